This is an optimization exercise on Yosys and OpenROAD, whose aim is small area, not a production implementation.
RTL that was checked went through simulation tests only; none was proved equivalent to the original.
The runs stand in the order in which they began. Some may have run side by side, so a run need not build on the results above it, and the first need not be the original design.
The series may have gaps, and a smaller design here may also do less where the tests do not look.
Only the layout flow was run in run 2; the RTL was not checked for function there.
Power is estimated from default activity; no workload was simulated. No driver is modelled on the clock port, so clocking that relies on it looks cheaper here than on a real chip.

## flow/config.mk

```make
export PLATFORM = sky130hd
export DESIGN_NAME = branch_predictor
export DESIGN_NICKNAME = branch_predictor
export VERILOG_FILES = /design/flow/design.v
export SDC_FILE = /design/flow/constraint.sdc
export NUM_CORES = 4
export LEC_CHECK = 0
export CAP_MARGIN = 20
export CORE_MARGIN = 2
export CORE_UTILIZATION = 30
export SLEW_MARGIN = 20
```

## flow/constraint.sdc

```tcl
create_clock -name core_clock -period 12.0 [get_ports {clk}]
set_input_delay 2.4000 -clock core_clock [delete_from_list [all_inputs] [get_ports {clk}]]
set_output_delay 2.4000 -clock core_clock [all_outputs]
set_load 0.01 [all_outputs]
```

## flow/design.v

```verilog
package bp_pkg;
  localparam int unsigned BP_TAG_W = 10;
  localparam int unsigned BP_CNT_W = 2;
  localparam logic [2:0] B_NONE = 3'd0;
  localparam logic [2:0] B_EQNE = 3'd1;
  localparam logic [2:0] B_LTGE = 3'd2;
  localparam logic [2:0] B_JUMP = 3'd3;
  localparam logic [2:0] B_JREG = 3'd4;
  typedef struct packed {
    logic                valid;
    logic [BP_TAG_W-1:0] tag;
    logic [BP_CNT_W-1:0] cnt;
    logic [31:0]         target;
  } btb_entry_t;
  function automatic int unsigned sat_inc(input int unsigned v, input int unsigned max_v);
    sat_inc = (v >= max_v) ? max_v : v + 1;
  endfunction
  function automatic int unsigned sat_dec(input int unsigned v);
    sat_dec = (v == 0) ? 0 : v - 1;
  endfunction
  function automatic logic is_cond_type(input logic [2:0] t);
    is_cond_type = (t == B_EQNE) || (t == B_LTGE);
  endfunction
  function automatic logic is_jump_type(input logic [2:0] t);
    is_jump_type = (t == B_JUMP) || (t == B_JREG);
  endfunction
endpackage
module sat_counter
#(
  parameter int unsigned CNT_W = 2
) (
  input  logic [CNT_W-1:0] cnt_i,
  input  logic             inc,
  input  logic             dec,
  input  logic             force_max,
  input  logic             init,
  output logic [CNT_W-1:0] cnt_c
);
  localparam int unsigned MAX_V  = (1 << CNT_W) - 1;
  localparam int unsigned WEAK_V = 1 << (CNT_W - 1);
  always_comb begin
    cnt_c = cnt_i;
    if (force_max) begin
      cnt_c = CNT_W'(MAX_V);
    end else if (init) begin
      cnt_c = CNT_W'(WEAK_V);
    end else if (inc) begin
      cnt_c = CNT_W'(bp_pkg::sat_inc(32'(cnt_i), MAX_V));
    end else if (dec) begin
      cnt_c = CNT_W'(bp_pkg::sat_dec(32'(cnt_i)));
    end
  end
endmodule
module branch_predictor
#(
  parameter int unsigned ENTRIES = 64,
  parameter int unsigned TAG_W   = 10,
  parameter int unsigned CNT_W   = 2,
  parameter int unsigned PERF_W  = 32
) (
  input  logic              clk,
  input  logic              rst_n,
  input  logic [31:0]       if_pc,
  output logic              pred_hit,
  output logic              pred_taken,
  output logic [31:0]       pred_target,
  input  logic              upd_valid,
  input  logic [31:0]       upd_pc,
  input  logic [2:0]        upd_branch_type,
  input  logic              upd_taken,
  input  logic [31:0]       upd_target,
  input  logic              upd_pred_taken,
  input  logic [31:0]       upd_pred_target,
  output logic              mispredict,
  output logic [31:0]       redirect_pc,
  output logic [PERF_W-1:0] perf_branches,
  output logic [PERF_W-1:0] perf_mispredicts
);
  localparam int unsigned IDX_W   = $clog2(ENTRIES);
  localparam int unsigned TAG_LSB = IDX_W + 2;
  logic [ENTRIES-1:0]       valid_q;
  logic [ENTRIES*TAG_W-1:0] tag_q;
  logic [ENTRIES*CNT_W-1:0] cnt_q;
  logic [ENTRIES*32-1:0]    target_q;
  logic [PERF_W-1:0] perf_branches_q, perf_branches_d;
  logic [PERF_W-1:0] perf_mispredicts_q, perf_mispredicts_d;
  logic [IDX_W-1:0] look_idx_c;
  logic [TAG_W-1:0] look_tag_c;
  logic [IDX_W-1:0] upd_idx_c;
  logic [TAG_W-1:0] upd_tag_c;
  logic             upd_hit_c;
  logic             upd_cond_c;
  logic             upd_jump_c;
  logic             wr_en_c;
  logic [CNT_W-1:0] cnt_nxt_c;
  assign look_idx_c = if_pc[TAG_LSB-1:2];
  assign look_tag_c = if_pc[TAG_LSB +: TAG_W];
  assign upd_idx_c  = upd_pc[TAG_LSB-1:2];
  assign upd_tag_c  = upd_pc[TAG_LSB +: TAG_W];
  always_comb begin
    pred_hit    = valid_q[look_idx_c] && (tag_q[look_idx_c*TAG_W +: TAG_W] == look_tag_c);
    pred_taken  = pred_hit && cnt_q[look_idx_c*CNT_W + CNT_W - 1];
    pred_target = pred_hit ? target_q[look_idx_c*32 +: 32] : if_pc + 32'd8;
  end
  always_comb begin
    upd_hit_c  = valid_q[upd_idx_c] && (tag_q[upd_idx_c*TAG_W +: TAG_W] == upd_tag_c);
    upd_cond_c = bp_pkg::is_cond_type(upd_branch_type);
    upd_jump_c = bp_pkg::is_jump_type(upd_branch_type);
    wr_en_c    = upd_valid && (upd_cond_c || upd_jump_c) && (upd_hit_c || upd_taken);
  end
  sat_counter #(.CNT_W(CNT_W)) u_sat_counter (
    .cnt_i     (cnt_q[upd_idx_c*CNT_W +: CNT_W]),
    .inc       (upd_hit_c && upd_cond_c && upd_taken),
    .dec       (upd_hit_c && upd_cond_c && !upd_taken),
    .force_max (upd_jump_c),
    .init      (!upd_hit_c && upd_cond_c),
    .cnt_c     (cnt_nxt_c)
  );
  always_comb begin
    mispredict  = 1'b0;
    redirect_pc = 32'd0;
    if (upd_valid) begin
      mispredict  = (upd_taken != upd_pred_taken) ||
                    (upd_taken && (upd_target != upd_pred_target));
      redirect_pc = upd_taken ? upd_target : upd_pc + 32'd8;
    end
  end
  always_comb begin
    perf_branches_d    = perf_branches_q;
    perf_mispredicts_d = perf_mispredicts_q;
    if (upd_valid) begin
      perf_branches_d = perf_branches_q + PERF_W'(1);
    end
    if (mispredict) begin
      perf_mispredicts_d = perf_mispredicts_q + PERF_W'(1);
    end
  end
  for (genvar g = 0; g < ENTRIES; g++) begin : g_entry
    logic             e_valid_q;
    logic [TAG_W-1:0] e_tag_q;
    logic [CNT_W-1:0] e_cnt_q;
    logic [31:0]      e_target_q;
    logic             e_wr_c;
    assign e_wr_c = wr_en_c && (upd_idx_c == IDX_W'(g));
    always_ff @(posedge clk) begin
      if (!rst_n) begin
        e_valid_q  <= 1'b0;
        e_tag_q    <= '0;
        e_cnt_q    <= '0;
        e_target_q <= 32'd0;
      end else if (e_wr_c) begin
        e_valid_q <= 1'b1;
        e_tag_q   <= upd_tag_c;
        e_cnt_q   <= cnt_nxt_c;
        if (upd_taken || upd_jump_c) begin
          e_target_q <= upd_target;
        end
      end
    end
    assign valid_q[g]                  = e_valid_q;
    assign tag_q[g*TAG_W +: TAG_W]     = e_tag_q;
    assign cnt_q[g*CNT_W +: CNT_W]     = e_cnt_q;
    assign target_q[g*32 +: 32]        = e_target_q;
  end
  always_ff @(posedge clk) begin
    if (!rst_n) begin
      perf_branches_q    <= '0;
      perf_mispredicts_q <= '0;
    end else begin
      perf_branches_q    <= perf_branches_d;
      perf_mispredicts_q <= perf_mispredicts_d;
    end
  end
  assign perf_branches    = perf_branches_q;
  assign perf_mispredicts = perf_mispredicts_q;
endmodule
```

## flow/run.sh

```bash
#!/bin/bash
# synth_recipe.tcl (not shown) runs the flow's synth.tcl, then flattens the netlist and writes it again
# the make line also repeats each setting of config.mk as NAME=value (left out here)
make -C /OpenROAD-flow-scripts/flow DESIGN_CONFIG=/design/flow/config.mk WORK_HOME=/design/flow/orfs CLKGATE_MAP_FILE= SYNTH_SCRIPT=/design/flow/synth_recipe.tcl finish
```

==> summary.md, run 1 <==
The tools report the weighted congestion reported at the end of routability-driven placement as 1.02. The first global-routing pass estimated 841 mm of wire. For the number of hold violations in the final report, the log shows 0. The run gives 322 as the number of buffers inserted during clock tree synthesis. The number of clock sinks was 2,944.

After floorplanning, the core was divided into 255 placement rows. Total via count after detailed routing: 122,000. The tools report the number of distinct library cells after synthesis as 76. Measured against its own limit, the worst slew margin works out to 11.6%. The run gives 115,000 as the via count of the first global-routing pass.

The tools report the residual overflow from global routing as 0. After detailed routing, the total wire length is 589 mm. Arrival time of data at the critical path endpoint: 8170 ps. The placed wire-length estimate after detailed placement is 352 mm, and the top fanout value on the critical path is 99.

The worst path required time is 9600 ps, and the number of hold buffers added after cts is 0. After layout, the worst path uses 88.1% of the clock period. The slew at the pin with the worst max-slew slack was 1330 ps; the final period demand of the worst path was 10,570 ps. Pin count of the biggest net entering global routing: 211. The maximum buffer depth of the clock tree came out at 4. The most frequent standard cell in the layout excluding fill and tap cells is sky130_fd_sc_hd__dfxtp_1. Leaving out fill and tap cells, the most frequent cells in the layout are 2,944 x sky130_fd_sc_hd__dfxtp_1, 2,193 x sky130_fd_sc_hd__mux2i_1, 2,080 x sky130_fd_sc_hd__nand2_1. The post-route clock skew is 61.6 ps. The tools report the clock tree root driver cell as sky130_fd_sc_hd__clkbuf_16. For this run, the post-layout net count is 13,900. The number of storage elements in the synthesis netlist works out to 2,944.

Counting flops with an async set or reset pin after synthesis yields a share of 0%. Post-CTS repair changed the size of 0 cells. The flow ran to the end and the layout has no timing, DRC or antenna violations.

The tool flagged a number of max-cap violations equal to 0. TritonCTS built the clock tree. The layout-stage area growth over the synthesis result is 11.9%.

The number of max-slew violations in the final report was 0. The H-tree was split into 5 levels. On the final layout, the worst hold slack is 456 ps. The worst setup path is of the primary input to output port kind.

In the synthesized netlist, the number of instances is 14,600. After the first detailed-routing iteration, the DRC count stood at 16,900. The logs give 0 for the number of buffers inserted by post-CTS setup repair and 94.6 MHz for the maximum clock frequency. The vertical extent of the die works out to 699 um. STA classifies the critical path endpoint as an output port. Setup violations remaining at the end of the flow were counted as 0. After detailed routing, the average wire length per cell comes to 28.8 um.

Yosys mapped a number of flops with a built-in enable equal to 0. The clock insertion delay at the later pin of the skew report was 970 ps; the detail-routed via count per cell was 5.97. The fraction of final layout cells with drive strength greater than 1 is 13.9%, and the static leakage power is 63.3 nW. For this run, the leading register cell type out of synthesis is sky130_fd_sc_hd__dfxtp_1. The tools report the initial standard-cell utilization of the core as 30.1%. The netlist area before placement came out at 145,000 um2. Setup repair after global routing left no endpoint under its margin. Setup total negative slack on the finished layout was measured at 0 ps. Dividing total power by cell area gives a power density of 134 nW/um2. The logs give 0 for the remaining design rule violation count and 267 for the number of top-level pins. The worst hold path belongs to the class flip-flop to flip-flop.

The first-pass iteration count of the detailed router is 8, and the net count of the mapped netlist is 14,700. The area of the die is 488,000 um2. The number of warnings printed during yosys synthesis is 2. The clock transition at the registers of the reported paths was 60 ps. The detail route stage leaves a number of antenna-violating nets equal to 0.

The average instance area after synthesis was 9.95 um2; the share of the yosys chip area belonging to registers was 40.7%. The number of antenna violations at the first check in global routing was 51. STA classifies the critical path startpoint as a primary input. The overall fraction of global-route tracks in use was 23.0%; the standard cell core area was 482,000 um2.

The maximum resistive drop on vdd was 0.000102 V; the chip width was 699 um. Buffers placed on the I/O ports in this run total 266.
routing by layer:
| metal | global-route usage, % | routed length [um] |
|---|---|---|
| met1 | 29.7 | 232000 |
| met2 | 34.1 | 250000 |
| met3 | 6.92 | 67800 |
| met4 | 12.5 | 38900 |
| met5 | 0 | 220 |
cells by family (layout without fill, tap and decap cells):
kind of cell / Yosys count / count (layout) / synth area share (%)
other: 0 / 15 / 0
and+or+nand+nor: 3846 / 3846 / 11.8
xor gates and xnor gates: 157 / 157 / 0.949
muxes: 3052 / 3052 / 28.4
DFF: 2944 / 2944 / 40.7
AOI/OAI and AO/OA: 2763 / 2763 / 12.4
adders and majority gates: 5 / 5 / 0.0415
buffers and inverters: 1800 / 1257 / 5.77
critical path, cell delays in order:
cell and delay [ps]:
sky130_fd_sc_hd__buf_16 440, sky130_fd_sc_hd__mux4_2 600, sky130_fd_sc_hd__mux4_2 500, sky130_fd_sc_hd__a211oi_1 980, sky130_fd_sc_hd__nor3_1 100, sky130_fd_sc_hd__or4_1 620, sky130_fd_sc_hd__nor4_4 320, sky130_fd_sc_hd__buf_4 350
sky130_fd_sc_hd__mux2_2 380, sky130_fd_sc_hd__mux2i_1 440, sky130_fd_sc_hd__clkdlybuf4s50_1 640
cell usage after synthesis, drive strengths merged, types with 2 or more instances:
master / number / area [um2]
a211o: 2 / 17.5
xnor2: 50 / 438
nor3: 102 / 510
o211ai: 62 / 898
o22ai: 85 / 532
nor2: 149 / 562
and2: 35 / 219
o221ai: 62 / 543
a221oi: 34 / 298
o32ai: 4 / 42.6
nand2: 2106 / 7910
nand4: 91 / 584
or3: 14 / 87.6
nand3b: 2 / 15.0
dfxtp: 2944 / 58900
clkbuf: 1256 / 4710
a22oi: 96 / 721
o31ai: 2 / 28.8
inv: 43 / 161
a31oi: 14 / 87.6
or2: 6 / 37.5
nand2b: 12 / 75.1
a211oi: 62 / 465
nor2b: 19 / 119
and3: 38 / 238
ha: 4 / 50.1
a41oi: 2 / 17.5
nand4b: 3 / 26.3
mux4: 848 / 19100
a311oi: 5 / 43.8
nand3: 1144 / 5730
a2111oi: 13 / 226
mux2: 11 / 124
xor2: 107 / 937
mux2i: 2193 / 22000
nor4: 66 / 455
a21o: 2 / 15.0
o211a: 11 / 110
and4: 56 / 490
buf: 499 / 3470
clkinv: 2 / 7.51
o21a: 56 / 420
a21oi: 1129 / 5650
o21ai: 593 / 2970
o2111ai: 522 / 4750
power breakdown:
group / internal, W / leakage, nW / switching [W]
Combinational: 0.000388 / 34.3 / 0.00119
Sequential: 0.00979 / 23.7 / 0.0000101
Clock: 0.00592 / 5.31 / 0.00438
state kept, by name, indices dropped and copies added (netlist names):
register,count
g_entry.e_tag_q,640
perf_mispredicts_q,32
g_entry.e_valid_q,64
g_entry.e_cnt_q,128
g_entry.e_target_q,2048
perf_branches_q,32
area by class of cell:
| cell class | count | area (um2) |
|---|---|---|
| antenna | 15 | 37.5 |
| clock buffer | 472 | 9550 |
| clock inverter | 100 | 1210 |
| fill | 48600 | 320000 |
| inverter | 45 | 193 |
| multi-input combinational | 9823 | 78300 |
| sequential | 2944 | 58900 |
| tap | 6425 | 8040 |
| timing repair buffer | 640 | 5880 |
metrics by stage:
step	area, um2	cells	utilization [%]	worst slack [ps]	power [W]
final	162000	20500	33.6	1430	0.0217
after global routing	162000	20500	33.6	1250	0.0221
after CTS	162000	20400	33.6	1610	0.0217
after detailed placement	151000	19900	31.4	1640	0.0115
after global placement	151000	19900	31.3	1480	0.0115
after floorplan	145000	14600	-	3800	0.0109
final timing paths:
check / startpoint / endpoint / slack, ps / cells after the start
worst min register to register: g_entry[35].e_target_q[28] / g_entry[35].e_target_q[28] / 460 / 2
worst min-delay path: g_entry[35].e_target_q[28] / g_entry[35].e_target_q[28] / 460 / 2
worst max register to register: g_entry[46].e_valid_q / g_entry[30].e_target_q[2] / 6260 / 11
worst max-delay path: if_pc[2] / pred_target[7] / 1430 / 11
==> inputs of run 2 (changes only) <==
==> flow/design.v (replaced) <==
package bp_pkg;
  localparam logic [2:0] B_EQNE = 3'd1;
  localparam logic [2:0] B_LTGE = 3'd2;
  localparam logic [2:0] B_JUMP = 3'd3;
  localparam logic [2:0] B_JREG = 3'd4;
endpackage
module sat_counter (
  input  logic [1:0] cnt_i,
  input  logic       up,
  input  logic       force_max,
  input  logic       init,
  output logic [1:0] cnt_c
);
  always_comb begin
    if (force_max)      cnt_c = 2'd3;
    else if (init)      cnt_c = 2'd2;
    else if (up)        cnt_c = (cnt_i == 2'd3) ? 2'd3 : cnt_i + 2'd1;
    else                cnt_c = (cnt_i == 2'd0) ? 2'd0 : cnt_i - 2'd1;
  end
endmodule
module branch_predictor (
  input  logic        clk,
  input  logic        rst_n,
  input  logic [31:0] if_pc,
  output logic        pred_hit,
  output logic        pred_taken,
  output logic [31:0] pred_target,
  input  logic        upd_valid,
  input  logic [31:0] upd_pc,
  input  logic [2:0]  upd_branch_type,
  input  logic        upd_taken,
  input  logic [31:0] upd_target,
  input  logic        upd_pred_taken,
  input  logic [31:0] upd_pred_target,
  output logic        mispredict,
  output logic [31:0] redirect_pc,
  output logic [31:0] perf_branches,
  output logic [31:0] perf_mispredicts
);
  logic [63:0]    valid_q;
  logic [9:0]     tag_q    [64];
  logic [1:0]     cnt_q    [64];
  logic [31:0]    target_q [64];
  logic [31:0] perf_branches_q, perf_mispredicts_q;
  logic [5:0] look_idx, upd_idx;
  logic [9:0] look_tag, upd_tag;
  logic       upd_hit, upd_cond, upd_jump, wr_en, tgt_en;
  logic [1:0] cnt_nxt;
  assign look_idx = if_pc[7:2];
  assign look_tag = if_pc[17:8];
  assign upd_idx  = upd_pc[7:2];
  assign upd_tag  = upd_pc[17:8];
  logic [63:0] look_sel_n, upd_sel_n;
  for (genvar g = 0; g < 64; g++) begin : g_sel
    assign look_sel_n[g] = (look_idx != 6'(g));
    assign upd_sel_n[g]  = (upd_idx  != 6'(g));
  end
  logic        look_valid, upd_valid_e;
  logic [9:0]  look_tag_e, upd_tag_e;
  logic        look_cnt1;
  logic [1:0]  upd_cnt_e;
  logic [31:0] look_target;
  always_comb begin
    look_valid  = 1'b1;
    look_tag_e  = '1;
    look_cnt1   = 1'b1;
    look_target = '1;
    upd_valid_e = 1'b1;
    upd_tag_e   = '1;
    upd_cnt_e   = '1;
    for (int g = 0; g < 64; g++) begin
      look_valid  &= valid_q[g]     | look_sel_n[g];
      look_tag_e  &= tag_q[g]       | {10{look_sel_n[g]}};
      look_cnt1   &= cnt_q[g][1]    | look_sel_n[g];
      look_target &= target_q[g]    | {32{look_sel_n[g]}};
      upd_valid_e &= valid_q[g]     | upd_sel_n[g];
      upd_tag_e   &= tag_q[g]       | {10{upd_sel_n[g]}};
      upd_cnt_e   &= cnt_q[g]       | {2{upd_sel_n[g]}};
    end
  end
  assign pred_hit    = look_valid && (look_tag_e == look_tag);
  assign pred_taken  = pred_hit && look_cnt1;
  assign pred_target = pred_hit ? look_target : if_pc + 32'd8;
  assign upd_hit  = upd_valid_e && (upd_tag_e == upd_tag);
  assign upd_cond = (upd_branch_type == bp_pkg::B_EQNE) || (upd_branch_type == bp_pkg::B_LTGE);
  assign upd_jump = (upd_branch_type == bp_pkg::B_JUMP) || (upd_branch_type == bp_pkg::B_JREG);
  assign wr_en    = upd_valid && (upd_cond || upd_jump) && (upd_hit || upd_taken);
  assign tgt_en   = upd_taken || upd_jump;
  sat_counter u_sat_counter (
    .cnt_i     (upd_cnt_e),
    .up        (upd_taken),
    .force_max (upd_jump),
    .init      (!upd_hit),
    .cnt_c     (cnt_nxt)
  );
  assign mispredict  = upd_valid && ((upd_taken != upd_pred_taken) ||
                                     (upd_taken && (upd_target != upd_pred_target)));
  assign redirect_pc = !upd_valid ? 32'd0 : (upd_taken ? upd_target : upd_pc + 32'd8);
  for (genvar g = 0; g < 64; g++) begin : g_entry
    logic e_wr;
    assign e_wr = wr_en && !upd_sel_n[g];
    always_ff @(posedge clk) begin
      if (!rst_n)    valid_q[g] <= 1'b0;
      else if (e_wr) valid_q[g] <= 1'b1;
    end
    always_ff @(posedge clk) begin
      if (e_wr) begin
        tag_q[g] <= upd_tag;
        cnt_q[g] <= cnt_nxt;
        if (tgt_en) target_q[g] <= upd_target;
      end
    end
  end
  always_ff @(posedge clk) begin
    if (!rst_n) begin
      perf_branches_q    <= '0;
      perf_mispredicts_q <= '0;
    end else begin
      if (upd_valid)  perf_branches_q    <= perf_branches_q + 32'd1;
      if (mispredict) perf_mispredicts_q <= perf_mispredicts_q + 32'd1;
    end
  end
  assign perf_branches    = perf_branches_q;
  assign perf_mispredicts = perf_mispredicts_q;
endmodule
--- a/flow/config.mk
+++ b/flow/config.mk
@@ -8,4 +8,6 @@
 export CAP_MARGIN = 20
 export CORE_MARGIN = 2
-export CORE_UTILIZATION = 30
+export CORE_UTILIZATION = 60
+export CTS_BUF_LIST = sky130_fd_sc_hd__clkbuf_4 sky130_fd_sc_hd__clkbuf_8
+export PLACE_DENSITY = 0.7
 export SLEW_MARGIN = 20
==> run 2 against run 1 <==
  * The flow now stops in 5_1_grt
  * Synthesized area down 22%
  * Synthesized cell count is 48% lower
==> summary.md, run 2 <==
The run stopped with a tool error. Last stage reached: 5_1_grt. The tool reported: "[ERROR GRT-0232] Routing congestion too high. Check the congestion heatmap in the GUI". The run gives 0 (unchanged) as the number of hold buffers added after cts. The number of input and output port buffers inserted was 266 (unchanged).

The run gives 159 (-38%) as the row count. The net count of the mapped netlist came out at 7,669 (-48%). The async set or reset register ratio after synthesis works out to 0% (unchanged).

The number of distinct library cells after synthesis is 78 (+2.6%), and the number of warnings printed during yosys synthesis is 5 (+3). The most area-hungry cell type in the Yosys netlist was sky130_fd_sc_hd__edfxtp_1. The initial standard-cell utilization of the core is 60.3% (+30 points).

The primary flip-flop cell chosen by synthesis mapping is sky130_fd_sc_hd__edfxtp_1. Netlist area before placement: 113,000 um2 (-22%). Ranked by total cell area, the synthesized netlist is headed by sky130_fd_sc_hd__edfxtp_1 75%, sky130_fd_sc_hd__o22ai_1 8.6%, sky130_fd_sc_hd__dfxtp_1 2.3%. For the number of resized instances in the post-cts repair step, the log shows 0 (unchanged).

The cell sitting at the root of the clock tree is a sky130_fd_sc_hd__clkbuf_8. The run gives 402 mm (+14%) as the placed wire-length estimate after detailed placement. The maximum buffer depth of the clock tree was 4 (unchanged); the number of antenna violations at the first check in global routing was 156.

The share of the yosys chip area belonging to registers was 76.9% (+36 points); the pin count of the biggest net entering global routing was 84. The synthesized netlist cell count was 7,529 (-48%). Among all cell types in the netlist, the one instantiated most often is sky130_fd_sc_hd__edfxtp_1.

The vertical extent of the die came out at 439 um (-37%). The logs give 267 (unchanged) for the number of top-level pins and 5 (unchanged) for the CTS H-tree depth. The share of the synthesized area in the top cell type is 74.6% (+34 points).

The run gives 0 (unchanged) as the number of buffers inserted by post-CTS setup repair. The chip width was 439 um (-37%). The number of buffers inserted during clock tree synthesis is 446 (+39%). The logs give 1.11 (+9.7%) for the weighted congestion reported at the end of routability-driven placement and 123,000 um2 (-18%) for the instance area after placement. Average instance area after synthesis: 15.1 um2 (+51%).

The run gives 80.1% as the overall fraction of global-route tracks in use. The commonest cells after synthesis are 2,816 x sky130_fd_sc_hd__edfxtp_1, 1,559 x sky130_fd_sc_hd__o22ai_1, 580 x sky130_fd_sc_hd__nor2_1. For the number of clock sinks, the log shows 2,944 (unchanged). The number of flops mapped to enable cells by yosys is 2,816 (+2,816). Number of storage elements in the synthesis netlist: 2,944 (unchanged). For this run the aggregate overflow at the end of global routing stands at 173.
-- run 2: routing by layer --
layer | overflow | global-route usage, %
met1 | 20 | 81.7
met4 | 73 | 75.5
met5 | 1 | 50.6
met3 | 13 | 69.9
met2 | 66 | 91.3
-- run 2: cell families after synthesis --
family | Yosys count | share of synthesized area [%]
flops | 2944 | 76.9
simple gates | 2112 | 9.57
compound gates | 1783 | 10.1
buf+inv | 469 | 1.67
xor+xnor | 154 | 1.19
mux | 61 | 0.572
fa+ha+maj | 6 | 0.0618
-- run 2: worst min-delay path by stage --
stage | startpoint | endpoint | cells after the start | slack, ps
2_1_floorplan | valid_q[0] | valid_q[0] | 2 | 440
3_3_place_gp | valid_q[6] | valid_q[6] | 2 | 450
3_5_place_dp | valid_q[34] | valid_q[34] | 2 | 460
4_1_cts | valid_q[34] | valid_q[34] | 2 | 470
-- run 2: through the flow --
| stage | std cells | hold slack (ps) | worst slack, ps | utilization [%] | power, W |
|---|---|---|---|---|---|
| after floorplan | 7529 | 439 | 3820 | - | 0.0118 |
| after global placement | 10400 | 454 | 717 | 65.7 | 0.0124 |
| after detailed placement | 10400 | 464 | 773 | 65.7 | 0.0125 |
| after CTS | 11100 | 473 | 691 | 70.4 | 0.0209 |
-- run 2: power by group through the flow --
stage | registers (W) | clock network (W) | logic, W
after global placement | 0.0115 | 0 | 0.000943
after detailed placement | 0.0115 | 0 | 0.000967
after CTS | 0.0113 | 0.00868 | 0.000983
after floorplan | 0.0115 | 0 | 0.000307
==> inputs of run 3 (changes only) <==
--- a/flow/design.v
+++ b/flow/design.v
@@ -18,4 +18,28 @@
     else                cnt_c = (cnt_i == 2'd0) ? 2'd0 : cnt_i - 2'd1;
   end
+endmodule
+module bp_read4 (
+  input  logic [3:0] d,
+  input  logic [3:0] sel_n,
+  output logic       y
+);
+  assign y = &(d | sel_n);
+endmodule
+module bp_nand16 (
+  input  logic [15:0] a,
+  output logic        y
+);
+  assign y = !(&a);
+endmodule
+module bp_read64 (
+  input  logic [63:0] d,
+  input  logic [63:0] sel_n,
+  output logic        y_n
+);
+  logic [15:0] q;
+  for (genvar i = 0; i < 16; i++) begin : g_q
+    bp_read4 u_rd (.d(d[4*i +: 4]), .sel_n(sel_n[4*i +: 4]), .y(q[i]));
+  end
+  bp_nand16 u_out (.a(q), .y(y_n));
 endmodule
 module branch_predictor (
@@ -61,22 +85,43 @@
   logic [1:0]  upd_cnt_e;
   logic [31:0] look_target;
-  always_comb begin
-    look_valid  = 1'b1;
-    look_tag_e  = '1;
-    look_cnt1   = 1'b1;
-    look_target = '1;
-    upd_valid_e = 1'b1;
-    upd_tag_e   = '1;
-    upd_cnt_e   = '1;
-    for (int g = 0; g < 64; g++) begin
-      look_valid  &= valid_q[g]     | look_sel_n[g];
-      look_tag_e  &= tag_q[g]       | {10{look_sel_n[g]}};
-      look_cnt1   &= cnt_q[g][1]    | look_sel_n[g];
-      look_target &= target_q[g]    | {32{look_sel_n[g]}};
-      upd_valid_e &= valid_q[g]     | upd_sel_n[g];
-      upd_tag_e   &= tag_q[g]       | {10{upd_sel_n[g]}};
-      upd_cnt_e   &= cnt_q[g]       | {2{upd_sel_n[g]}};
+  logic [63:0] col_tag [10];
+  logic [63:0] col_cnt [2];
+  logic [63:0] col_tgt [32];
+  for (genvar g = 0; g < 64; g++) begin : g_col
+    for (genvar b = 0; b < 10; b++) begin : g_t
+      assign col_tag[b][g] = tag_q[g][b];
+    end
+    for (genvar b = 0; b < 2; b++) begin : g_c
+      assign col_cnt[b][g] = cnt_q[g][b];
+    end
+    for (genvar b = 0; b < 32; b++) begin : g_x
+      assign col_tgt[b][g] = target_q[g][b];
     end
   end
+  logic        look_valid_n, upd_valid_n;
+  logic [9:0]  look_tag_n, upd_tag_n;
+  logic        look_cnt1_n;
+  logic [1:0]  upd_cnt_n;
+  logic [31:0] look_target_n;
+  bp_read64 u_look_valid (.d(valid_q), .sel_n(look_sel_n), .y_n(look_valid_n));
+  bp_read64 u_upd_valid  (.d(valid_q), .sel_n(upd_sel_n),  .y_n(upd_valid_n));
+  for (genvar b = 0; b < 10; b++) begin : g_rtag
+    bp_read64 u_look (.d(col_tag[b]), .sel_n(look_sel_n), .y_n(look_tag_n[b]));
+    bp_read64 u_upd  (.d(col_tag[b]), .sel_n(upd_sel_n),  .y_n(upd_tag_n[b]));
+  end
+  bp_read64 u_look_cnt (.d(col_cnt[1]), .sel_n(look_sel_n), .y_n(look_cnt1_n));
+  for (genvar b = 0; b < 2; b++) begin : g_rcnt
+    bp_read64 u_upd (.d(col_cnt[b]), .sel_n(upd_sel_n), .y_n(upd_cnt_n[b]));
+  end
+  for (genvar b = 0; b < 32; b++) begin : g_rtgt
+    bp_read64 u_look (.d(col_tgt[b]), .sel_n(look_sel_n), .y_n(look_target_n[b]));
+  end
+  assign look_valid  = !look_valid_n;
+  assign upd_valid_e = !upd_valid_n;
+  assign look_tag_e  = ~look_tag_n;
+  assign upd_tag_e   = ~upd_tag_n;
+  assign look_cnt1   = !look_cnt1_n;
+  assign upd_cnt_e   = ~upd_cnt_n;
+  assign look_target = ~look_target_n;
   assign pred_hit    = look_valid && (look_tag_e == look_tag);
   assign pred_taken  = pred_hit && look_cnt1;
--- a/flow/config.mk
+++ b/flow/config.mk
@@ -8,6 +8,8 @@
 export CAP_MARGIN = 20
 export CORE_MARGIN = 2
-export CORE_UTILIZATION = 60
-export CTS_BUF_LIST = sky130_fd_sc_hd__clkbuf_4 sky130_fd_sc_hd__clkbuf_8
-export PLACE_DENSITY = 0.7
+export CORE_UTILIZATION = 50
+export CTS_BUF_LIST = sky130_fd_sc_hd__clkbuf_16
+export CTS_CLUSTER_DIAMETER = 100
+export CTS_CLUSTER_SIZE = 30
 export SLEW_MARGIN = 20
+export SYNTH_HIERARCHICAL = 1
==> run 3 against run 2 <==
  * The run now finishes clean
  * Synthesized cell count shrank 4.4%
  * Synthesized area shrank 2.5%
==> summary.md, run 3 <==
The run finished with no timing, DRC or antenna violations. Once detail routing completed, the nets flagged for antenna violations numbered 0. After clock tree synthesis, the clock-pin slew on the worst setup and hold paths is 110 ps.

The synthesized netlist cell count was 7,201 (-4.4%). The area growth from synthesis to layout is 11.3%. The first global-routing pass estimated 546 mm of wire.

The number of antenna violations at the first check in global routing was 54. The logs give 20 (+15) for the number of warnings printed during yosys synthesis and 113 (-75%) for the number of buffers inserted during clock tree synthesis. Setup violations remaining at the end of the flow were counted as 0. Dividing the detail-routed via count by the number of cells gives 6.79.

The average instance area after synthesis works out to 15.4 um2 (+2.0%). Startpoint of the lowest-slack register-to-register path: tag_q[20][6]. The core region is 220,000 um2. The ratio of total power to cell area was 139 nW/um2; the flip-flop count of the largest register after layout was 2,048. The tools report the weighted congestion reported at the end of routability-driven placement as 1.04 (-6.9%). For this run, the leading register cell type out of synthesis is sky130_fd_sc_hd__edfxtp_1.

The number of buffers inserted by post-CTS setup repair was 0 (unchanged); the share of the synthesized area in the top cell type was 76.5% (+1.9 points). The clock arrives with 58.1 ps of skew. For the post-route setup TNS, the log shows 0 ps. The register ranked first by flip-flop count is target_q.

Across all setup checks in the final design, the least slack found is 1330 ps. Headroom to the max-slew limit came out at 15.6%. The instance area after placement came out at 119,000 um2 (-3.2%).

The CTS H-tree depth was 3 (-2). The number of top-level pins was 267 (unchanged). In the layout the commonest cells are 2,816 x sky130_fd_sc_hd__edfxtp_1, 1,824 x sky130_fd_sc_hd__o22ai_1, 1,036 x sky130_fd_sc_hd__nor2_1. The tree is rooted in a sky130_fd_sc_hd__clkbuf_16.

Async set or reset register ratio after synthesis: 0% (unchanged). The number of input and output port buffers inserted is 266 (unchanged), and the share of the yosys chip area belonging to registers is 78.8% (+1.9 points). The run gives 0 as the residual overflow from global routing.

In the synthesized netlist, the cells that appear most often are 2,816 x sky130_fd_sc_hd__edfxtp_1, 1,824 x sky130_fd_sc_hd__o22ai_1, 1,121 x sky130_fd_sc_hd__nor2_1. The run gives 8270 ps as the arrival time of data at the critical path endpoint. The tools report the overall fraction of global-route tracks in use as 35.2%. The maximum resistive drop on vdd came out at 0.000138 V. By area the synthesized netlist is led by sky130_fd_sc_hd__edfxtp_1 76%, sky130_fd_sc_hd__o22ai_1 10%, sky130_fd_sc_hd__nor2_1 3.8%.

The number of storage elements in the synthesis netlist is 2,944 (unchanged), and the number of hold buffers added after cts is 0 (unchanged). The number of instances on the worst hold path came out at 2. For the maximum buffer depth of the clock tree, the log shows 3 (-1). STA puts the critical path data required time at 9600 ps. The max-cap check violation count was 0. Reg-to-reg critical path endpoint: target_q[48][7]. The type of the worst min-delay path was flip-flop to flip-flop. The run gives 67,700 as the via count of the first global-routing pass. Summing over every cut layer, the via total after detailed routing is 73,900. STA classifies the critical path startpoint as a primary input. The logs give 6 for the first-pass iteration count of the detailed router and 50.3% (-10 points) for the initial standard-cell utilization of the core.

The run gives 1500 ps (+722 ps) as the post-placement setup slack. Setup repair after global routing left no endpoint under its margin. The top fanout value on the critical path is 26, and the maximum clock frequency is 93.7 MHz. In the routed design, unresolved DRC markers number 0.

For the count of nets after finishing, the log shows 7,934. The number of max-slew violations in the final report was 0. The net count of the mapped netlist is 7,341 (-4.3%), and the netlist area before placement is 111,000 um2 (-2.5%). The die covers 225,000 um2. The number of hold violations in the final report came out at 0.

Dividing the detail-routed wire length by the instance count gives 37.0 um. The number of flops mapped to enable cells by yosys works out to 2,816 (unchanged). The chip width is 474 um (+8.1%). The fraction of final layout cells with drive strength greater than 1 was 8.58%; the post-route fraction of the period consumed by the critical path was 88.9%.

The tools report the endpoint type of the worst setup path as an output port. The row count was 172 (+8.2%); the final period demand of the worst path was 10,670 ps. The static leakage power is 37.9 nW, and the pin count of the biggest net entering global routing is 84. Most area-hungry cell type in the Yosys netlist: sky130_fd_sc_hd__edfxtp_1. Number of resized instances in the post-cts repair step: 0 (unchanged). The tools report the beginning of the worst hold path as valid_q[3].

For the pin with the worst max-slew slack, the measured transition is 1260 ps. The cell with the most instances after synthesis was sky130_fd_sc_hd__edfxtp_1. Leaving out fill and tap cells, the most frequent cell in the layout is sky130_fd_sc_hd__edfxtp_1. The clock insertion delay at the later pin of the skew report was 850 ps. The class of the most critical setup path is primary input to output port. The vertical extent of the die works out to 474 um (+8.1%).

TritonCTS built the clock tree. The largest registers in the layout are target_q: 2048 flops, tag_q: 640 flops, cnt_q: 128 flops. Setup slack on the worst reg-to-reg path comes out at 6260 ps.

The number of distinct library cells after synthesis was 53 (-32%); the post-layout total power was 0.0170 W. The worst-case reg-to-reg path depth was 11; the number of clock sinks was 2,944 (unchanged). For this block, the routed nets add up to 403 mm of wire.

For the violation count after the first detailed-route iteration, the log shows 11,500. Summing all non-filler instances in the final layout gives an area of 123,000 um2. The path with the worst hold slack has its endpoint at valid_q[3].

The tools report the placed wire-length estimate after detailed placement as 270 mm (-33%).
-- run 3: changes by cell type after synthesis, moves of 122 or more --
| cell | delta |
|---|---|
| sky130_fd_sc_hd__clkbuf_1 | -226 |
| sky130_fd_sc_hd__nand4_1 | +122 |
| sky130_fd_sc_hd__nor2_1 | +541 |
| sky130_fd_sc_hd__nor3_1 | -289 |
| sky130_fd_sc_hd__nor4_1 | -210 |
| sky130_fd_sc_hd__o22ai_1 | +265 |
-- run 3: how the worst max path moves through the flow --
stage,start,to,cells past startpoint
2_1_floorplan,if_pc[6],pred_target[18],15
4_1_cts,if_pc[3],pred_target[28],15
5_1_grt,if_pc[5],pred_target[26],14
3_3_place_gp,if_pc[3],pred_target[11],16
3_5_place_dp,if_pc[3],pred_target[28],15
6_report,if_pc[5],pred_target[28],14
-- run 3: metal layers --
metal,part of all wire (%),global-route usage (%)
met1,37,46.9
met4,7.3,21.6
met3,10,5.98
met5,0.043,0
met2,46,54.3
-- run 3: worst max-delay path: stages --
cell,delay (ps)
sky130_fd_sc_hd__clkdlybuf4s50_1,790
sky130_fd_sc_hd__nand2_1,330
sky130_fd_sc_hd__nor3_1,870
sky130_fd_sc_hd__nand2_2,760
sky130_fd_sc_hd__o22ai_1,370
sky130_fd_sc_hd__nor2_1,90
sky130_fd_sc_hd__nand4_1,300
sky130_fd_sc_hd__or4_1,200
sky130_fd_sc_hd__xnor2_1,80
sky130_fd_sc_hd__nor4_1,310
sky130_fd_sc_hd__and3_2,450
sky130_fd_sc_hd__buf_4,380
sky130_fd_sc_hd__mux2i_1,270
sky130_fd_sc_hd__clkdlybuf4s50_1,590
-- run 3: final cells by class --
class | instances | area [um2]
diodes | 95 | 238
fillers | 17400 | 96700
repair buffers | 567 | 4940
well taps | 2958 | 3700
clock buffers | 114 | 2850
clock inverters | 49 | 410
inverters | 19 | 71.3
multi-input cells | 4149 | 23700
flip-flops and latches | 2944 | 87100
-- run 3: per-module statistics from Yosys, one instance, submodules excluded, excerpt --
module | area (um2) | copies in the design
bp_nand16 | 32.5 | 57
bp_read4 | 16.3 | 912
branch_predictor | 93800 | 1
sat_counter | 45.0 | 1
-- run 3: cell families after synthesis --
group	count (synthesis)	share of synthesized area, %
AO/OA/AOI/OAI	2014	11.4
buffers and inverters	108	0.448
flip-flops	2944	78.8
AND/OR/NAND/NOR	1973	8.04
multiplexers	21	0.190
XOR/XNOR	136	1.08
adder cells (fa/ha/maj)	5	0.0555
-- run 3: power by group --
group / switching, W / internal, W / leakage, nW / total [W]
Sequential: 0.00000965 / 0.0112 / 26.4 / 0.0113
Clock: 0.00310 / 0.00180 / 1.70 / 0.00489
Combinational: 0.000692 / 0.000207 / 9.80 / 0.000899
Total: 0.00380 / 0.0132 / 37.9 / 0.0170
-- run 3: per-stage QoR --
stage | instances | hold slack [ps] | util [%]
after floorplan | 7201 | 439 | -
after global placement | 10600 | 454 | 54.2
after detailed placement | 10600 | 462 | 54.4
after CTS | 10800 | 477 | 55.8
after global routing | 10900 | 504 | 56.0
final | 10900 | 477 | 56.0
==> inputs of run 4 (changes only) <==
--- a/flow/design.v
+++ b/flow/design.v
@@ -19,13 +19,20 @@
   end
 endmodule
-module bp_read4 (
-  input  logic [3:0] d,
-  input  logic [3:0] sel_n,
-  output logic       y
+module bp_read3 (
+  input  logic [2:0] d,
+  input  logic [2:0] sel,
+  output logic       y_n
 );
-  assign y = &(d | sel_n);
+  assign y_n = !(|(d & sel));
 endmodule
-module bp_nand16 (
-  input  logic [15:0] a,
+module bp_read1 (
+  input  logic d,
+  input  logic sel,
+  output logic y_n
+);
+  assign y_n = !(d & sel);
+endmodule
+module bp_nand22 (
+  input  logic [21:0] a,
   output logic        y
 );
@@ -34,12 +41,13 @@
 module bp_read64 (
   input  logic [63:0] d,
-  input  logic [63:0] sel_n,
-  output logic        y_n
+  input  logic [63:0] sel,
+  output logic        y
 );
-  logic [15:0] q;
-  for (genvar i = 0; i < 16; i++) begin : g_q
-    bp_read4 u_rd (.d(d[4*i +: 4]), .sel_n(sel_n[4*i +: 4]), .y(q[i]));
+  logic [21:0] p_n;
+  for (genvar i = 0; i < 21; i++) begin : g_p
+    bp_read3 u_rd (.d(d[3*i +: 3]), .sel(sel[3*i +: 3]), .y_n(p_n[i]));
   end
-  bp_nand16 u_out (.a(q), .y(y_n));
+  bp_read1 u_last (.d(d[63]), .sel(sel[63]), .y_n(p_n[21]));
+  bp_nand22 u_out (.a(p_n), .y(y));
 endmodule
 module branch_predictor (
@@ -75,8 +83,8 @@
   assign upd_idx  = upd_pc[7:2];
   assign upd_tag  = upd_pc[17:8];
-  logic [63:0] look_sel_n, upd_sel_n;
+  logic [63:0] look_sel, upd_sel;
   for (genvar g = 0; g < 64; g++) begin : g_sel
-    assign look_sel_n[g] = (look_idx != 6'(g));
-    assign upd_sel_n[g]  = (upd_idx  != 6'(g));
+    assign look_sel[g] = (look_idx == 6'(g));
+    assign upd_sel[g]  = (upd_idx  == 6'(g));
   end
   logic        look_valid, upd_valid_e;
@@ -99,29 +107,17 @@
     end
   end
-  logic        look_valid_n, upd_valid_n;
-  logic [9:0]  look_tag_n, upd_tag_n;
-  logic        look_cnt1_n;
-  logic [1:0]  upd_cnt_n;
-  logic [31:0] look_target_n;
-  bp_read64 u_look_valid (.d(valid_q), .sel_n(look_sel_n), .y_n(look_valid_n));
-  bp_read64 u_upd_valid  (.d(valid_q), .sel_n(upd_sel_n),  .y_n(upd_valid_n));
+  bp_read64 u_look_valid (.d(valid_q), .sel(look_sel), .y(look_valid));
+  bp_read64 u_upd_valid  (.d(valid_q), .sel(upd_sel),  .y(upd_valid_e));
   for (genvar b = 0; b < 10; b++) begin : g_rtag
-    bp_read64 u_look (.d(col_tag[b]), .sel_n(look_sel_n), .y_n(look_tag_n[b]));
-    bp_read64 u_upd  (.d(col_tag[b]), .sel_n(upd_sel_n),  .y_n(upd_tag_n[b]));
+    bp_read64 u_look (.d(col_tag[b]), .sel(look_sel), .y(look_tag_e[b]));
+    bp_read64 u_upd  (.d(col_tag[b]), .sel(upd_sel),  .y(upd_tag_e[b]));
   end
-  bp_read64 u_look_cnt (.d(col_cnt[1]), .sel_n(look_sel_n), .y_n(look_cnt1_n));
+  bp_read64 u_look_cnt (.d(col_cnt[1]), .sel(look_sel), .y(look_cnt1));
   for (genvar b = 0; b < 2; b++) begin : g_rcnt
-    bp_read64 u_upd (.d(col_cnt[b]), .sel_n(upd_sel_n), .y_n(upd_cnt_n[b]));
+    bp_read64 u_upd (.d(col_cnt[b]), .sel(upd_sel), .y(upd_cnt_e[b]));
   end
   for (genvar b = 0; b < 32; b++) begin : g_rtgt
-    bp_read64 u_look (.d(col_tgt[b]), .sel_n(look_sel_n), .y_n(look_target_n[b]));
+    bp_read64 u_look (.d(col_tgt[b]), .sel(look_sel), .y(look_target[b]));
   end
-  assign look_valid  = !look_valid_n;
-  assign upd_valid_e = !upd_valid_n;
-  assign look_tag_e  = ~look_tag_n;
-  assign upd_tag_e   = ~upd_tag_n;
-  assign look_cnt1   = !look_cnt1_n;
-  assign upd_cnt_e   = ~upd_cnt_n;
-  assign look_target = ~look_target_n;
   assign pred_hit    = look_valid && (look_tag_e == look_tag);
   assign pred_taken  = pred_hit && look_cnt1;
@@ -144,5 +140,5 @@
   for (genvar g = 0; g < 64; g++) begin : g_entry
     logic e_wr;
-    assign e_wr = wr_en && !upd_sel_n[g];
+    assign e_wr = wr_en && upd_sel[g];
     always_ff @(posedge clk) begin
       if (!rst_n)    valid_q[g] <= 1'b0;
--- a/flow/config.mk
+++ b/flow/config.mk
@@ -11,5 +11,5 @@
 export CTS_BUF_LIST = sky130_fd_sc_hd__clkbuf_16
 export CTS_CLUSTER_DIAMETER = 100
-export CTS_CLUSTER_SIZE = 30
+export CTS_CLUSTER_SIZE = 25
 export SLEW_MARGIN = 20
 export SYNTH_HIERARCHICAL = 1
==> run 4 against run 3 <==
  * Critical path type unchanged
  * Critical path depth unchanged
  * Non-clock buffer count up 86
  * Register-to-register slack better by 320 ps
  * Highest routed layer unchanged
  * Worst setup slack got worse by 280 ps
==> summary.md, run 4 <==
The vertical extent of the die was 470 um (-0.92%); the slew at the pin with the worst max-slew slack was 1290 ps (+36.5 ps). The tools report the number of clock sinks as 2,944 (unchanged). The number of hold violations in the final report is 0 (unchanged). The number of hold buffers added after cts was 0 (unchanged); the average instance area after synthesis was 18.6 um2 (+21%). The maximum resistive drop on vdd is 0.000140 V (+1.3%), and the chip width is 470 um (-0.92%).

The worst-case reg-to-reg path depth is 14 (+3), and the layout-stage area growth over the synthesis result is 13.0%. The violation count after the first detailed-route iteration is 16,200 (+40%), and the detail-routed via count per cell is 7.38 (+8.8%). The worst register-to-register path begins at tag_q[45][7]. The remaining design rule violation count is 0 (unchanged).

STA classifies the critical path endpoint as an output port. The number of flops mapped to enable cells by yosys is 2,816 (unchanged). The ratio of total power to cell area is 142 nW/um2 (+2.5%), and the pin count of the biggest net entering global routing is 81 (-3.6%). The fraction of final layout cells with drive strength greater than 1 came out at 11.8% (+3.3 points). The number of antenna violations at the first check in global routing is 14 (-74%). The beginning of the worst hold path was valid_q[53].

The number of max-slew violations in the final report was 0 (unchanged); the post-route fraction of the period consumed by the critical path was 91.2% (+2.3 points). Ranked by flip-flop count, first place goes to target_q. The worst slew margin relative to its limit is 13.5% (-2.1 points). By count the netlist is led by 2,816 x sky130_fd_sc_hd__edfxtp_1, 1,197 x sky130_fd_sc_hd__a222oi_1, 315 x sky130_fd_sc_hd__nand4_1. The netlist area before placement is 108,000 um2 (-1.9%). The row count was 170 (-1.2%); the count of nets after finishing was 6,647 (-16%).

The register-to-register path setup slack is 6580 ps (+320 ps), and the share of the yosys chip area belonging to registers is 80.3% (+1.5 points). Total via count after detailed routing: 69,300 (-6.2%). The CTS H-tree depth is 4 (+1). Worst path required time: 9600 ps (about the same). Standard cell core area: 215,000 um2 (-2.1%).

The tools report the placed wire-length estimate after detailed placement as 239 mm (-11%). The maximum buffer depth of the clock tree was 3 (unchanged). The average wire per cell in the routed design is 40.2 um (+8.6%). For the initial standard-cell utilization of the core, the log shows 50.4% (+0.14 points).

The first-pass iteration count of the detailed router was 14 (+8); the area of the die was 221,000 um2 (-1.8%). The reg-to-reg critical path endpoint was target_q[41][28]. The most area-hungry cell type in the Yosys netlist is sky130_fd_sc_hd__edfxtp_1. The largest registers in the layout are target_q: 2048 flops, tag_q: 640 flops, cnt_q: 128 flops. In the layout the commonest cells are 2,816 x sky130_fd_sc_hd__edfxtp_1, 1,197 x sky130_fd_sc_hd__a222oi_1, 321 x sky130_fd_sc_hd__buf_4. The tools report the clock tree root driver cell as sky130_fd_sc_hd__clkbuf_16.

Setup repair after global routing left no endpoint under its margin. The arrival time of data at the critical path endpoint is 8550 ps (+280 ps), and the maximum clock frequency is 91.3 MHz (-2.5%). The run gives 0 ps (unchanged) as the post-route setup TNS.

The tools report the final wirelength as 377 mm (-6.4%). The number of distinct library cells after synthesis came out at 47 (-11%). The run gives 0 (unchanged) as the residual overflow from global routing. The flip-flop count of the largest register after layout came out at 2,048 (unchanged). The flow ran to the end and the layout has no timing, DRC or antenna violations. For the overall fraction of global-route tracks in use, the log shows 33.4% (-1.7 points). The number of resized instances in the post-cts repair step is 0 (unchanged). In the post-synthesis netlist, the biggest area contributors are sky130_fd_sc_hd__edfxtp_1 78%, sky130_fd_sc_hd__a222oi_1 11%, sky130_fd_sc_hd__dfxtp_1 2.4%. The run gives 138 (+22%) as the number of buffers inserted during clock tree synthesis.

The max-cap check violation count is 0 (unchanged). The post-route clock skew was 38.5 ps (-19.6 ps). The min-delay analysis places its worst path in the category flip-flop to flip-flop.

The via count of the first global-routing pass was 65,600 (-3.1%); the total of endpoints with negative setup slack in the final report was 0 (unchanged). The most used flip-flop cell after synthesis is sky130_fd_sc_hd__edfxtp_1. The run gives 20 (unchanged) as the number of warnings printed during yosys synthesis.

The net count of the mapped netlist is 5,972 (-19%). TritonCTS built the clock tree. The kind of start point of the critical path was a primary input. The number of storage elements in the synthesis netlist came out at 2,944 (unchanged). Clock transition at the registers of the reported paths: 100 ps (about the same). The number of buffers inserted by post-CTS setup repair was 0 (unchanged); the clock insertion delay at the later pin of the skew report was 850 ps (about the same). The tools report the number of top-level pins as 267 (unchanged).

Post-layout total power: 0.0174 W (+2.2%). By startpoint and endpoint, the worst setup path is classified as primary input to output port. The final period demand of the worst path was 10,950 ps (+277 ps); the share of the synthesized area in the top cell type was 77.9% (+1.4 points).

Most frequent standard cell in the layout excluding fill and tap cells: sky130_fd_sc_hd__edfxtp_1. The post-route worst hold slack came out at 488 ps (+11.3 ps). The global-route wire length before repair is 521 mm (-4.6%). The residual antenna-violating net count after detailed routing is 0 (unchanged). The run gives 5,832 (-19%) as the synthesized netlist cell count. The logs give 36.8 nW (-3.1%) for the static leakage power and 0.984 (-5.2%) for the weighted congestion reported at the end of routability-driven placement. The top fanout value on the critical path is 58 (+120%). Async set or reset register ratio after synthesis: 0% (unchanged). Yosys instantiated no cell more often than sky130_fd_sc_hd__edfxtp_1.

For hold timing, the worst endpoint is valid_q[53]. The number of input and output port buffers inserted was 266 (unchanged); the number of instances on the worst hold path was 2 (unchanged).
-- run 4: cell types whose count changed after synthesis, moves of 60 or more --
cell / before / now
sky130_fd_sc_hd__or4_1: 72 / 10
sky130_fd_sc_hd__nand2_1: 289 / 220
sky130_fd_sc_hd__o22ai_1: 1824 / 0
sky130_fd_sc_hd__nand4_1: 255 / 315
sky130_fd_sc_hd__a222oi_1: 0 / 1197
sky130_fd_sc_hd__nor2_1: 1121 / 269
-- run 4: area by class of cell --
class	instances	area [um2]
Tap cell	2838	3550
Sequential cell	2944	87100
Timing Repair Buffer	653	6180
Multi-Input combinational cell	2757	21800
Clock inverter	36	368
Fill cell	16200	92400
Antenna cell	8	20.0
Clock buffer	141	3530
Inverter	13	48.8
-- run 4: power by group --
| part | total (W) | internal, W | leakage, nW | switching, W |
|---|---|---|---|---|
| clock network | 0.00535 | 0.00219 | 1.95 | 0.00316 |
| registers | 0.0113 | 0.0112 | 26.4 | 0.00000848 |
| logic | 0.000820 | 0.000211 | 8.38 | 0.000609 |
| total | 0.0174 | 0.0136 | 36.8 | 0.00377 |
-- run 4: cells by family after synthesis --
logic type / Yosys count / synth area share (%)
compound gates: 1390 / 12.0
flops: 2944 / 80.3
xor+xnor: 132 / 1.07
fa+ha+maj: 5 / 0.0565
mux: 15 / 0.138
simple gates: 1215 / 5.90
buf+inv: 131 / 0.484
-- run 4: per-layer routing --
metal / up-vias / share of wire (%) / global-route usage (%)
met4: 4 / 6.7 / 19.0
met3: 697 / 11 / 4.92
met5: - / 0.0066 / 0
li1: 27900 / - / -
met2: 4988 / 46 / 51.7
met1: 35700 / 37 / 45.8
-- run 4: worst max-delay path by stage --
stage / from / end / slack [ps] / cells past startpoint
floorplan: if_pc[5] / pred_target[10] / 3230 / 15
global placement: if_pc[7] / pred_target[29] / 1220 / 14
detailed placement: if_pc[7] / pred_target[26] / 1220 / 15
CTS: if_pc[7] / pred_target[26] / 1200 / 15
global route: if_pc[2] / pred_target[20] / 1040 / 15
finish: if_pc[5] / pred_target[26] / 1050 / 14
-- run 4: per-stage QoR --
step	area [um2]	cells	setup WS (ps)	utilization (%)
2_1_floorplan	108000	5832	3230	-
3_3_place_gp	119000	9205	1220	55.2
3_5_place_dp	119000	9205	1220	55.2
4_1_cts	123000	9382	1200	57.0
5_1_grt	123000	9388	1040	57.0
6_report	123000	9390	1050	57.0
-- run 4: per-module statistics from Yosys (local to each module, per instance), excerpt --
module	times used	flops+latches	cells inside
branch_predictor	1	2944	4173
bp_nand22	57	0	7
sat_counter	1	0	6
bp_read3	1197	0	1
bp_read1	57	0	1
-- run 4: critical path, cell delays in order --
cell                              delay (ps)
sky130_fd_sc_hd__clkdlybuf4s50_1         990
sky130_fd_sc_hd__nor2_1                  200
sky130_fd_sc_hd__nand3_1                 630
sky130_fd_sc_hd__nor2_4                  230
sky130_fd_sc_hd__a222oi_1                380
sky130_fd_sc_hd__nand4_1                 410
sky130_fd_sc_hd__nor4_1                  970
sky130_fd_sc_hd__nand4_1                 200
sky130_fd_sc_hd__xnor2_1                 200
sky130_fd_sc_hd__nand4_1                 160
sky130_fd_sc_hd__or3_2                   520
sky130_fd_sc_hd__buf_4                   320
sky130_fd_sc_hd__a21oi_1                 250
sky130_fd_sc_hd__clkdlybuf4s50_1         560
==> inputs of run 5 (changes only) <==
==> flow/flow/run.sh (new file) <==
#!/bin/bash
# Layout flow: the standard ORFS flow, with two changes to what it places:
# ports are buffered with the smallest buffer, and clock tree synthesis adds
# no dummy loads. Synthesis, floorplan, power grid and taps are the standard ones.
set -euo pipefail
export BUFFER_PORTS_ARGS="-buffer_cell sky130_fd_sc_hd__buf_1"
export CTS_ARGS="-sink_clustering_enable -repair_clock_nets -sink_clustering_size 25 -sink_clustering_max_diameter 100 -buf_list sky130_fd_sc_hd__clkbuf_16 -dont_use_dummy_load"
bash standard.sh > flow_make.log 2>&1
==> flow/standard.sh (new file) <==
#!/bin/bash
# synth_recipe.tcl (not shown) runs the flow's synth.tcl, then flattens the netlist and writes it again
# the make line also repeats each setting of config.mk as NAME=value (left out here)
make -C /OpenROAD-flow-scripts/flow DESIGN_CONFIG=/design/flow/config.mk WORK_HOME=/design/flow/orfs CLKGATE_MAP_FILE= SYNTH_SCRIPT=/design/flow/synth_recipe.tcl "${@:-finish}"
removed: flow/run.sh
==> run 5 against run 4 <==
  * Still clean on timing, DRC and antenna
  * Critical path depth rose by 1
  * First-iteration DRC count grew 6.4%
  * Flip-flop and latch count is the same
  * Register-to-register slack worse by 700 ps
  * Clock power is 5.6% lower
  * Cell area is 2.3% lower
  * Combinational power shrank 4.5%
  * Routed wire length is 2.6% lower
==> summary.md, run 5 <==
The run gives 9,174 (-0.34%) as the number of cells after detailed placement. The final period demand of the worst path is 10,510 ps (-435 ps), and the final standard cell area without fillers is 120,000 um2 (-2.3%). Clock tree synthesis selected as its root buffer the cell sky130_fd_sc_hd__clkbuf_16. The average wire per cell in the routed design was 39.4 um (-1.9%). The area of the die was 221,000 um2 (unchanged); the number of instances on the worst hold path was 2 (unchanged). The clock network fraction of total power is 29.6% (-1.1 points), and the ratio of total power to cell area is 143 nW/um2 (+0.41%). The startpoint identified for the worst hold timing path is perf_mispredicts_q[31]. The post-route clock skew is 90.2 ps (+51.8 ps), and the final wirelength is 367 mm (-2.6%).

Number of resized instances in the post-cts repair step: 0 (unchanged). For the netlist area before placement, the log shows 108,000 um2 (unchanged). The run gives 68,900 (-0.65%) as the total via count after detailed routing. The clock transition at the registers of the reported paths came out at 60 ps (-40 ps). Sorting the synthesized cells by how often they occur yields 2,816 x sky130_fd_sc_hd__edfxtp_1, 1,197 x sky130_fd_sc_hd__a222oi_1, 315 x sky130_fd_sc_hd__nand4_1. The worst path required time is 9600 ps (about the same), and the number of storage elements in the synthesis netlist is 2,944 (unchanged). Sorting the synthesized cells by area gives the leading types as sky130_fd_sc_hd__edfxtp_1 78%, sky130_fd_sc_hd__a222oi_1 11%, sky130_fd_sc_hd__dfxtp_1 2.4%.

The logs give 65.9% (+1.3 points) for the power share of the sequential group and 5,972 (unchanged) for the net count of the mapped netlist. The average instance area after synthesis was 18.6 um2 (unchanged). TritonCTS built the clock tree.

The tools report the startpoint of the lowest-slack register-to-register path as tag_q[21][8]. The slew at the pin with the worst max-slew slack is 1270 ps (-25.2 ps), and the static leakage power is 35.6 nW (-3.1%). The worst-case reg-to-reg path depth works out to 12 (-2). The library cell used most frequently in the layout, excluding fill and tap cells, is sky130_fd_sc_hd__edfxtp_1. The count of nets after finishing is 6,620 (-0.41%), and the share of the synthesized area in the top cell type is 77.9% (unchanged). Counting flops per register, the top entry is target_q. The post-route setup TNS is 0 ps (unchanged), and the arrival time of data at the critical path endpoint is 8110 ps (-440 ps).

The fraction of final layout cells with drive strength greater than 1 is 11.2% (-0.62 points), and the detail-routed via count per cell is 7.39 (about the same). The maximum buffer depth of the clock tree is 3 (unchanged). Number of hold buffers added after cts: 0 (unchanged).

Internal power consumption: 0.0135 W (-1.2%). Setup repair after global routing left no endpoint under its margin. The number of hold violations in the final report was 0 (unchanged). The remaining design rule violation count is 0 (unchanged), and the number of buffers inserted during clock tree synthesis is 138 (unchanged).

The number of top-level pins was 267 (unchanged). The tools report the share of the yosys chip area belonging to registers as 80.3% (unchanged). The top fanout value on the critical path works out to 58 (unchanged). The run gives 170 (unchanged) as the row count. The number of antenna violations at the first check in global routing came out at 10 (-4). The worst hold path terminates at perf_mispredicts_q[31]. The run finished with no timing, DRC or antenna violations. In the synthesized netlist the dominant register cell turns out to be sky130_fd_sc_hd__edfxtp_1.

The run gives 1.00 (+2.1%) as the weighted congestion reported at the end of routability-driven placement. The logs give 9,323 (-0.71%) for the non-filler instance count after layout and 506 mm (-2.9%) for the global-route wire length before repair. The worst register-to-register path ends at target_q[5][28]. The standard cell core area is 215,000 um2 (unchanged).

The post-route fraction of the period consumed by the critical path is 87.6% (-3.6 points). The maximum clock frequency is 95.1 MHz (+4.1%). The net switching power came out at 0.00360 W (-4.5%). The run gives 15.2% (+1.7 points) as the worst slew margin relative to its limit. Number of input and output port buffers inserted: 266 (unchanged). Post-route worst hold slack: 489 ps (+0.597 ps).

In the final layout, the registers with the most flip-flops are target_q: 2048 flops, tag_q: 640 flops, cnt_q: 128 flops. In the layout the commonest cells are 2,816 x sky130_fd_sc_hd__edfxtp_1, 1,197 x sky130_fd_sc_hd__a222oi_1, 356 x sky130_fd_sc_hd__buf_4. The residual antenna-violating net count after detailed routing was 0 (unchanged). The cell with the most instances after synthesis is sky130_fd_sc_hd__edfxtp_1. The layout-stage area growth over the synthesis result is 10.4%, and the met1 routing resource usage after global routing is 43.9% (-1.8 points). Class of the most critical setup path: primary input to output port.

The pin count of the biggest net entering global routing came out at 79 (-2.5%). The type of the worst min-delay path was flip-flop to flip-flop. The tools report the number of clock sinks as 2,944 (unchanged). The synthesized netlist cell count is 5,832 (unchanged), and the flip-flop count of the largest register after layout is 2,048 (unchanged).

Number of distinct library cells after synthesis: 47 (unchanged). The run gives 232 mm (-3.0%) as the placed wire-length estimate after detailed placement. Of all cell types, the one taking the most synthesized area is sky130_fd_sc_hd__edfxtp_1.

For the maximum resistive drop on vdd, the log shows 0.000151 V (+7.4%). The tools report the portion of total power attributed to combinational logic as 4.6% (about the same). The tools report the CTS H-tree depth as 4 (unchanged). The number of flops mapped to enable cells by yosys came out at 2,816 (unchanged). The global-route layer with the greatest usage is met2. The number of buffers inserted by post-CTS setup repair is 0 (unchanged), and the global-route track usage on met3 is 5.84% (+0.92 points). The switching part of the total is 21.1% (-0.57 points), and the async set or reset register ratio after synthesis is 0% (unchanged). The residual overflow from global routing was 0 (unchanged). The total of endpoints with negative setup slack in the final report was 0 (unchanged).

The run gives 32.4% (-1.0 points) as the overall fraction of global-route tracks in use. The number of inserted filler cells in the final layout is 16,500 (+1.9%), and the violation count after the first detailed-route iteration is 17,200 (+6.4%). Vertical extent of the die: 470 um (unchanged). The tools report the initial standard-cell utilization of the core as 50.4% (unchanged). Instance area after placement: 116,000 um2 (-2.1%).

First-pass iteration count of the detailed router: 23 (+9). The worst setup path is captured at an output port. The tools report the number of max-slew violations in the final report as 0 (unchanged). The max-cap check violation count came out at 0 (unchanged).

The worst setup path is launched from a primary input. Chip width: 470 um (unchanged). The logs give 64,000 (-2.4%) for the via count of the first global-routing pass and 5880 ps (-700 ps) for the register-to-register path setup slack. The global-route track usage on met2 was 50.4% (-1.3 points).

The number of warnings printed during yosys synthesis is 20 (unchanged). The run gives 860 ps (about the same) as the clock insertion delay at the later pin of the skew report.
## run 5: logic make-up after synthesis
family,count (synthesis),synth area share [%]
AOI/OAI and AO/OA,1390,12.0
buffers and inverters,131,0.484
muxes,15,0.138
adders and majority gates,5,0.0565
DFF,2944,80.3
xor gates and xnor gates,132,1.07
and+or+nand+nor,1215,5.90
## run 5: power by group through the flow
stage,Clock [W],Sequential [W],Combinational (W)
after floorplan,0,0.0115,0.000236
after global placement,0,0.0115,0.000760
after detailed placement,0,0.0115,0.000768
after CTS,0.00509,0.0113,0.000769
after global routing,0.00542,0.0113,0.000800
final,0.00505,0.0113,0.000783
## run 5: how the worst max path moves through the flow
stage | startpoint | to | slack (ps) | cells after the start
floorplan | if_pc[5] | pred_target[10] | 3230 | 15
global placement | if_pc[2] | pred_target[3] | 1430 | 14
detailed placement | if_pc[2] | pred_target[26] | 1760 | 15
CTS | if_pc[2] | pred_target[26] | 1730 | 15
global route | if_pc[2] | pred_target[26] | 1620 | 15
finish | if_pc[2] | pred_target[26] | 1490 | 15
## run 5: cell type report
class,count,area [um2],share of cell area [%]
Antenna cell,7,17.5,0.0146
Tap cell,2838,3550,2.96
Clock buffer,138,3450,2.88
Multi-Input combinational cell,2757,21800,18.2
Timing Repair Buffer,626,3770,3.15
Sequential cell,2944,87100,72.7
Inverter,13,48.8,0.0407
## run 5: critical path, stage by stage
cell                       delay [ps]
sky130_fd_sc_hd__buf_1            810
sky130_fd_sc_hd__nor2b_1          220
sky130_fd_sc_hd__nand2_1          540
sky130_fd_sc_hd__nor2_4           270
sky130_fd_sc_hd__a222oi_1         540
sky130_fd_sc_hd__nand4_1          260
sky130_fd_sc_hd__nor4_1          1050
sky130_fd_sc_hd__nand4_1          240
sky130_fd_sc_hd__xnor2_1          210
sky130_fd_sc_hd__nand4_1          190
sky130_fd_sc_hd__or3_2            500
sky130_fd_sc_hd__buf_4            310
sky130_fd_sc_hd__nor2_1           210
sky130_fd_sc_hd__a21oi_1           60
sky130_fd_sc_hd__buf_1            170
## run 5: Yosys stat by module (local to each module, per instance), excerpt
module / cell area, um2 / flops+latches
bp_read1: 3.75 / 0
bp_nand22: 46.3 / 0
branch_predictor: 93600 / 2944
sat_counter: 45.0 / 0
bp_read3: 10.0 / 0
## run 5: routing by layer
layer  vias up  part of all wire (%)
met3       811                    12
met5         -                0.0071
met2      5222                    46
met4         4                   6.3
li1      27800                     -
met1     35000                    36
## run 5: per-stage QoR
stage	power [W]	setup WS, ps	util (%)
3_3_place_gp	0.0122	1430	54.0
4_1_cts	0.0171	1730	55.7
5_1_grt	0.0175	1620	55.7
3_5_place_dp	0.0123	1760	54.0
2_1_floorplan	0.0117	3230	-
6_report	0.0171	1490	55.7
==> inputs of run 6 (changes only) <==
==> flow/design.v: back to that of run 3 <==
==> run 6 against run 5 <==
  * Clock-buffer cell count is 1 lower
  * Synthesized cell count is 23% higher
  * Global-route usage is 2.3 points higher
  * Register-to-register slack better by 840 ps
  * Flip-flop and latch count stayed put
  * Die area is 1.9% higher
  * Sequential share of layout area is 1.3 points lower
  * Final cell count is 16% higher
  * Clock power is 0.8% higher
  * Critical path depth is 2 higher
  * Clock skew is 12 ps higher
  * Utilization is 0.23 points lower
  * Critical path type unchanged
  * Critical endpoint is now pred_target[17]
  * Largest cell class unchanged
  * Highest routed layer unchanged
==> summary.md, run 6 <==
The run finished with no timing, DRC or antenna violations. The run gives 396 mm (+7.8%) as the final wirelength. The slew at the pin with the worst max-slew slack is 1250 ps (-21.2 ps). In the post-synthesis netlist, the biggest area contributors are sky130_fd_sc_hd__edfxtp_1 76%, sky130_fd_sc_hd__o22ai_1 10%, sky130_fd_sc_hd__nor2_1 3.8%. The ratio of total power to cell area works out to 141 nW/um2 (-1.0%).

The post-route worst hold slack is 479 ps (-9.30 ps), and the flip-flop and latch area is 87,100 um2 (unchanged). The tools report the number of buffers inserted by post-CTS setup repair as 0 (unchanged). The tools report the clock insertion delay at the later pin of the skew report as 870 ps (about the same). The count of nets after finishing is 7,964 (+20%). The run gives 0 (unchanged) as the total of endpoints with negative setup slack in the final report. The tools report the first-pass iteration count of the detailed router as 8 (-65%). The residual antenna-violating net count after detailed routing is 0 (unchanged).

The netlist area before placement was 111,000 um2 (+1.9%). The global-route wire length before repair was 541 mm (+7.0%); the overall fraction of global-route tracks in use was 34.7% (+2.3 points). Flip-flop count of the largest register after layout: 2,048 (unchanged). The detail-routed via count per cell was 6.86 (-7.1%).

The maximum clock frequency was 97.1 MHz (+2.0%); the async set or reset register ratio after synthesis was 0% (unchanged). For the area of the die, the log shows 225,000 um2 (+1.9%). The clock transition at the registers of the reported paths is 100 ps (+40 ps), and the row count is 172 (+1.2%).

The tools report the post-route clock skew as 102 ps (+12.1 ps). The run gives 20 (unchanged) as the number of warnings printed during yosys synthesis. For the static leakage power, the log shows 37.5 nW (+5.1%).

Leaving out fill and tap cells, the most frequent cell in the layout is sky130_fd_sc_hd__edfxtp_1. The run gives 50.3% (-0.14 points) as the initial standard-cell utilization of the core. The area occupied by multi-input gates is 23,700 um2 (+8.6%).

Setup repair after global routing left no endpoint under its margin. The number of top-level pins came out at 267 (unchanged). The top fanout value on the critical path was 34 (-41%).

In the final layout, the registers with the most flip-flops are target_q: 2048 flops, tag_q: 640 flops, cnt_q: 128 flops. The number of flops mapped to enable cells by yosys was 2,816 (unchanged); the placed wire-length estimate after detailed placement was 263 mm (+13%). For the number of inserted filler cells in the final layout, the log shows 17,600 (+6.2%). The number of cells after detailed placement is 10,600 (+16%). The tools report the arrival time of data at the critical path endpoint as 7900 ps (-210 ps). For the CTS H-tree depth, the log shows 4 (unchanged). Register ranked first by flip-flop count: target_q. The most used flip-flop cell after synthesis is sky130_fd_sc_hd__edfxtp_1. Worst slew margin relative to its limit: 16.7% (+1.5 points). The residual overflow from global routing was 0 (unchanged).

The final period demand of the worst path works out to 10,300 ps (-211 ps). The largest total area in the synthesized netlist belongs to sky130_fd_sc_hd__edfxtp_1. The number of antenna violations at the first check in global routing came out at 61 (+51). The number of input and output port buffers inserted works out to 266 (unchanged). The top cell types in the final layout, fill and taps aside, are 2,816 x sky130_fd_sc_hd__edfxtp_1, 1,824 x sky130_fd_sc_hd__o22ai_1, 1,041 x sky130_fd_sc_hd__nor2_1.

The commonest cells after synthesis are 2,816 x sky130_fd_sc_hd__edfxtp_1, 1,824 x sky130_fd_sc_hd__o22ai_1, 1,121 x sky130_fd_sc_hd__nor2_1. The net count of the mapped netlist is 7,341 (+23%). The remaining design rule violation count came out at 0 (unchanged). The tools report the startpoint of the lowest-slack register-to-register path as tag_q[47][6].

The run gives 0 ps (unchanged) as the post-route setup TNS. The critical path in this run is classified as primary input to output port. For the maximum buffer depth of the clock tree, the log shows 3 (unchanged).

The number of hold violations in the final report is 0 (unchanged). The tools report the synthesized netlist cell count as 7,201 (+23%). Endpoint type of the worst setup path: an output port. For the total via count after detailed routing, the log shows 74,500 (+8.1%). Tracing the worst setup path back leads to its startpoint at if_pc[3]. The logs give 1700 ps (+211 ps) for the worst-case setup margin in the final layout and 69 (-13%) for the pin count of the biggest net entering global routing. The core utilization of the finished layout was 55.5% (-0.23 points); the share of the yosys chip area belonging to registers was 78.8% (-1.5 points). The post-route fraction of the period consumed by the critical path works out to 85.9% (-1.8 points). The cell with the most instances after synthesis is sky130_fd_sc_hd__edfxtp_1.

Number of max-slew violations in the final report: 0 (unchanged). Highest cell delay on the worst timing path: 950 ps (-100 ps). The chip width is 474 um (+0.93%), and the max-cap check violation count is 0 (unchanged).

The average instance area after synthesis was 15.4 um2 (-17%). TritonCTS built the clock tree. The number of storage elements in the synthesis netlist is 2,944 (unchanged), and the number of hold buffers added after cts is 0 (unchanged). The maximum resistive drop on vdd was 0.000154 V (+2.0%).

The critical path goes through buf_1, buf_4, nand2b_1, nor3_1, nand2_2, buf_4, o22ai_1, nor2_1, nand4_1, or4_1, xnor2_1, nor4_1, and3_2, buf_4, nor2_1, a21oi_1, buf_1. The library cell appearing most often on the critical path was sky130_fd_sc_hd__buf_4. In this design, the largest share of critical-path delay is due to simple AND/OR/NAND/NOR gates.

The run gives 1.03 (+3.0%) as the weighted congestion reported at the end of routability-driven placement. The run gives 220,000 um2 (+2.2%) as the standard cell core area. The worst path required time was 9600 ps (about the same).

The average wire per cell in the routed design is 36.5 um (-7.4%). The tree is rooted in a sky130_fd_sc_hd__clkbuf_16. STA classifies the critical path startpoint as a primary input.

For the number of clock sinks, the log shows 2,944 (unchanged). The startpoint identified for the worst hold timing path is valid_q[35]. The number of buffers inserted during clock tree synthesis was 137 (-0.72%).

The type of the worst min-delay path is flip-flop to flip-flop. For the post-placement setup slack, the log shows 1850 ps (+92.1 ps). For this design, the slowest cell found on the critical path is sky130_fd_sc_hd__and3_2.

The vertical extent of the die was 474 um (+0.93%). The number of distinct library cells after synthesis was 53 (+13%); the via count of the first global-routing pass was 68,300 (+6.7%). Share of the synthesized area in the top cell type: 76.5% (-1.4 points). The count of buffer and inverter cells on the critical path was 5 (+2); the fraction of final layout cells with drive strength greater than 1 was 8.59% (-2.6 points). The violation count after the first detailed-route iteration is 11,700 (-32%), and the number of resized instances in the post-cts repair step is 0 (unchanged). For the register-to-register path setup slack, the log shows 6720 ps (+840 ps). The non-filler instance count after layout is 10,900 (+16%), and the layout-stage area growth over the synthesis result is 10.3%.
-- run 6: cell families (layout without fill, tap and decap cells) --
kind of cell | Yosys count | after routing | share of synthesized area [%]
XOR/XNOR | 136 | 136 | 1.08
other | 0 | 73 | 0
flip-flops | 2944 | 2944 | 78.8
AO/OA/AOI/OAI | 2014 | 2014 | 11.4
AND/OR/NAND/NOR | 1973 | 1973 | 8.04
buffers and inverters | 108 | 729 | 0.448
adder cells (fa/ha/maj) | 5 | 5 | 0.0555
multiplexers | 21 | 21 | 0.190
-- run 6: modules after synthesis, one instance, submodules excluded, excerpt --
module / area (um2) / cells / copies in the design / flops+latches
bp_nand16: 32.5 / 5 / 57 / 0
sat_counter: 45.0 / 6 / 1 / 0
branch_predictor: 93800 / 4174 / 1 / 2944
bp_read4: 16.3 / 3 / 912 / 0
-- run 6: area by class of cell --
cell class	count	share of cell area [%]
multi-input combinational	4149	19.4
antenna	73	0.150
tap	2958	3.04
sequential	2944	71.5
clock buffer	137	2.81
inverter	19	0.0585
timing repair buffer	573	3.02
-- run 6: final timing paths --
kind | end | depth (start not counted)
setup / recovery | pred_target[17] | 17
hold / removal | valid_q[35] | 2
setup reg to reg | target_q[61][6] | 12
hold reg to reg | valid_q[35] | 2
-- run 6: routing by layer --
layer  GRT usage (%)  vias to the layer above  wire length [um]
li1                -                    30700                 -
met1            46.5                    37900            145000
met2            51.9                     4994            177000
met3            5.94                      949             41600
met4            24.1                       26             32900
met5           0.411                        -               166
-- run 6: per-stage QoR --
step	total power, W	instance area [um2]
finish	0.0172	122000
floorplan	0.0117	111000
global placement	0.0123	118000
global route	0.0176	122000
detailed placement	0.0123	118000
CTS	0.0172	122000
-- run 6: worst min-delay path, cell delays in order, from the launching register on --
cell	delay (ps)
sky130_fd_sc_hd__dfxtp_1	340
sky130_fd_sc_hd__nand2_1	50
sky130_fd_sc_hd__o21ai_1	50
-- run 6: power breakdown --
part	switching [W]	total [W]	leakage (nW)	internal, W
Combinational	0.000687	0.000856	9.33	0.000169
Sequential	0.00000908	0.0113	26.4	0.0112
Clock	0.00304	0.00509	1.69	0.00205
Total	0.00374	0.0172	37.5	0.0135
==> inputs of run 7 (changes only) <==
--- a/flow/flow/run.sh
+++ b/flow/flow/run.sh
@@ -5,4 +5,4 @@
 set -euo pipefail
 export BUFFER_PORTS_ARGS="-buffer_cell sky130_fd_sc_hd__buf_1"
-export CTS_ARGS="-sink_clustering_enable -repair_clock_nets -sink_clustering_size 25 -sink_clustering_max_diameter 100 -buf_list sky130_fd_sc_hd__clkbuf_16 -dont_use_dummy_load"
+export CTS_ARGS="-sink_clustering_enable -repair_clock_nets -sink_clustering_size 30 -sink_clustering_max_diameter 100 -buf_list sky130_fd_sc_hd__clkbuf_16 -dont_use_dummy_load"
 bash standard.sh > flow_make.log 2>&1
--- a/flow/config.mk
+++ b/flow/config.mk
@@ -6,10 +6,10 @@
 export NUM_CORES = 4
 export LEC_CHECK = 0
-export CAP_MARGIN = 20
+export CAP_MARGIN = 10
 export CORE_MARGIN = 2
 export CORE_UTILIZATION = 50
 export CTS_BUF_LIST = sky130_fd_sc_hd__clkbuf_16
 export CTS_CLUSTER_DIAMETER = 100
-export CTS_CLUSTER_SIZE = 25
-export SLEW_MARGIN = 20
+export CTS_CLUSTER_SIZE = 30
+export SLEW_MARGIN = 10
 export SYNTH_HIERARCHICAL = 1
==> run 7 against run 6 <==
  * Fmax shrank 1.1%
  * Via count fell by 0.81%
  * First-iteration DRC count rose by 2.6%
==> summary.md, run 7 <==
The critical path in this run is classified as primary input to output port. The synthesized netlist cell count is 7,201 (unchanged), and the violation count after the first detailed-route iteration is 12,000 (+2.6%). Number of hold violations in the final report: 0 (unchanged).

The async set or reset register ratio after synthesis was 0% (unchanged); the internal power consumption was 0.0131 W (-2.6%). The total via count after detailed routing came out at 73,900 (-0.81%). The number of flops mapped to enable cells by yosys came out at 2,816 (unchanged). The overall fraction of global-route tracks in use was 34.5% (-0.19 points). The most frequent standard cell in the layout excluding fill and tap cells is sky130_fd_sc_hd__edfxtp_1.

The post-route fraction of the period consumed by the critical path was 86.8% (+0.95 points); the number of buffers inserted during clock tree synthesis was 114 (-17%). For the post-layout total power, the log shows 0.0168 W (-2.5%). The tools report the number of inserted filler cells in the final layout as 17,700 (+0.76%). The logs give 0 (unchanged) for the number of buffers inserted by post-CTS setup repair and 111,000 um2 (unchanged) for the netlist area before placement. The standard cell core area is 220,000 um2 (unchanged), and the worst slew margin relative to its limit is 13.3% (-3.4 points). Number of hold buffers added after cts: 0 (unchanged). Most area-hungry cell type in the Yosys netlist: sky130_fd_sc_hd__edfxtp_1. The type of the worst min-delay path is flip-flop to flip-flop. The run gives 3 (unchanged) as the maximum buffer depth of the clock tree. The tools report the CTS H-tree depth as 3 (-1). The row count was 172 (unchanged); the flip-flop count of the largest register after layout was 2,048 (unchanged). The logs give 870 ps (about the same) for the clock insertion delay at the later pin of the skew report and 138 ps (+35.5 ps) for the post-route clock skew. By count the netlist is led by 2,816 x sky130_fd_sc_hd__edfxtp_1, 1,824 x sky130_fd_sc_hd__o22ai_1, 1,121 x sky130_fd_sc_hd__nor2_1. Traced cell by cell, the critical path runs through buf_1, nand2b_1, nor2_1, nand2_2, o22ai_1, nor2_1, nand4_1, or4_1, xnor2_1, nor4_1, and3_2, buf_4, mux2i_1, buf_1. CTS placed an instance of sky130_fd_sc_hd__clkbuf_16 at the clock tree root. The worst setup path is launched from a primary input.

More flip-flops sit in one register than any other, and that register is target_q. The most used flip-flop cell after synthesis is sky130_fd_sc_hd__edfxtp_1. The tools report the worst path required time as 9600 ps (about the same).

By instance count, the leading cell after synthesis is sky130_fd_sc_hd__edfxtp_1. The top fanout value on the critical path was 44 (+29%); the total of endpoints with negative setup slack in the final report was 0 (unchanged). The switching part of the total was 21.8% (+0.097 points). After synthesis, the cell types taking the most area are sky130_fd_sc_hd__edfxtp_1 76%, sky130_fd_sc_hd__o22ai_1 10%, sky130_fd_sc_hd__nor2_1 3.8%. Endpoint type of the worst setup path: an output port.

The net switching power was 0.00366 W (-2.0%); the layout-stage area growth over the synthesis result was 9.37%. The first-pass iteration count of the detailed router was 9 (+1); the slew at the pin with the worst max-slew slack was 1300 ps (+49.0 ps). The weighted congestion reported at the end of routability-driven placement is 1.03 (unchanged), and the residual antenna-violating net count after detailed routing is 0 (unchanged). The tools report the static leakage power as 37.0 nW (-1.2%). The clock transition at the registers of the reported paths was 110 ps (about the same).

For the clock network fraction of total power, the log shows 27.8% (-1.8 points). The number of storage elements in the synthesis netlist is 2,944 (unchanged), and the portion of total power attributed to combinational logic is 5.1% (about the same). The run gives 0 (unchanged) as the max-cap check violation count. The top cell types in the final layout, fill and taps aside, are 2,816 x sky130_fd_sc_hd__edfxtp_1, 1,824 x sky130_fd_sc_hd__o22ai_1, 1,053 x sky130_fd_sc_hd__nor2_1. Average wire per cell in the routed design: 36.4 um (-0.28%). For the number of clock sinks, the log shows 2,944 (unchanged).

The arrival time of data at the critical path endpoint is 8020 ps (+120 ps). The number of max-slew violations in the final report came out at 0 (unchanged). The placed wire-length estimate after detailed placement is 260 mm (-1.0%). The chip width is 474 um (unchanged). Power share of the sequential group: 67.1% (+1.7 points).

The run gives 7,924 (-0.50%) as the count of nets after finishing. The run gives 0.000164 V (+6.9%) as the maximum resistive drop on vdd. For the residual overflow from global routing, the log shows 0 (unchanged). Standard cell with the maximum stage delay on the critical path: sky130_fd_sc_hd__nand2_2. The final wirelength came out at 394 mm (-0.54%). For the pin count of the biggest net entering global routing, the log shows 69 (unchanged). TritonCTS built the clock tree. The number of top-level pins was 267 (unchanged); the share of the synthesized area in the top cell type was 76.5% (unchanged). The number of input and output port buffers inserted was 266 (unchanged). The vertical extent of the die works out to 474 um (unchanged). The number of antenna violations at the first check in global routing came out at 56 (-8.2%).

The number of warnings printed during yosys synthesis was 20 (unchanged). The highest cell delay on the worst timing path was 960 ps (about the same). The flow ran to the end and the layout has no timing, DRC or antenna violations. Ratio of total power to cell area: 139 nW/um2 (-1.7%). The post-route setup TNS is 0 ps (unchanged), and the maximum clock frequency is 96.0 MHz (-1.1%). Number of distinct library cells after synthesis: 53 (unchanged).

Detail-routed via count per cell: 6.83 (-0.55%). The largest registers in the layout are target_q: 2048 flops, tag_q: 640 flops, cnt_q: 128 flops. The fraction of final layout cells with drive strength greater than 1 was 7.97% (-0.62 points). Setup repair after global routing left no endpoint under its margin.

Net count of the mapped netlist: 7,341 (unchanged). The average instance area after synthesis was 15.4 um2 (unchanged); the initial standard-cell utilization of the core was 50.3% (unchanged). The logs give 0 (unchanged) for the remaining design rule violation count and 225,000 um2 (unchanged) for the area of the die.

The flip-flop and latch area was 87,100 um2 (unchanged). The area occupied by multi-input gates is 23,600 um2 (-0.19%). The run gives 0 (unchanged) as the number of resized instances in the post-cts repair step.

The logs give 68,000 (-0.48%) for the via count of the first global-routing pass and 78.8% (unchanged) for the share of the yosys chip area belonging to registers. The global-route wire length before repair was 539 mm (-0.42%). The final period demand of the worst path was 10,420 ps (+114 ps).
==> run 7: worst paths after layout <==
check / start / to / slack, ps / depth (start not counted)
max reg2reg: tag_q[21][6] / target_q[63][19] / 6600 / 12
min: valid_q[61] / valid_q[61] / 480 / 2
max: if_pc[4] / pred_target[20] / 1580 / 14
min reg2reg: valid_q[61] / valid_q[61] / 480 / 2
==> run 7: logic make-up (layout without fill, tap and decap cells) <==
| group | Yosys count | count (layout) | share of synthesized area (%) |
|---|---|---|---|
| AOI/OAI and AO/OA | 2014 | 2014 | 11.4 |
| and+or+nand+nor | 1973 | 1973 | 8.04 |
| xor gates and xnor gates | 136 | 136 | 1.08 |
| other | 0 | 85 | 0 |
| buffers and inverters | 108 | 689 | 0.448 |
| DFF | 2944 | 2944 | 78.8 |
| adders and majority gates | 5 | 5 | 0.0555 |
| muxes | 21 | 21 | 0.190 |
==> run 7: per-layer routing <==
metal / global-route usage, % / up-vias / routed length (um)
li1: - / 30600 / -
met4: 24.3 / 22 / 32400
met3: 6.22 / 847 / 42500
met5: 0 / - / 152
met1: 45.7 / 37500 / 142000
met2: 51.9 / 4942 / 176000
==> run 7: Yosys stat by module, one instance, submodules excluded, excerpt <==
module            times used  area, um2
bp_nand16                 57       32.5
sat_counter                1       45.0
bp_read4                 912       16.3
branch_predictor           1      93800
==> run 7: stage by stage <==
| stage | cell area, um2 | instances | util, % | setup WS, ps | hold WS (ps) |
|---|---|---|---|---|---|
| after floorplan | 111000 | 7201 | - | 3480 | 439 |
| after global placement | 118000 | 10600 | 53.6 | 1910 | 450 |
| after detailed placement | 118000 | 10600 | 53.6 | 1850 | 462 |
| after CTS | 121000 | 10700 | 54.9 | 1840 | 474 |
| after global routing | 121000 | 10800 | 55.0 | 1560 | 502 |
| final | 121000 | 10800 | 55.0 | 1580 | 479 |
==> run 7: final cells by class <==
| type | count | area share [%] |
|---|---|---|
| Antenna cell | 85 | 0.176 |
| Clock buffer | 114 | 2.36 |
| Inverter | 19 | 0.0590 |
| Multi-Input combinational cell | 4149 | 19.6 |
| Sequential cell | 2944 | 72.1 |
| Tap cell | 2958 | 3.06 |
| Timing Repair Buffer | 556 | 2.73 |
==> run 7: power groups by stage <==
stage	Combinational [W]	Clock, W	Sequential, W
after floorplan	0.000255	0	0.0115
after global placement	0.000818	0	0.0115
after detailed placement	0.000827	0	0.0115
after CTS	0.000828	0.00469	0.0113
after global routing	0.000864	0.00501	0.0113
final	0.000858	0.00467	0.0113
==> run 7: worst max-delay path, delay by kind of cell <==
kind,cells,cell delay [ps]
compound gates,1,220
buf+inv,3,1270
mux,1,240
xor+xnor,1,140
simple gates,8,3680
==> inputs of run 8 (changes only) <==
==> flow/design.v: back to that of run 4 <==
--- a/flow/config.mk
+++ b/flow/config.mk
@@ -6,5 +6,5 @@
 export NUM_CORES = 4
 export LEC_CHECK = 0
-export CAP_MARGIN = 10
+export CAP_MARGIN = 20
 export CORE_MARGIN = 2
 export CORE_UTILIZATION = 50
@@ -12,4 +12,4 @@
 export CTS_CLUSTER_DIAMETER = 100
 export CTS_CLUSTER_SIZE = 30
-export SLEW_MARGIN = 10
+export SLEW_MARGIN = 20
 export SYNTH_HIERARCHICAL = 1
==> run 8 against run 7 <==
  * Sequential share of layout area is 1.1 points higher
  * Utilization is 0.38 points higher
  * Flip-flop and latch count stayed put
  * Highest routed layer unchanged
  * Largest cell class unchanged
  * Non-clock buffer count is 69 higher
  * Worst setup slack worse by 38 ps
  * Worst hold slack better by 12 ps
  * Still clean
==> summary.md, run 8 <==
The clock transition at the registers of the reported paths is 110 ps (about the same), and the flip-flop and latch area is 87,100 um2 (unchanged). The post-route clock skew came out at 121 ps (-17.0 ps). In the final layout, the registers with the most flip-flops are target_q: 2048 flops, tag_q: 640 flops, cnt_q: 128 flops. The share of the synthesized area in the top cell type works out to 77.9% (+1.4 points).

TritonCTS built the clock tree. The residual overflow from global routing was 0 (unchanged); the portion of total power attributed to combinational logic was 4.7% (-0.4 points). Traced cell by cell, the critical path runs through buf_1, nor2b_1, nand2_1, nor2_4, a222oi_1, nand4_1, nor4_1, nand4_1, xnor2_1, nand3_1, or3_2, buf_4, nor2_1, a21oi_1, buf_1. The overall fraction of global-route tracks in use is 32.3% (-2.2 points), and the fraction of final layout cells with drive strength greater than 1 is 10.8% (+2.9 points). The post-synthesis simple-gate area fraction works out to 5.90% (-2.1 points). The number of instances on the worst hold path was 2 (unchanged); the chip width was 470 um (-0.92%). The number of storage elements in the synthesis netlist was 2,944 (unchanged); the switching part of the total was 21.2% (-0.60 points). The ratio of total power to cell area was 140 nW/um2 (+0.70%); the worst slew margin relative to its limit was 17.1% (+3.8 points). The run gives 68,500 (-7.3%) as the total via count after detailed routing.

The async set or reset register ratio after synthesis works out to 0% (unchanged). The violation count after the first detailed-route iteration is 16,800 (+40%), and the weighted congestion reported at the end of routability-driven placement is 1.00 (-2.9%). The register with the most flip-flops in the final layout is target_q. The family of cells with the greatest summed delay on the critical path was simple AND/OR/NAND/NOR gates.

The tools report the number of buffers inserted by post-CTS setup repair as 0 (unchanged). For the initial standard-cell utilization of the core, the log shows 50.4% (+0.14 points). The row count is 170 (-1.2%). Among all cell types in the netlist, the one instantiated most often is sky130_fd_sc_hd__edfxtp_1. The type of the worst min-delay path was flip-flop to flip-flop.

The area of the die was 221,000 um2 (-1.8%). Among all flip-flop cells after synthesis, the most frequent one is sky130_fd_sc_hd__edfxtp_1. Number of flops mapped to enable cells by yosys: 2,816 (unchanged). The flip-flop count of the largest register after layout is 2,048 (unchanged). Final period demand of the worst path: 10,460 ps (+37.8 ps). The most area-hungry cell type in the Yosys netlist is sky130_fd_sc_hd__edfxtp_1. The logs give 108,000 um2 (-1.9%) for the netlist area before placement and 35.3 nW (-4.5%) for the static leakage power. Setup repair after global routing left no endpoint under its margin. The xor and xnor area share after synthesis works out to 1.07% (-0.012 points). For the first-pass iteration count of the detailed router, the log shows 16 (+7). The logs give 20 (unchanged) for the number of warnings printed during yosys synthesis and 0 (unchanged) for the number of max-slew violations in the final report. The logs give 5550 ps (-1050 ps) for the register-to-register path setup slack and 0 (unchanged) for the remaining design rule violation count. For the number of hold buffers added after cts, the log shows 0 (unchanged).

Net switching power: 0.00353 W (-3.5%). The placed wire-length estimate after detailed placement was 232 mm (-11%); the final wirelength was 366 mm (-7.0%). After synthesis, the cell types taking the most area are sky130_fd_sc_hd__edfxtp_1 78%, sky130_fd_sc_hd__a222oi_1 11%, sky130_fd_sc_hd__dfxtp_1 2.4%. The flow ran to the end and the layout has no timing, DRC or antenna violations.

The count of buffer and inverter cells on the critical path came out at 3 (unchanged). The post-route fraction of the period consumed by the critical path was 87.1% (+0.31 points). The logs give 47 (-11%) for the number of distinct library cells after synthesis and 63,900 (-6.0%) for the via count of the first global-routing pass.

The average wire per cell in the routed design was 39.4 um (+8.3%). The number of hold violations in the final report came out at 0 (unchanged). The logs give 0 ps (unchanged) for the post-route setup TNS and 95.6 MHz (-0.36%) for the maximum clock frequency.

Clock tree root driver cell: sky130_fd_sc_hd__clkbuf_16. The tools report the critical path startpoint as if_pc[2]. The post-synthesis compound-gate area fraction is 12.0% (+0.67 points). The average instance area after synthesis came out at 18.6 um2 (+21%).

For the internal power consumption, the log shows 0.0131 W (about the same). The number of input and output port buffers inserted is 266 (unchanged), and the number of buffers inserted during clock tree synthesis is 114 (unchanged). For the maximum buffer depth of the clock tree, the log shows 3 (unchanged).

The top fanout value on the critical path was 58 (+32%); the number of antenna violations at the first check in global routing was 11 (-80%). The worst-case reg-to-reg path depth was 12 (unchanged). The highest cell delay on the worst timing path is 1070 ps (+110 ps), and the instance count on the critical path is 15 (+1). For the pin count of the biggest net entering global routing, the log shows 79 (+14%). For the share of the yosys chip area belonging to registers, the log shows 80.3% (+1.5 points).

The tools report the clock insertion delay at the later pin of the skew report as 850 ps (-20 ps). The logs give 9600 ps (about the same) for the worst path required time and 67.6% (+0.5 points) for the power share of the sequential group. The proportion of synthesized area in mux cells was 0.138% (-0.052 points).

The kind of start point of the critical path was a primary input. By area, the combinational part of the netlist is dominated by compound AO/OA/AOI/OAI gates. The slew at the pin with the worst max-slew slack was 1230 ps (-63.7 ps); the number of inserted filler cells in the final layout was 16,600 (-6.2%).

The number of clock sinks was 2,944 (unchanged). The library cells used most frequently in the layout, excluding fill and tap cells, are 2,816 x sky130_fd_sc_hd__edfxtp_1, 1,197 x sky130_fd_sc_hd__a222oi_1, 355 x sky130_fd_sc_hd__buf_4. The most frequent standard cell in the layout excluding fill and tap cells was sky130_fd_sc_hd__edfxtp_1. The vertical extent of the die works out to 470 um (-0.92%). The instance area after placement is 116,000 um2 (-1.3%), and the maximum resistive drop on vdd is 0.000133 V (-19%).

After synthesis, the most frequently instantiated cells are 2,816 x sky130_fd_sc_hd__edfxtp_1, 1,197 x sky130_fd_sc_hd__a222oi_1, 315 x sky130_fd_sc_hd__nand4_1. The tools report the residual antenna-violating net count after detailed routing as 0 (unchanged). The worst setup path is of the primary input to output port kind. The number of top-level pins is 267 (unchanged). The number of resized instances in the post-cts repair step is 0 (unchanged), and the max-cap check violation count is 0 (unchanged). The area occupied by multi-input gates was 21,800 um2 (-7.8%). The detail-routed via count per cell came out at 7.37 (+8.0%).

In this run the critical register-to-register path is launched from tag_q[57][5]. Adder-cell area share of the yosys netlist: 0.0565% (+0.0010 points). The global-route wire length before repair is 505 mm (-6.3%).

The CTS H-tree depth is 3 (unchanged), and the synthesized netlist cell count is 5,832 (-19%). Final standard cell area without fillers: 119,000 um2 (-1.5%). Total of endpoints with negative setup slack in the final report: 0 (unchanged). The net count of the mapped netlist was 5,972 (-19%). The slowest stage of the critical path belongs to the cell sky130_fd_sc_hd__nor4_1. The standard cell core area was 215,000 um2 (-2.1%).

The worst setup path is captured at an output port. The startpoint identified for the worst hold timing path is valid_q[41]. The area growth from synthesis to layout is 9.82%. The count of nets after finishing was 6,595 (-17%). The clock network fraction of total power is 27.7% (about the same). The run gives 8060 ps (+40 ps) as the arrival time of data at the critical path endpoint.
## run 8: path summary, 6_finish.rpt
path / endpoint
setup reg to reg: target_q[5][28]
hold reg to reg: valid_q[41]
setup / recovery: pred_target[26]
hold / removal: valid_q[41]
## run 8: area by class of cell
class,instances,share of cell area (%)
Sequential cell,2944,73.1
Multi-Input combinational cell,2757,18.3
Timing Repair Buffer,625,3.16
Tap cell,2838,2.98
Clock buffer,114,2.39
Inverter,13,0.0410
Antenna cell,6,0.0126
## run 8: tightest hold or removal path, stage by stage (launching register included)
cell and delay [ps]:
sky130_fd_sc_hd__dfxtp_1 340, sky130_fd_sc_hd__nand2_1 50, sky130_fd_sc_hd__o21ai_0 60
## run 8: metrics by stage
step | setup slack, ps | utilization [%] | std cells | hold WS (ps) | total power [W]
floorplan | 3230 | - | 5832 | 446 | 0.0117
global placement | 1430 | 54.0 | 9172 | 459 | 0.0122
detailed placement | 1760 | 54.0 | 9174 | 472 | 0.0123
CTS | 1730 | 55.4 | 9288 | 491 | 0.0167
global route | 1530 | 55.4 | 9295 | 513 | 0.0170
finish | 1540 | 55.4 | 9297 | 491 | 0.0167
## run 8: per-module statistics from Yosys (local to each module, per instance), excerpt
module / area, um2 / cells inside
bp_nand22: 46.3 / 7
bp_read3: 10.0 / 1
sat_counter: 45.0 / 6
bp_read1: 3.75 / 1
branch_predictor: 93600 / 4173
## run 8: power by group through the flow
| stage | clock network (W) | logic [W] | registers (W) |
|---|---|---|---|
| 3_3_place_gp | 0 | 0.000760 | 0.0115 |
| 5_1_grt | 0.00498 | 0.000799 | 0.0113 |
| 6_report | 0.00462 | 0.000780 | 0.0113 |
| 4_1_cts | 0.00466 | 0.000770 | 0.0113 |
| 2_1_floorplan | 0 | 0.000236 | 0.0115 |
| 3_5_place_dp | 0 | 0.000768 | 0.0115 |
## run 8: cells by family (layout without fill, tap and decap cells)
kind of cell    count (synthesis)  after routing
fa+ha+maj                       5              5
simple gates                 1215           1215
mux                            15             15
buf+inv                       131            752
other cells                     0              6
flops                        2944           2944
compound gates               1390           1390
xor+xnor                      132            132
## run 8: per-layer routing
layer  track usage, %  vias up  wire (um)
met4             17.4        4      24300
met5                0        -         21
met2             50.1     5221     168000
li1                 -    27800          -
met3             5.87      753      43400
met1             43.6    34800     130000
==> inputs of run 9 (changes only) <==
--- a/flow/design.v
+++ b/flow/design.v
@@ -50,4 +50,11 @@
   bp_read1 u_last (.d(d[63]), .sel(sel[63]), .y_n(p_n[21]));
   bp_nand22 u_out (.a(p_n), .y(y));
+endmodule
+module bp_wen (
+  input  logic row,
+  input  logic col,
+  output logic y
+);
+  assign y = row & col;
 endmodule
 module branch_predictor (
@@ -138,7 +145,15 @@
                                      (upd_taken && (upd_target != upd_pred_target)));
   assign redirect_pc = !upd_valid ? 32'd0 : (upd_taken ? upd_target : upd_pc + 32'd8);
+  logic [7:0] wr_row, tgt_row, upd_col;
+  for (genvar k = 0; k < 8; k++) begin : g_dec
+    assign wr_row[k]  = wr_en && (upd_idx[5:3] == 3'(k));
+    assign tgt_row[k] = wr_en && tgt_en && (upd_idx[5:3] == 3'(k));
+    assign upd_col[k] = (upd_idx[2:0] == 3'(k));
+  end
   for (genvar g = 0; g < 64; g++) begin : g_entry
-    logic e_wr;
-    assign e_wr = wr_en && upd_sel[g];
+    logic e_wr, e_t0, e_t1;
+    bp_wen u_wen  (.row(wr_row[g/8]),  .col(upd_col[g%8]), .y(e_wr));
+    bp_wen u_ten0 (.row(tgt_row[g/8]), .col(upd_col[g%8]), .y(e_t0));
+    bp_wen u_ten1 (.row(tgt_row[g/8]), .col(upd_col[g%8]), .y(e_t1));
     always_ff @(posedge clk) begin
       if (!rst_n)    valid_q[g] <= 1'b0;
@@ -149,6 +164,7 @@
         tag_q[g] <= upd_tag;
         cnt_q[g] <= cnt_nxt;
-        if (tgt_en) target_q[g] <= upd_target;
       end
+      if (e_t0) target_q[g][15:0]  <= upd_target[15:0];
+      if (e_t1) target_q[g][31:16] <= upd_target[31:16];
     end
   end
==> run 9 against run 8 <==
  * Clock-buffer cell count is 2 lower
  * Critical path depth stayed put
  * Combinational power is 0.8% higher
  * Largest power group unchanged
  * Still clean on timing, DRC and antenna
  * Final cell count is 0.62% lower
  * Fmax is 0.18% lower
==> summary.md, run 9 <==
The flow ran to the end and the layout has no timing, DRC or antenna violations. The post-route fraction of the period consumed by the critical path works out to 87.3% (+0.16 points). The async set or reset register ratio after synthesis was 0% (unchanged). The average wire per cell in the routed design was 42.0 um (+6.6%). The most frequent standard cell in the layout excluding fill and tap cells is sky130_fd_sc_hd__edfxtp_1. The first-pass iteration count of the detailed router is 15 (-1), and the clock transition at the registers of the reported paths is 110 ps (about the same).

The run gives 59 (+26%) as the number of distinct library cells after synthesis. The tools report the worst path required time as 9600 ps (about the same). The commonest cells after synthesis are 2,816 x sky130_fd_sc_hd__edfxtp_1, 1,197 x sky130_fd_sc_hd__a222oi_1, 370 x sky130_fd_sc_hd__nor2_1. The post-route setup TNS came out at 0 ps (unchanged). Setup repair after global routing left no endpoint under its margin. The number of buffers inserted during clock tree synthesis is 112 (-1.8%).

The maximum buffer depth of the clock tree came out at 3 (unchanged). The average instance area after synthesis is 18.7 um2 (+0.32%), and the ratio of total power to cell area is 141 nW/um2 (+0.79%). The logs give 217,000 um2 (+0.79%) for the standard cell core area and 0 (unchanged) for the number of buffers inserted by post-CTS setup repair.

The post-route clock skew came out at 106 ps (-15.0 ps). The overall fraction of global-route tracks in use is 34.2% (+1.9 points). The min-delay analysis places its worst path in the category flip-flop to flip-flop. The clock insertion delay at the later pin of the skew report was 840 ps (about the same). The tools report the beginning of the worst hold path as valid_q[8]. The run gives 0.000128 V (-4.3%) as the maximum resistive drop on vdd. By instance count, the cell type seen most on the critical path is sky130_fd_sc_hd__nand4_1. The final wirelength is 388 mm (+5.9%). The flip-flop and latch area was 87,100 um2 (unchanged). The number of hold violations in the final report came out at 0 (unchanged). The weighted congestion reported at the end of routability-driven placement is 0.975 (-2.9%).

For the residual overflow from global routing, the log shows 0 (unchanged). The initial standard-cell utilization of the core is 50.2% (-0.28 points), and the share of the yosys chip area belonging to registers is 80.1% (-0.19 points). CTS placed an instance of sky130_fd_sc_hd__clkbuf_16 at the clock tree root. The instance area after placement is 115,000 um2 (-0.71%). Slew at the pin with the worst max-slew slack: 1290 ps (+55.1 ps).

The highest cell delay on the worst timing path is 870 ps (-200 ps), and the area occupied by multi-input gates is 21,800 um2 (about the same). The row count is 171 (+0.59%). Chip width: 470 um (+0.12%). Standard cell with the maximum stage delay on the critical path: sky130_fd_sc_hd__nor4_1. The worst-case reg-to-reg path depth is 12 (unchanged), and the worst slew margin relative to its limit is 13.9% (-3.2 points). The number of instances on the worst hold path is 2 (unchanged), and the total via count after detailed routing is 69,700 (+1.7%). For this run, the leading register cell type out of synthesis is sky130_fd_sc_hd__edfxtp_1.

The run gives 0 (unchanged) as the number of hold buffers added after cts. The final period demand of the worst path is 10,470 ps (+19.2 ps). Cell with the most instances after synthesis: sky130_fd_sc_hd__edfxtp_1.

The placed wire-length estimate after detailed placement is 247 mm (+6.8%). The tools report the net count of the mapped netlist as 5,967 (-0.084%). The tools report the endpoint of the worst hold path as valid_q[8].

The detail-routed via count per cell came out at 7.55 (+2.4%). The logs give 0 (unchanged) for the max-cap check violation count and 35.1 nW (-0.53%) for the static leakage power. In the post-synthesis netlist, the biggest area contributors are sky130_fd_sc_hd__edfxtp_1 78%, sky130_fd_sc_hd__a222oi_1 11%, sky130_fd_sc_hd__dfxtp_1 2.4%. The endpoint type of the worst setup path was an output port. The share of the synthesized area in the top cell type is 77.8% (-0.18 points).

The netlist area before placement was 109,000 um2 (+0.23%). The signal on the critical path passes through buf_1, or2_2, nor2_4, buf_4, a222oi_1, nand4_1, nor4_1, nand4_1, xnor2_1, nand4_1, or3_2, buf_4, nor2_1, a21oi_2, buf_1. The run gives 0 (unchanged) as the number of resized instances in the post-cts repair step. The tools report the startpoint of the lowest-slack register-to-register path as tag_q[60][6]. The number of top-level pins came out at 267 (unchanged). The library cells used most frequently in the layout, excluding fill and tap cells, are 2,816 x sky130_fd_sc_hd__edfxtp_1, 1,197 x sky130_fd_sc_hd__a222oi_1, 328 x sky130_fd_sc_hd__nand4_1. The run gives 6,506 (-1.3%) as the count of nets after finishing.

TritonCTS built the clock tree. The top fanout value on the critical path was 56 (-3.4%). The layout-stage area growth over the synthesis result is 8.79%, and the remaining design rule violation count is 0 (unchanged).

The flip-flop count of the largest register after layout is 2,048 (unchanged). The run gives 70 (-11%) as the pin count of the biggest net entering global routing. The tools report the residual antenna-violating net count after detailed routing as 0 (unchanged). The worst register-to-register path ends at target_q[44][18]. The number of flops mapped to enable cells by yosys was 2,816 (unchanged).

For the synthesized netlist cell count, the log shows 5,827 (-0.086%). The largest registers in the layout are target_q: 2048 flops, tag_q: 640 flops, cnt_q: 128 flops. The number of inserted filler cells in the final layout is 16,900 (+1.7%), and the post-route worst hold slack is 507 ps (+16.5 ps). The class of the most critical setup path is primary input to output port. The logs give 20 (unchanged) for the number of warnings printed during yosys synthesis and 0 (unchanged) for the total of endpoints with negative setup slack in the final report.

For the CTS H-tree depth, the log shows 3 (unchanged). The kind of start point of the critical path is a primary input. sky130_fd_sc_hd__edfxtp_1 takes more of the synthesized area than any other cell. The number of max-slew violations in the final report was 0 (unchanged).

Maximum clock frequency: 95.5 MHz (-0.18%). For the arrival time of data at the critical path endpoint, the log shows 8070 ps (about the same). The number of storage elements in the synthesis netlist was 2,944 (unchanged). The tools report the area of the die as 221,000 um2 (+0.23%). The fraction of final layout cells with drive strength greater than 1 was 7.68% (-3.2 points); the number of antenna violations at the first check in global routing was 31 (+20). For the via count of the first global-routing pass, the log shows 64,000 (+0.14%). Counting flops per register, the top entry is target_q. The vertical extent of the die was 470 um (+0.12%). The global-route wire length before repair is 528 mm (+4.6%), and the number of input and output port buffers inserted is 266 (unchanged).

The final standard cell area without fillers is 118,000 um2 (-0.71%). The tools report the register-to-register path setup slack as 5800 ps (+250 ps). The violation count after the first detailed-route iteration was 17,600 (+4.8%); the number of clock sinks was 2,944 (unchanged).
-- run 9: cell types whose count changed after synthesis, sizes merged, moves of 16 or more --
| cell | previous run | this run |
|---|---|---|
| xor2 | 73 | 53 |
| nand3 | 74 | 50 |
| and2 | 15 | 200 |
| nand2b | 23 | 7 |
| o21ai | 98 | 35 |
| nor2 | 269 | 370 |
| clkbuf | 107 | 47 |
| nor3 | 77 | 13 |
| nand2 | 220 | 132 |
| xnor2 | 59 | 80 |
| or3 | 13 | 35 |
-- run 9: worst max-delay path by stage --
stage,startpoint,end,slack (ps)
final,if_pc[6],pred_target[30],1530
after global routing,if_pc[6],pred_target[18],1560
after global placement,if_pc[6],pred_target[28],1930
after CTS,if_pc[6],pred_target[30],1840
after detailed placement,if_pc[6],pred_target[24],1830
after floorplan,if_pc[3],pred_target[31],2910
-- run 9: modules after synthesis (local to each module, per instance), excerpt --
module / flops+latches / cell area, um2 / cells inside / times used
bp_nand22: 0 / 46.3 / 7 / 57
bp_read3: 0 / 10.0 / 1 / 1197
sat_counter: 0 / 45.0 / 6 / 1
bp_read1: 0 / 3.75 / 1 / 57
branch_predictor: 2944 / 92700 / 3976 / 1
bp_wen: 0 / 6.26 / 1 / 192
-- run 9: cell families after synthesis --
family                   count (synthesis)  synth area share, %
adder cells (fa/ha/maj)                  5               0.0564
XOR/XNOR                               133                 1.07
flip-flops                            2944                 80.1
buffers and inverters                   90                0.334
multiplexers                             8               0.0736
AO/OA/AOI/OAI                         1331                 11.7
AND/OR/NAND/NOR                       1316                 6.61
-- run 9: metal layers --
metal | wire (um) | vias up | GRT usage, %
met3 | 52200 | 722 | 7.63
met1 | 143000 | 35800 | 48.5
met2 | 172000 | 5659 | 50.9
met4 | 21300 | 10 | 15.1
met5 | 62 | - | 0
li1 | - | 27500 | -
-- run 9: where the power goes --
| part | switching [W] | internal [W] |
|---|---|---|
| clock network | 0.00294 | 0.00168 |
| registers | 0.00000960 | 0.0113 |
| logic | 0.000630 | 0.000156 |
-- run 9: metrics by stage --
| step | instances | power [W] | utilization, % | setup slack, ps |
|---|---|---|---|---|
| 2_1_floorplan | 5827 | 0.0117 | - | 2910 |
| 3_3_place_gp | 9098 | 0.0123 | 53.2 | 1930 |
| 3_5_place_dp | 9105 | 0.0123 | 53.2 | 1830 |
| 4_1_cts | 9217 | 0.0167 | 54.5 | 1840 |
| 5_1_grt | 9221 | 0.0170 | 54.6 | 1560 |
| 6_report | 9239 | 0.0167 | 54.6 | 1530 |
-- run 9: layout make-up --
type                    count  area share [%]
multi-input cells        2793            18.4
diodes                     21          0.0444
clock buffers             112            2.37
repair buffers            491            2.42
well taps                2854            3.02
inverters                  24          0.0783
flip-flops and latches   2944            73.6
-- run 9: critical path, delay by kind of cell --
family          cells  cell delay (ps)
simple gates        8             3360
xor+xnor            1              240
buf+inv             4             1430
compound gates      2              550
==> inputs of run 10 (changes only) <==
--- a/flow/design.v
+++ b/flow/design.v
@@ -91,7 +91,14 @@
   assign upd_tag  = upd_pc[17:8];
   logic [63:0] look_sel, upd_sel;
+  logic [7:0]  upd_col;
+  logic [7:0]  look_row, look_col, upd_row;
+  for (genvar k = 0; k < 8; k++) begin : g_ldec
+    assign look_row[k] = (look_idx[5:3] == 3'(k));
+    assign look_col[k] = (look_idx[2:0] == 3'(k));
+    assign upd_row[k]  = (upd_idx[5:3] == 3'(k));
+  end
   for (genvar g = 0; g < 64; g++) begin : g_sel
-    assign look_sel[g] = (look_idx == 6'(g));
-    assign upd_sel[g]  = (upd_idx  == 6'(g));
+    bp_wen u_lsel (.row(look_row[g/8]), .col(look_col[g%8]), .y(look_sel[g]));
+    bp_wen u_usel (.row(upd_row[g/8]),  .col(upd_col[g%8]),  .y(upd_sel[g]));
   end
   logic        look_valid, upd_valid_e;
@@ -145,5 +152,5 @@
                                      (upd_taken && (upd_target != upd_pred_target)));
   assign redirect_pc = !upd_valid ? 32'd0 : (upd_taken ? upd_target : upd_pc + 32'd8);
-  logic [7:0] wr_row, tgt_row, upd_col;
+  logic [7:0] wr_row, tgt_row;
   for (genvar k = 0; k < 8; k++) begin : g_dec
     assign wr_row[k]  = wr_en && (upd_idx[5:3] == 3'(k));
==> run 10 against run 9 <==
  * Worst setup slack improved by 560 ps
  * Worst hold slack worse by 2.6 ps
  * Still clean on timing, DRC and antenna
  * Non-clock buffer count shrank 37
  * First-iteration DRC count is 4.0% lower
  * Largest cell class unchanged
  * Cell area is 0.13% lower
  * Via count decreased by 1.1%
  * Clock-buffer cell count rose by 1
==> summary.md, run 10 <==
The run finished with no timing, DRC or antenna violations. The library cell used most frequently in the layout, excluding fill and tap cells, is sky130_fd_sc_hd__edfxtp_1. The instance area after placement is 115,000 um2 (-0.21%), and the clock insertion delay at the later pin of the skew report is 840 ps (about the same).

The slew at the pin with the worst max-slew slack came out at 1230 ps (-52.8 ps). For the final wirelength, the log shows 371 mm (-4.5%). For the violation count after the first detailed-route iteration, the log shows 16,900 (-4.0%).

The logs give 0 (unchanged) for the residual antenna-violating net count after detailed routing and 22 (-29%) for the number of antenna violations at the first check in global routing. The run gives 113 (+0.89%) as the number of buffers inserted during clock tree synthesis. The number of distinct library cells after synthesis was 47 (-20%); the flip-flop count of the largest register after layout was 2,048 (unchanged). The max-cap check violation count is 0 (unchanged). The run gives 3 (unchanged) as the CTS H-tree depth. The run gives 0 (unchanged) as the residual overflow from global routing. The library cell appearing most often on the critical path was sky130_fd_sc_hd__nand4_1. The logs give 7520 ps (-550 ps) for the arrival time of data at the critical path endpoint and 68 (-2.9%) for the pin count of the biggest net entering global routing. The post-placement setup slack is 2150 ps (+324 ps). Walking the worst path, the cells encountered are buf_1, nor3_1, buf_4, and2_2, a222oi_1, nand4_1, nor4_1, nand4_1, xnor2_1, nand4_1, nor3_2, o21ai_0, buf_1. TritonCTS built the clock tree. Total of endpoints with negative setup slack in the final report: 0 (unchanged).

The most area-hungry cell type in the Yosys netlist is sky130_fd_sc_hd__edfxtp_1. The number of resized instances in the post-cts repair step is 0 (unchanged). The fraction of final layout cells with drive strength greater than 1 works out to 7.37% (-0.32 points). The chip width works out to 471 um (+0.14%). The tools report the clock tree root driver cell as sky130_fd_sc_hd__clkbuf_16.

The type of the worst min-delay path was flip-flop to flip-flop. After synthesis, the cell types taking the most area are sky130_fd_sc_hd__edfxtp_1 78%, sky130_fd_sc_hd__a222oi_1 11%, sky130_fd_sc_hd__dfxtp_1 2.4%. The tools report the area of the die as 222,000 um2 (+0.27%). The tools report the reg-to-reg critical path endpoint as target_q[43][26]. The share of the yosys chip area belonging to registers was 79.9% (-0.22 points); the average wire per cell in the routed design was 40.2 um (-4.3%). The worst path required time came out at 9600 ps (about the same). The number of inserted filler cells in the final layout was 16,900 (+0.11%). The final standard cell area without fillers is 118,000 um2 (-0.13%), and the weighted congestion reported at the end of routability-driven placement is 1.01 (+4.1%). The register with the most flip-flops in the final layout is target_q. The maximum clock frequency is 101 MHz (+5.6%), and the worst-case reg-to-reg path depth is 12 (unchanged).

The top fanout value on the critical path is 44 (-21%). The detail-routed via count per cell is 7.47 (-0.95%). Setup repair after global routing left no endpoint under its margin. The highest cell delay on the worst timing path was 720 ps (-150 ps); the post-route worst hold slack was 505 ps (-2.59 ps). The number of instances on the worst hold path works out to 2 (unchanged). For the worst slew margin relative to its limit, the log shows 17.7% (+3.8 points).

Clock transition at the registers of the reported paths: 110 ps (about the same). The run gives 0 (unchanged) as the number of buffers inserted by post-CTS setup repair. The startpoint identified for the worst register-to-register timing path is tag_q[36][3]. The number of hold buffers added after cts was 0 (unchanged). Sorting the synthesized cells by how often they occur yields 2,816 x sky130_fd_sc_hd__edfxtp_1, 1,197 x sky130_fd_sc_hd__a222oi_1, 325 x sky130_fd_sc_hd__and2_1. The number of max-slew violations in the final report is 0 (unchanged), and the remaining design rule violation count is 0 (unchanged).

The post-route fraction of the period consumed by the critical path was 82.6% (-4.6 points). Family of cells with the greatest summed delay on the critical path: simple AND/OR/NAND/NOR gates. The async set or reset register ratio after synthesis was 0% (unchanged); the overall fraction of global-route tracks in use was 32.5% (-1.6 points).

The class of the most critical setup path is primary input to output port. The vertical extent of the die came out at 471 um (+0.14%). The endpoint type of the worst setup path was an output port.

The run gives 2080 ps (+557 ps) as the worst-case setup margin in the final layout. The run gives 20 (unchanged) as the number of warnings printed during yosys synthesis. Maximum buffer depth of the clock tree: 3 (unchanged). The placed wire-length estimate after detailed placement came out at 241 mm (-2.6%). The final period demand of the worst path is 9920 ps (-557 ps).

The static leakage power was 35.2 nW (+0.25%). Tracing the worst setup path back leads to its startpoint at if_pc[3]. The netlist area before placement came out at 109,000 um2 (+0.27%). The ratio of total power to cell area is 141 nW/um2 (+0.12%), and the global-route wire length before repair is 509 mm (-3.7%). The number of hold violations in the final report is 0 (unchanged). The run gives 2,944 (unchanged) as the number of clock sinks. The post-route setup TNS was 0 ps (unchanged).

The run gives 90.4 ps (-15.5 ps) as the post-route clock skew. For the maximum resistive drop on vdd, the log shows 0.000125 V (-2.4%). Net count of the mapped netlist: 5,978 (+0.18%). The share of the synthesized area in the top cell type was 77.6% (-0.21 points); the register-to-register path setup slack was 5680 ps (-120 ps). Number of flops mapped to enable cells by yosys: 2,816 (unchanged). The startpoint identified for the worst hold timing path is perf_mispredicts_q[31]. The tools report the total via count after detailed routing as 68,900 (-1.1%).

The worst hold path terminates at perf_mispredicts_q[31]. In the post-synthesis netlist, the cell with the most instances is sky130_fd_sc_hd__edfxtp_1. Initial standard-cell utilization of the core: 50.3% (+0.087 points).

The synthesized netlist cell count was 5,838 (+0.19%). The post-layout total power is 0.0167 W (about the same). Standard cell core area: 217,000 um2 (about the same). The standard cell with the maximum stage delay on the critical path is sky130_fd_sc_hd__nor4_1. The average instance area after synthesis is 18.7 um2 (about the same), and the first-pass iteration count of the detailed router is 17 (+2). The count of buffer and inverter cells on the critical path is 3 (-1).

Count of nets after finishing: 6,495 (-0.17%). The number of input and output port buffers inserted works out to 266 (unchanged). The primary flip-flop cell chosen by synthesis mapping is sky130_fd_sc_hd__edfxtp_1. Kind of start point of the critical path: a primary input.

Compared with the post-synthesis result, the final layout area differs by 8.36%. The tools report the via count of the first global-routing pass as 63,600 (-0.56%). In the final layout, the registers with the most flip-flops are target_q: 2048 flops, tag_q: 640 flops, cnt_q: 128 flops. The number of storage elements in the synthesis netlist came out at 2,944 (unchanged). In the layout the commonest cells are 2,816 x sky130_fd_sc_hd__edfxtp_1, 1,197 x sky130_fd_sc_hd__a222oi_1, 314 x sky130_fd_sc_hd__nand4_1.

For the row count, the log shows 171 (unchanged). The run gives 267 (unchanged) as the number of top-level pins.
run 10: cell types whose count changed after synthesis, moves of 9 or more:
cell and delta:
sky130_fd_sc_hd__a21oi_1 +23, sky130_fd_sc_hd__and2_1 +125, sky130_fd_sc_hd__nand4_1 -14, sky130_fd_sc_hd__nor2_1 -141, sky130_fd_sc_hd__nor2b_1 +12, sky130_fd_sc_hd__nor3_1 +14
sky130_fd_sc_hd__nor3b_1 +10, sky130_fd_sc_hd__nor4_1 +13, sky130_fd_sc_hd__o21ai_0 +18, sky130_fd_sc_hd__o21ai_1 -9, sky130_fd_sc_hd__o31ai_1 +9, sky130_fd_sc_hd__xnor2_1 -30
sky130_fd_sc_hd__xor2_1 +15
run 10: layout make-up:
cell class	instances	area, um2	share of cell area [%]
clock buffer	113	2830	2.39
tap	2854	3570	3.02
sequential	2944	87100	73.7
timing repair buffer	454	2530	2.14
antenna	17	42.5	0.0360
inverter	19	73.8	0.0625
multi-input combinational	2823	22000	18.6
run 10: worst max-delay path by stage:
stage | end | cells past startpoint
6_report | pred_target[3] | 13
5_1_grt | pred_target[4] | 14
4_1_cts | pred_target[20] | 13
3_5_place_dp | pred_target[20] | 13
3_3_place_gp | pred_target[6] | 13
2_1_floorplan | pred_target[10] | 14
run 10: logic make-up (layout without fill, tap and decap cells):
group / Yosys count / count (layout) / share of synthesized area (%)
fa+ha+maj: 5 / 5 / 0.0562
flops: 2944 / 2944 / 79.9
mux: 8 / 8 / 0.0734
xor+xnor: 118 / 118 / 0.948
other cells: 0 / 17 / 0
buf+inv: 71 / 586 / 0.250
simple gates: 1331 / 1331 / 6.94
compound gates: 1361 / 1361 / 11.8
run 10: stage by stage:
step	instances	utilization, %
2_1_floorplan	5838	-
3_3_place_gp	9086	53.1
3_5_place_dp	9089	53.1
4_1_cts	9202	54.4
5_1_grt	9213	54.4
6_report	9224	54.5
run 10: metal layers:
| layer | track usage, % | up-vias | wire (um) |
|---|---|---|---|
| met5 | 0.541 | - | 165 |
| met4 | 18.5 | 8 | 25400 |
| met3 | 5.74 | 767 | 44000 |
| met2 | 49.5 | 5272 | 167000 |
| met1 | 44.6 | 35400 | 134000 |
| li1 | - | 27500 | - |
run 10: report_power, final:
part | switching [W] | total, W | internal (W) | leakage (nW)
Combinational | 0.000629 | 0.000794 | 0.000166 | 7.40
Clock | 0.00292 | 0.00461 | 0.00169 | 1.39
Sequential | 0.00000819 | 0.0113 | 0.0112 | 26.4
run 10: per-module statistics from Yosys (local to each module, per instance), excerpt:
module / area (um2) / times used / flops+latches
bp_read1: 3.75 / 57 / 0
bp_read3: 10.0 / 1197 / 0
bp_wen: 6.26 / 320 / 0
branch_predictor: 92200 / 1 / 2944
bp_nand22: 46.3 / 57 / 0
sat_counter: 45.0 / 1 / 0
run 10: tightest hold or removal path, stage by stage, from the launching register on:
cell                      delay, ps
sky130_fd_sc_hd__dfxtp_1        340
sky130_fd_sc_hd__o31ai_1         70
sky130_fd_sc_hd__a21oi_1         60

static timing again, ports no longer ideal:
In the flow no input, the clock included, has a driving cell. The finished layouts below were timed again as built, in two steps.
Step 1 (the two cells are an assumption about what drives the block):
set clk [get_ports {clk}]
set_driving_cell -lib_cell sky130_fd_sc_hd__clkbuf_16 $clk
set_driving_cell -lib_cell sky130_fd_sc_hd__buf_2 [delete_from_list [all_inputs] $clk]
Step 2 times the ports against the registers' clock, not the clock port: input delays grow and output delays shrink by t, the midpoint of the rising clock arrivals with the driver on.
Three values: ideal, step 1, step 2; two values: the first two.
| run | t, ns | setup WS [ns] | worst hold slack (ns) | slew at the worst register clock pin (ns) | pins driven straight from the clock port |
|---|---|---|---|---|---|
| run 1 | 1.053 | 1.429 / 1.259 / 1.259 | 0.456 / 0.456 / 0.456 | 0.07 / 0.07 | 1 |
| run 3 | 0.907 | 1.327 / 1.303 / 1.303 | 0.477 / 0.477 / 0.477 | 0.12 / 0.12 | 1 |
| run 4 | 0.922 | 1.051 / 1.021 / 1.021 | 0.488 / 0.488 / 0.488 | 0.11 / 0.11 | 1 |
| run 5 | 0.899 | 1.485 / 1.443 / 1.443 | 0.489 / 0.489 / 0.489 | 0.10 / 0.10 | 1 |
| run 6 | 0.920 | 1.696 / 1.673 / 1.673 | 0.479 / 0.479 / 0.479 | 0.12 / 0.12 | 1 |
| run 7 | 0.895 | 1.582 / 1.553 / 1.553 | 0.479 / 0.479 / 0.479 | 0.12 / 0.12 | 1 |
| run 8 | 0.885 | 1.544 / 1.503 / 1.154 | 0.491 / 0.491 / 0.491 | 0.12 / 0.12 | 1 |
| run 9 | 0.887 | 1.525 / 1.498 / 1.498 | 0.507 / 0.507 / 0.507 | 0.12 / 0.12 | 1 |
| run 10 | 0.889 | 2.083 / 1.933 / 1.933 | 0.505 / 0.505 / 0.505 | 0.12 / 0.12 | 1 |
After both steps every run listed still meets setup and hold. The setup slack of run 8, which loses most, moves by -0.041 ns with the drivers and by -0.390 ns with both steps.
